Source: an optimization exercise on an open RTL-to-GDS flow (aim: small area, a short achievable clock period and few clock cycles per item). Production flows keep margins and buffers that such runs may drop.
At most, simulation tests tie the RTL to the original design; equivalence was not proved.
Order is by start time. A run may have started before the one above it ended, and the first run may already hold edits.
The series may have gaps, and a smaller design here may also do less where the tests do not look.
No functional check of the RTL was part of runs 2 and 3.
Power figures rest on the tool's default switching activity, not on a simulated workload.

File: design.v
package dcmps_pkg;
  typedef enum logic [2:0] {
    MODE_IDLE    = 3'd0,
    MODE_MOVING  = 3'd1,
    MODE_HOMING  = 3'd2,
    MODE_SETTLED = 3'd3,
    MODE_FAULT   = 3'd4
  } mode_t;
  typedef enum logic [1:0] {
    CMD_TICK    = 2'd0,
    CMD_MOVE    = 2'd1,
    CMD_HOME    = 2'd2,
    CMD_UNKNOWN = 2'd3
  } cmd_t;
  typedef enum logic [3:0] {
    REG_CAL         = 4'd0,
    REG_STOP_BAND   = 4'd1,
    REG_REARM_BAND  = 4'd2,
    REG_STALL_WIN   = 4'd3,
    REG_HOME_GRACE  = 4'd4,
    REG_HOME_SETTLE = 4'd5,
    REG_ENC_WIDE    = 4'd6,
    REG_POLARITY    = 4'd7
  } cfg_reg_t;
  localparam int unsigned CFG_IDX_W = 4;
  localparam int unsigned IN_DATA_W = 104;
  localparam int unsigned OUT_DATA_W = 40;
  localparam int unsigned TGT_W = 18;
  localparam logic [31:0] RUN_TIMEOUT_MS     = 32'd200000;
  localparam logic [31:0] PROGRESS_MIN_COUNT = 32'd10;
  localparam logic [31:0] HOME_MOTION_MAX    = 32'd3;
  localparam logic signed [31:0] NARROW_LIMIT = 32'sd30000;
  localparam logic [31:0] NARROW_SPAN = 32'd65536;
  localparam logic [15:0] CAL_RESET         = 16'd20462;
  localparam logic [15:0] STOP_BAND_RESET   = 16'd20;
  localparam logic [15:0] REARM_BAND_RESET  = 16'd60;
  localparam logic [15:0] STALL_WIN_RESET   = 16'd1500;
  localparam logic [15:0] HOME_GRACE_RESET  = 16'd3000;
  localparam logic [15:0] HOME_SETTLE_RESET = 16'd1200;
  localparam logic [3:0]  ENC_WIDE_RESET    = 4'd9;
  localparam logic [1:0]  POLARITY_RESET    = 2'd3;
endpackage
module dc_motor_position_supervisor_core #(
  parameter int MOTORS = 4,
  parameter int MAX_MM = 600
) (
  input  logic                                clk,
  input  logic                                rst_n,
  input  logic [dcmps_pkg::IN_DATA_W-1:0]     in_tdata,
  input  logic [1:0]                          in_tuser,
  input  logic                                in_tvalid,
  output logic                                in_tready,
  output logic [dcmps_pkg::OUT_DATA_W-1:0]    out_tdata,
  output logic                                out_tvalid,
  input  logic                                out_tready,
  input  logic                                cfg_valid,
  output logic                                cfg_ready,
  input  logic [dcmps_pkg::CFG_IDX_W-1:0]     cfg_index,
  input  logic [15:0]                         cfg_data
);
  localparam int MM_W = $clog2(MAX_MM + 1);
  localparam int PROD_W = MM_W + 16;
  localparam logic [MM_W-1:0] MAX_MM_V = MM_W'(MAX_MM);
  function automatic logic [31:0] mag_diff(input logic [31:0] a, input logic [31:0] b);
    logic [31:0] d;
    d = a - b;
    mag_diff = d[31] ? (32'd0 - d) : d;
  endfunction
  logic [15:0] cal_r, stop_band_r, rearm_band_r, stall_win_r, home_grace_r, home_settle_r;
  logic [3:0]  enc_wide_r;
  logic [1:0]  polarity_r;
  assign cfg_ready = 1'b1;
  always_ff @(posedge clk) begin
    if (!rst_n) begin
      cal_r         <= dcmps_pkg::CAL_RESET;
      stop_band_r   <= dcmps_pkg::STOP_BAND_RESET;
      rearm_band_r  <= dcmps_pkg::REARM_BAND_RESET;
      stall_win_r   <= dcmps_pkg::STALL_WIN_RESET;
      home_grace_r  <= dcmps_pkg::HOME_GRACE_RESET;
      home_settle_r <= dcmps_pkg::HOME_SETTLE_RESET;
      enc_wide_r    <= dcmps_pkg::ENC_WIDE_RESET;
      polarity_r    <= dcmps_pkg::POLARITY_RESET;
    end else if (cfg_valid) begin
      case (cfg_index)
        dcmps_pkg::REG_CAL:         cal_r         <= cfg_data;
        dcmps_pkg::REG_STOP_BAND:   stop_band_r   <= cfg_data;
        dcmps_pkg::REG_REARM_BAND:  rearm_band_r  <= cfg_data;
        dcmps_pkg::REG_STALL_WIN:   stall_win_r   <= cfg_data;
        dcmps_pkg::REG_HOME_GRACE:  home_grace_r  <= cfg_data;
        dcmps_pkg::REG_HOME_SETTLE: home_settle_r <= cfg_data;
        dcmps_pkg::REG_ENC_WIDE:    enc_wide_r    <= cfg_data[3:0];
        dcmps_pkg::REG_POLARITY:    polarity_r    <= cfg_data[1:0];
        default: ;   
      endcase
    end
  end
  logic        in_valid_r;
  logic [1:0]        in_cmd_r;
  logic [1:0]  in_motor_r;
  logic [15:0] in_mm_r, in_delay_r;
  logic [31:0] in_now_r, in_raw_r;
  logic        out_valid_r;
  logic        advance;
  assign advance   = in_valid_r && (!out_valid_r || out_tready);
  assign in_tready = !in_valid_r || advance;
  always_ff @(posedge clk) begin
    if (!rst_n) begin
      in_valid_r <= 1'b0;
    end else if (in_tready) begin
      in_valid_r <= in_tvalid;
    end
  end
  always_ff @(posedge clk) begin
    if (in_tready && in_tvalid) begin
      in_cmd_r   <= in_tuser;
      in_motor_r <= in_tdata[1:0];
      in_mm_r    <= in_tdata[17:2];
      in_delay_r <= in_tdata[33:18];
      in_now_r   <= in_tdata[65:34];
      in_raw_r   <= in_tdata[97:66];
    end
  end
  logic [31:0]      pos_r   [MOTORS];
  logic [31:0]      last_r  [MOTORS];
  logic [dcmps_pkg::TGT_W-1:0] tgt_r   [MOTORS];
  logic [2:0]            mode_r  [MOTORS];
  logic [31:0]      start_r [MOTORS];
  logic [31:0]      refc_r  [MOTORS];
  logic [31:0]      reft_r  [MOTORS];
  logic             motor_ok;
  logic [31:0]      pos_cur, last_cur, start_cur, refc_cur, reft_cur;
  logic [dcmps_pkg::TGT_W-1:0] tgt_cur;
  logic [2:0]            mode_cur;
  assign motor_ok = int'({1'b0, in_motor_r}) < MOTORS;
  always_comb begin
    pos_cur   = '0;
    last_cur  = '0;
    tgt_cur   = '0;
    mode_cur  = dcmps_pkg::MODE_IDLE;
    start_cur = '0;
    refc_cur  = '0;
    reft_cur  = '0;
    for (int i = 0; i < MOTORS; i++) begin
      if (int'({1'b0, in_motor_r}) == i) begin
        pos_cur   = pos_r[i];
        last_cur  = last_r[i];
        tgt_cur   = tgt_r[i];
        mode_cur  = mode_r[i];
        start_cur = start_r[i];
        refc_cur  = refc_r[i];
        reft_cur  = reft_r[i];
      end
    end
  end
  logic        wide;
  logic [31:0] enc_cur, dif_raw, dif_fix, pos_ext, last_ext;
  assign wide    = enc_wide_r[in_motor_r];
  assign enc_cur = wide ? in_raw_r : {{16{in_raw_r[15]}}, in_raw_r[15:0]};
  assign dif_raw = enc_cur - last_cur;
  always_comb begin
    dif_fix = dif_raw;
    if (!wide) begin
      if ($signed(dif_raw) > dcmps_pkg::NARROW_LIMIT) begin
        dif_fix = dif_raw - dcmps_pkg::NARROW_SPAN;
      end else if ($signed(dif_raw) < -dcmps_pkg::NARROW_LIMIT) begin
        dif_fix = dif_raw + dcmps_pkg::NARROW_SPAN;
      end
    end
  end
  assign pos_ext  = (dif_fix != 32'd0) ? pos_cur + dif_fix : pos_cur;
  assign last_ext = (dif_fix != 32'd0) ? enc_cur : last_cur;
  logic [MM_W-1:0]   mm_clamp;
  logic [PROD_W-1:0] mm_prod;
  logic [dcmps_pkg::TGT_W-1:0]  tgt_move;
  logic [31:0]       sched_start;
  always_comb begin
    if (in_mm_r[15]) begin
      mm_clamp = '0;
    end else if ({16'd0, in_mm_r} > 32'(MAX_MM)) begin
      mm_clamp = MAX_MM_V;
    end else begin
      mm_clamp = in_mm_r[MM_W-1:0];
    end
  end
  assign mm_prod     = PROD_W'(mm_clamp) * PROD_W'(cal_r);
  assign tgt_move    = dcmps_pkg::TGT_W'(mm_prod >> 8);
  assign sched_start = in_now_r + {16'd0, in_delay_r};
  logic [31:0] since, err, err_mag, prog, home_reft;
  logic        pending, mv_settle, run_tmo, mv_prog, stalled, home_moved, home_done;
  logic        fwd_move;
  assign since      = in_now_r - start_cur;
  assign pending    = (mode_cur == dcmps_pkg::MODE_MOVING || mode_cur == dcmps_pkg::MODE_HOMING) && since[31];
  assign err        = {{(32-dcmps_pkg::TGT_W){1'b0}}, tgt_cur} - pos_ext;
  assign err_mag    = err[31] ? (32'd0 - err) : err;
  assign mv_settle  = err_mag <= {16'd0, stop_band_r};
  assign run_tmo    = since > dcmps_pkg::RUN_TIMEOUT_MS;
  assign prog       = mag_diff(pos_ext, refc_cur);
  assign mv_prog    = prog >= dcmps_pkg::PROGRESS_MIN_COUNT;
  assign stalled    = !mv_prog && ((in_now_r - reft_cur) > {16'd0, stall_win_r});
  assign home_moved = prog > dcmps_pkg::HOME_MOTION_MAX;
  assign home_reft  = (home_moved || since <= {16'd0, home_grace_r}) ? in_now_r : reft_cur;
  assign home_done  = (since > {16'd0, home_grace_r}) &&
                      ((in_now_r - home_reft) > {16'd0, home_settle_r});
  assign fwd_move   = polarity_r[0] ? err[31] : (!err[31] && err != 32'd0);
  logic [31:0]      pos_nxt, last_nxt, start_nxt, refc_nxt, reft_nxt;
  logic [dcmps_pkg::TGT_W-1:0] tgt_nxt;
  logic [2:0]            mode_nxt;
  always_comb begin
    pos_nxt   = pos_cur;
    last_nxt  = last_cur;
    tgt_nxt   = tgt_cur;
    mode_nxt  = mode_cur;
    start_nxt = start_cur;
    refc_nxt  = refc_cur;
    reft_nxt  = reft_cur;
    case (in_cmd_r)
      dcmps_pkg::CMD_MOVE: begin
        tgt_nxt   = tgt_move;
        start_nxt = sched_start;
        mode_nxt  = dcmps_pkg::MODE_MOVING;
        refc_nxt  = pos_cur;
        reft_nxt  = sched_start;
      end
      dcmps_pkg::CMD_HOME: begin
        start_nxt = sched_start;
        mode_nxt  = dcmps_pkg::MODE_HOMING;
        refc_nxt  = pos_cur;
        reft_nxt  = sched_start;
      end
      dcmps_pkg::CMD_TICK: begin
        pos_nxt  = pos_ext;
        last_nxt = last_ext;
        if (!pending) begin
          case (mode_cur)
            dcmps_pkg::MODE_MOVING: begin
              if (mv_settle) begin
                mode_nxt = dcmps_pkg::MODE_SETTLED;
              end else if (run_tmo) begin
                mode_nxt = dcmps_pkg::MODE_FAULT;
              end else if (mv_prog) begin
                refc_nxt = pos_ext;
                reft_nxt = in_now_r;
              end else if (stalled) begin
                mode_nxt = dcmps_pkg::MODE_FAULT;
              end
            end
            dcmps_pkg::MODE_HOMING: begin
              reft_nxt = home_reft;
              if (home_moved) begin
                refc_nxt = pos_ext;
              end
              if (home_done) begin
                pos_nxt  = '0;
                last_nxt = enc_cur;
                tgt_nxt  = '0;
                mode_nxt = dcmps_pkg::MODE_SETTLED;
              end else if (run_tmo) begin
                mode_nxt = dcmps_pkg::MODE_FAULT;
              end
            end
            dcmps_pkg::MODE_SETTLED: begin
              if (err_mag > {16'd0, rearm_band_r}) begin
                mode_nxt  = dcmps_pkg::MODE_MOVING;
                start_nxt = in_now_r;
                refc_nxt  = pos_ext;
                reft_nxt  = in_now_r;
              end
            end
            default: ;   
          endcase
        end
      end
      default: ;   
    endcase
  end
  logic drive_fwd, drive_rev;
  always_comb begin
    drive_fwd = 1'b0;
    drive_rev = 1'b0;
    if (in_cmd_r == dcmps_pkg::CMD_TICK && !pending) begin
      case (mode_cur)
        dcmps_pkg::MODE_MOVING: begin
          if (!mv_settle && !run_tmo && !stalled) begin
            drive_fwd = fwd_move;
            drive_rev = !fwd_move;
          end
        end
        dcmps_pkg::MODE_HOMING: begin
          if (!home_done && !run_tmo) begin
            drive_fwd = polarity_r[1];
            drive_rev = !polarity_r[1];
          end
        end
        default: ;   
      endcase
    end
  end
  always_ff @(posedge clk) begin
    if (!rst_n) begin
      for (int i = 0; i < MOTORS; i++) begin
        pos_r[i]   <= '0;
        last_r[i]  <= '0;
        tgt_r[i]   <= '0;
        mode_r[i]  <= dcmps_pkg::MODE_IDLE;
        start_r[i] <= '0;
        refc_r[i]  <= '0;
        reft_r[i]  <= '0;
      end
    end else if (advance) begin
      for (int i = 0; i < MOTORS; i++) begin
        if (int'({1'b0, in_motor_r}) == i) begin
          pos_r[i]   <= pos_nxt;
          last_r[i]  <= last_nxt;
          tgt_r[i]   <= tgt_nxt;
          mode_r[i]  <= mode_nxt;
          start_r[i] <= start_nxt;
          refc_r[i]  <= refc_nxt;
          reft_r[i]  <= reft_nxt;
        end
      end
    end
  end
  logic [1:0]  out_motor_r;
  logic [2:0]       out_mode_r;
  logic        out_fwd_r, out_rev_r;
  logic [31:0] out_pos_r;
  always_ff @(posedge clk) begin
    if (!rst_n) begin
      out_valid_r <= 1'b0;
    end else if (advance) begin
      out_valid_r <= 1'b1;
    end else if (out_tready) begin
      out_valid_r <= 1'b0;
    end
  end
  always_ff @(posedge clk) begin
    if (advance) begin
      out_motor_r <= in_motor_r;
      out_mode_r  <= motor_ok ? mode_nxt : dcmps_pkg::MODE_IDLE;
      out_fwd_r   <= motor_ok && drive_fwd;
      out_rev_r   <= motor_ok && drive_rev;
      out_pos_r   <= motor_ok ? pos_nxt : 32'd0;
    end
  end
  assign out_tvalid = out_valid_r;
  assign out_tdata  = {1'b0, out_pos_r, out_rev_r, out_fwd_r, out_mode_r, out_motor_r};
endmodule
File: run.sh
#!/bin/bash
# synth_recipe.tcl (not shown) runs the flow's synth.tcl, then flattens the netlist and writes it again
# the make line also repeats each setting of config.mk as NAME=value (left out here)
make -C /OpenROAD-flow-scripts/flow DESIGN_CONFIG=/design/flow/config.mk WORK_HOME=/design/flow/orfs CLKGATE_MAP_FILE= SYNTH_SCRIPT=/design/flow/synth_recipe.tcl finish
File: config.mk
export PLATFORM = sky130hd
export DESIGN_NAME = dc_motor_position_supervisor_core
export DESIGN_NICKNAME = dc_motor_position_supervisor_core
export VERILOG_FILES = /design/flow/design.v
export SDC_FILE = /design/flow/constraint.sdc
export NUM_CORES = 4
export LEC_CHECK = 0
export CAP_MARGIN = 20
export CORE_MARGIN = 2
export CORE_UTILIZATION = 40
export SLEW_MARGIN = 20
File: constraint.sdc
create_clock -name core_clock -period 22.0 [get_ports {clk}]
set_input_delay 4.4000 -clock core_clock [delete_from_list [all_inputs] [get_ports {clk}]]
set_output_delay 4.4000 -clock core_clock [all_outputs]
set_load 0.01 [all_outputs]
==> impl_metrics.tcl, run 1 <==
set metrics [dict create \
    final_area_mm2 0.0710 \
    grt_use_met2 0.407 \
    synth_area_mm2 0.0632 \
    ff2ff_setup_slack_ps 1460 \
    nFillCells 15194 \
    status "no timing/DRC/antenna violations" \
    cp_max_fo 33 \
    synth.distinct_cells 120 \
    cts_max_level 3 \
    die_y_um 402 \
    rr_worst_depth 85 \
    drtIter0Drc 4630 \
    tightest_slew_ps 1210 \
    row_count 145 \
    crit_type "register to register" \
    antenna_found_initial 2 \
    synthTopCellsByCount "dfxtp_1 (828), a21oi_1 (781), nand2_1 (780)" \
    regToRegEndpoint "last_r[1][6]$_SDFFE_PN0P_" \
    peakVddDrop_mv 0.0621 \
    yosysTopAreaCell "dfxtp_1" \
    hold_path.class "register to register" \
    slew_headroom 0.193 \
    final_nets 7978 \
    final_cells 9515 \
    sequentialPowerShare 0.310 \
    critical_path_arrival_ps 21090 \
    num_vias 56251 \
    place_inst 9303 \
    drv_slew 0 \
    drt_first_pass_iters 6 \
    cp_slowest_cell "or4_1" \
    synth_top_cell_area_share 0.262 \
    fin_crit_sh 0.933 \
    synth_cells 7415 \
    start_util 0.404 \
    use_met3 0.0286 \
    crit_start "in_motor_r[0]$_DFFE_PP_" \
    p_int_mw 3.83 \
    switchingPower_mw 2.30 \
    period_minus_slack_ps 20540 \
    cts-root-buf "clkbuf_16" \
    avgSynthCellArea_um2 8.53 \
    synth_warnings 8 \
    ys_seq_area_frac 0.328 \
    cts_max_path_buffers 3 \
    grt_max_degree 224 \
    p_leak_nw 26.7 \
    numPortBuffers 165 \
    post_dp_cell_area_mm2 0.0670 \
    grt_use_total 0.248 \
    synthesis.nets 8027 \
    gp_congestion 0.941 \
    synth_top_flop_cell "dfxtp_1" \
    die_w_um 402 \
    cts_buffers 110 \
    grt_busiest_layer "met2" \
    grt_pass1_wl_um 317000 \
    setup_viol 0 \
    ant_nets 0 \
    slowest_delay_ps 690 \
    hold_ws_ps 450 \
    routed_via_density 5.91 \
    routed_wl_um 206000 \
    die_area_mm2 0.161 \
    clkPwrFrac 0.308 \
    hpwl_um 144000 \
    switching_share 0.375 \
    powerDensity_mw_per_mm2 86.3 \
    fin_skew_ps 62.4 \
    cts_sinks 967 \
    syn2layout_area_growth_pct 12.2 \
    setup_ws_ps 1460 \
    cap_violations 0 \
    finalPower_mw 6.12 \
    combPwrFrac 0.382 \
    synth.most_common_cell "dfxtp_1" \
    synth-async-reset-ratio 0 \
    grt_overflow 0 \
    cp-start-kind "register" \
    clkTransAtPathRegs_ps 60 \
    cpMostUsedCell "o21ai_0" \
    grt_use_met1 0.331 \
    clock_latency_ps 760 \
    cp-end-kind "register" \
    hold_viol 0 \
    max_freq_mhz 48.7 \
    dp_slack_ps 566 \
    multi_input_area_mm2 0.0390 \
    route.detailed.drc 0 \
    ys_seq_elements 967 \
    regArea_mm2 0.0207 \
    critPathRequiredTime_ps 22560 \
    r2r-start "in_motor_r[0]$_DFFE_PP_" \
    endpoint "last_r[1][6]$_SDFFE_PN0P_" \
    cts_tree "built" \
    wl_per_cell_um 21.7 \
    ios 174 \
    synth_edf_count 139 \
    drive_gt1_frac 0.0896 \
    grt_pass1_vias 54316 \
    coreArea_mm2 0.157 \
    synth_area_leaders "dfxtp_1 (26%), ha_1 (7.2%), edfxtp_1 (6.6%), mux4_2 (6.4%), a21oi_1 (6.2%)" \
]
## stage by stage
| stage | util | TNS, ps |
|---|---|---|
| floorplan | - | 0 |
| global placement | 0.428 | 0 |
| detailed placement | 0.428 | 0 |
| CTS | 0.452 | 0 |
| finish | 0.453 | 0 |
| global route | 0.453 | -185 |
## cells by family (layout without fill, tap and decap cells)
group / Yosys count / in the layout / synth area share
AO/OA/AOI/OAI: 2340 / 2340 / 0.233
AND/OR/NAND/NOR: 2105 / 2105 / 0.155
buffers and inverters: 1000 / 1041 / 0.0605
flip-flops: 967 / 967 / 0.328
adder cells (fa/ha/maj): 485 / 485 / 0.110
multiplexers: 288 / 288 / 0.0819
XOR/XNOR: 228 / 228 / 0.0320
other: 2 / 3 / 0.000119
## worst min path at each step
| stage | from | to | slack (ps) | depth (start not counted) |
|---|---|---|---|---|
| final | reft_r[2][23]$_SDFFE_PN0P_ | reft_r[2][23]$_SDFFE_PN0P_ | 450 | 2 |
| after global routing | reft_r[3][4]$_SDFFE_PN0P_ | reft_r[3][4]$_SDFFE_PN0P_ | 470 | 2 |
| after CTS | reft_r[2][30]$_SDFFE_PN0P_ | reft_r[2][30]$_SDFFE_PN0P_ | 450 | 2 |
| after detailed placement | reft_r[2][25]$_SDFFE_PN0P_ | reft_r[2][25]$_SDFFE_PN0P_ | 440 | 2 |
| after global placement | reft_r[0][13]$_SDFFE_PN0P_ | reft_r[0][13]$_SDFFE_PN0P_ | 440 | 2 |
| after floorplan | reft_r[2][10]$_SDFFE_PN0P_ | reft_r[2][10]$_SDFFE_PN0P_ | 430 | 2 |
## power by group through the flow
stage	logic (mW)	registers (mW)	clock network, mW
floorplan	1.58	1.92	0
global placement	2.23	1.93	0
detailed placement	2.27	1.94	0
CTS	2.29	1.90	1.92
global route	2.57	1.90	1.99
finish	2.34	1.90	1.88
## what timing repair did
| action | CTS | global route |
|---|---|---|
| setup endpoints to repair | 0 | 377 |
| setup buffers | 0 | 7 |
| resized for setup | 0 | 40 |
| hold buffers | 0 | 0 |
## critical path: cells and delay by family (launching register included)
kind	cells	cell delay, ps
DFF	1	400
muxes	3	1410
AOI/OAI and AO/OA	41	8750
buffers and inverters	8	1560
xor gates and xnor gates	2	720
adders and majority gates	4	1100
and+or+nand+nor	27	6320
## layout make-up
type | count | area share
Timing Repair Buffer | 314 | 0.0416
Inverter | 525 | 0.0279
Tap cell | 2058 | 0.0363
Multi-Input combinational cell | 5448 | 0.549
Clock buffer | 164 | 0.0459
Clock inverter | 38 | 0.00663
Sequential cell | 967 | 0.292
Antenna cell | 1 | 0.0000353
## cells in the final DEF (no fill, tap or decap), drive strengths merged, types with 36 or more instances in the layout
cell,synthesis,final
buf,68,148
xnor2,159,159
and3,75,75
dfxtp,828,828
fa,117,117
o21a,67,67
o211ai,95,95
and2,92,92
nand2b,53,53
ha,364,364
a21boi,43,43
a22oi,39,39
nand3,158,158
or3,44,44
o31ai,45,45
a211oi,265,265
clkdlybuf4s50,0,164
nor2b,45,45
nor2,544,544
xor2,67,67
nand2,781,781
a221oi,62,62
o21bai,38,38
a21oi,783,783
nand4,56,56
edfxtp,139,139
a21o,62,62
o21ai,565,565
clkbuf,407,166
mux2i,75,75
inv,523,527
mux4,180,180
nor3,113,113
a22o,36,36
## registers in the layout, summed over array words and instances (netlist names), 32 cells and up
register and count:
pos_r 128, in_raw_r 32, tgt_r 72, reft_r 128
in_now_r 32, out_pos_r 32, start_r 128, refc_r 128
last_r 128
## routing by layer
metal | share of wire | vias to the layer above | wire (um)
met5 | 0 | - | 0
met4 | 0.040 | 0 | 8300
met3 | 0.062 | 367 | 12700
met2 | 0.46 | 1945 | 95100
met1 | 0.44 | 27265 | 90200
li1 | - | 26674 | -
Testbench counts, summed over its fixed seeds: cycles 80,016, items 80,000.
==> inputs of run 2 (changes only) <==
==> design.v (replaced) <==
package dcmps_pkg;
  typedef enum logic [2:0] {
    MODE_IDLE    = 3'd0,
    MODE_MOVING  = 3'd1,
    MODE_HOMING  = 3'd2,
    MODE_SETTLED = 3'd3,
    MODE_FAULT   = 3'd4
  } mode_t;
  typedef enum logic [1:0] {
    CMD_TICK    = 2'd0,
    CMD_MOVE    = 2'd1,
    CMD_HOME    = 2'd2,
    CMD_UNKNOWN = 2'd3
  } cmd_t;
  typedef enum logic [3:0] {
    REG_CAL         = 4'd0,
    REG_STOP_BAND   = 4'd1,
    REG_REARM_BAND  = 4'd2,
    REG_STALL_WIN   = 4'd3,
    REG_HOME_GRACE  = 4'd4,
    REG_HOME_SETTLE = 4'd5,
    REG_ENC_WIDE    = 4'd6,
    REG_POLARITY    = 4'd7
  } cfg_reg_t;
  localparam int unsigned CFG_IDX_W = 4;
  localparam int unsigned IN_DATA_W = 104;
  localparam int unsigned OUT_DATA_W = 40;
  localparam int unsigned TGT_W = 18;
  localparam logic [31:0] RUN_TIMEOUT_MS     = 32'd200000;
  localparam logic [31:0] PROGRESS_MIN_COUNT = 32'd10;
  localparam logic [31:0] HOME_MOTION_MAX    = 32'd3;
  localparam logic signed [31:0] NARROW_LIMIT = 32'sd30000;
  localparam logic [31:0] NARROW_SPAN = 32'd65536;
  localparam logic [15:0] CAL_RESET         = 16'd20462;
  localparam logic [15:0] STOP_BAND_RESET   = 16'd20;
  localparam logic [15:0] REARM_BAND_RESET  = 16'd60;
  localparam logic [15:0] STALL_WIN_RESET   = 16'd1500;
  localparam logic [15:0] HOME_GRACE_RESET  = 16'd3000;
  localparam logic [15:0] HOME_SETTLE_RESET = 16'd1200;
  localparam logic [3:0]  ENC_WIDE_RESET    = 4'd9;
  localparam logic [1:0]  POLARITY_RESET    = 2'd3;
endpackage
module dc_motor_position_supervisor_core #(
  parameter int MOTORS = 4,
  parameter int MAX_MM = 600
) (
  input  logic                                clk,
  input  logic                                rst_n,
  input  logic [dcmps_pkg::IN_DATA_W-1:0]     in_tdata,
  input  logic [1:0]                          in_tuser,
  input  logic                                in_tvalid,
  output logic                                in_tready,
  output logic [dcmps_pkg::OUT_DATA_W-1:0]    out_tdata,
  output logic                                out_tvalid,
  input  logic                                out_tready,
  input  logic                                cfg_valid,
  output logic                                cfg_ready,
  input  logic [dcmps_pkg::CFG_IDX_W-1:0]     cfg_index,
  input  logic [15:0]                         cfg_data
);
  function automatic logic [63:0] csa(input logic [31:0] a, input logic [31:0] b,
                                      input logic [31:0] c);
    csa = {((a & b) | (a & c) | (b & c)) << 1, a ^ b ^ c};
  endfunction
  logic [15:0] cal_r, stop_band_r, rearm_band_r, stall_win_r, home_grace_r, home_settle_r;
  logic [3:0]  enc_wide_r;
  logic [1:0]  polarity_r;
  assign cfg_ready = 1'b1;
  always_ff @(posedge clk) begin
    if (!rst_n) begin
      cal_r         <= dcmps_pkg::CAL_RESET;
      stop_band_r   <= dcmps_pkg::STOP_BAND_RESET;
      rearm_band_r  <= dcmps_pkg::REARM_BAND_RESET;
      stall_win_r   <= dcmps_pkg::STALL_WIN_RESET;
      home_grace_r  <= dcmps_pkg::HOME_GRACE_RESET;
      home_settle_r <= dcmps_pkg::HOME_SETTLE_RESET;
      enc_wide_r    <= dcmps_pkg::ENC_WIDE_RESET;
      polarity_r    <= dcmps_pkg::POLARITY_RESET;
    end else if (cfg_valid) begin
      case (cfg_index)
        dcmps_pkg::REG_CAL:         cal_r         <= cfg_data;
        dcmps_pkg::REG_STOP_BAND:   stop_band_r   <= cfg_data;
        dcmps_pkg::REG_REARM_BAND:  rearm_band_r  <= cfg_data;
        dcmps_pkg::REG_STALL_WIN:   stall_win_r   <= cfg_data;
        dcmps_pkg::REG_HOME_GRACE:  home_grace_r  <= cfg_data;
        dcmps_pkg::REG_HOME_SETTLE: home_settle_r <= cfg_data;
        dcmps_pkg::REG_ENC_WIDE:    enc_wide_r    <= cfg_data[3:0];
        dcmps_pkg::REG_POLARITY:    polarity_r    <= cfg_data[1:0];
        default: ;
      endcase
    end
  end
  logic        i_valid;
  logic [1:0]  i_cmd, i_mot;
  logic [31:0] i_now, i_y;
  logic        advance;
  logic [1:0]  q_cnt;
  logic        in_wide;
  logic [9:0]  in_mmc;
  logic [15:0] in_mm;
  assign in_wide = enc_wide_r[in_tdata[1:0]];
  assign in_mm   = in_tdata[17:2];
  always_comb begin
    if (in_mm[15])              in_mmc = 10'd0;
    else if (in_mm > 16'(MAX_MM)) in_mmc = 10'(MAX_MM);
    else                        in_mmc = in_mm[9:0];
  end
  assign advance   = i_valid && !q_cnt[1];
  assign in_tready = !i_valid || advance;
  always_ff @(posedge clk) begin
    if (!rst_n) begin
      i_valid <= 1'b0;
    end else if (in_tready) begin
      i_valid <= in_tvalid;
    end
  end
  always_ff @(posedge clk) begin
    if (in_tready && in_tvalid) begin
      i_cmd <= in_tuser;
      i_mot <= in_tdata[1:0];
      i_now <= in_tdata[65:34];
      if (in_tuser == dcmps_pkg::CMD_TICK)
        i_y <= in_wide ? in_tdata[97:66] : {{16{in_tdata[81]}}, in_tdata[81:66]};
      else
        i_y <= {6'd0, in_tdata[33:18], in_mmc};
    end
  end
  logic [MOTORS-1:0] rec_ok;
  logic [31:0] pos_r   [MOTORS];
  logic [31:0] last_r  [MOTORS];
  logic [17:0] tgt_r   [MOTORS];
  logic [2:0]  mode_r  [MOTORS];
  logic [31:0] start_r [MOTORS];
  logic [31:0] refc_r  [MOTORS];
  logic [31:0] reft_r  [MOTORS];
  logic [31:0] pos, last, start, refc, reft;
  logic [17:0] tgt;
  logic [2:0]  mode;
  always_comb begin
    pos = '0; last = '0; tgt = '0; mode = '0; start = '0; refc = '0; reft = '0;
    for (int i = 0; i < MOTORS; i++) begin
      if (i_mot == 2'(i) && rec_ok[i]) begin
        pos   = pos   | pos_r[i];
        last  = last  | last_r[i];
        tgt   = tgt   | tgt_r[i];
        mode  = mode  | mode_r[i];
        start = start | start_r[i];
        refc  = refc  | refc_r[i];
        reft  = reft  | reft_r[i];
      end
    end
  end
  logic        tick, wide;
  logic [31:0] enc, now, dif;
  logic        fold_dn, fold_up;
  assign tick = (i_cmd == dcmps_pkg::CMD_TICK);
  assign wide = enc_wide_r[i_mot];
  assign enc  = i_y;
  assign now  = i_now;
  assign dif     = enc - last;
  assign fold_dn = !wide && !dif[31] && (dif > 32'd30000);
  assign fold_up = !wide && dif[31] && (dif < 32'hFFFF_8AD0);   
  function automatic logic [31:0] fold(input logic [31:0] x0, input logic dn, input logic up);
    logic [15:0] hi;
    hi = x0[31:16];
    if (dn)      fold = {hi - 16'd1, x0[15:0]};
    else if (up) fold = {hi + 16'd1, x0[15:0]};
    else         fold = x0;
  endfunction
  logic [63:0] pe_cs, er_cs1, er_cs2, pg_cs1, pg_cs2;
  logic [31:0] pos_ext0, err0, prog0;
  logic [31:0] pos_ext, err, prog, dif_fix;
  assign pe_cs    = csa(pos, enc, ~last);
  assign pos_ext0 = pe_cs[31:0] + pe_cs[63:32] + 32'd1;
  assign er_cs1   = csa({14'd0, tgt}, ~pos, ~enc);
  assign er_cs2   = csa(er_cs1[31:0], er_cs1[63:32], last);
  assign err0     = er_cs2[31:0] + er_cs2[63:32] + 32'd2;
  assign pg_cs1   = csa(pos, enc, ~last);
  assign pg_cs2   = csa(pg_cs1[31:0], pg_cs1[63:32], ~refc);
  assign prog0    = pg_cs2[31:0] + pg_cs2[63:32] + 32'd2;
  assign pos_ext = fold(pos_ext0, fold_dn, fold_up);
  assign err     = fold(err0, fold_up, fold_dn);
  assign prog    = fold(prog0, fold_dn, fold_up);
  assign dif_fix = fold(dif, fold_dn, fold_up);
  logic [31:0] last_ext;
  assign last_ext = (dif_fix != 32'd0) ? enc : last;
  function automatic logic in_band(input logic [31:0] x, input logic [15:0] b);
    logic hi0, hi1;
    hi0 = (x[31:16] == 16'h0000);
    hi1 = (x[31:16] == 16'hFFFF);
    in_band = (hi0 && x[15:0] <= b) || (hi1 && {1'b0, x[15:0]} >= 17'h10000 - {1'b0, b});
  endfunction
  logic mv_settle, rearm, mv_prog, home_moved, fwd_move;
  assign mv_settle  = in_band(err, stop_band_r);
  assign rearm      = !in_band(err, rearm_band_r);
  assign mv_prog    = !in_band(prog, 16'd9);
  assign home_moved = !in_band(prog, 16'd3);
  assign fwd_move   = polarity_r[0] ? err[31] : (!err[31] && err != 32'd0);
  logic [31:0] since, el_t, sched;
  logic        busy, pending, run_tmo, in_grace, stall_exc, settle_exc, stalled, home_done;
  assign since      = now - start;
  assign el_t       = now - reft;
  assign sched      = now + {16'd0, i_y[25:10]};
  assign busy       = (mode == dcmps_pkg::MODE_MOVING) || (mode == dcmps_pkg::MODE_HOMING);
  assign pending    = busy && since[31];
  assign run_tmo    = since > dcmps_pkg::RUN_TIMEOUT_MS;
  assign in_grace   = since <= {16'd0, home_grace_r};
  assign stall_exc  = el_t > {16'd0, stall_win_r};
  assign settle_exc = el_t > {16'd0, home_settle_r};
  assign stalled    = !mv_prog && stall_exc;
  assign home_done  = !in_grace && !home_moved && settle_exc;
  logic [25:0] mm_prod;
  logic [17:0] tgt_move;
  assign mm_prod  = 26'(i_y[9:0]) * 26'(cal_r);
  assign tgt_move = mm_prod[25:8];
  logic [31:0] pos_nxt, last_nxt, start_nxt, refc_nxt, reft_nxt;
  logic [17:0] tgt_nxt;
  logic [2:0]  mode_nxt;
  logic        drive_fwd, drive_rev;
  always_comb begin
    pos_nxt   = pos;
    last_nxt  = last;
    tgt_nxt   = tgt;
    mode_nxt  = mode;
    start_nxt = start;
    refc_nxt  = refc;
    reft_nxt  = reft;
    drive_fwd = 1'b0;
    drive_rev = 1'b0;
    case (i_cmd)
      dcmps_pkg::CMD_MOVE: begin
        tgt_nxt   = tgt_move;
        start_nxt = sched;
        mode_nxt  = dcmps_pkg::MODE_MOVING;
        refc_nxt  = pos;
        reft_nxt  = sched;
      end
      dcmps_pkg::CMD_HOME: begin
        start_nxt = sched;
        mode_nxt  = dcmps_pkg::MODE_HOMING;
        refc_nxt  = pos;
        reft_nxt  = sched;
      end
      dcmps_pkg::CMD_TICK: begin
        pos_nxt  = pos_ext;
        last_nxt = last_ext;
        if (!pending) begin
          case (mode)
            dcmps_pkg::MODE_MOVING: begin
              if (mv_settle) begin
                mode_nxt = dcmps_pkg::MODE_SETTLED;
              end else if (run_tmo) begin
                mode_nxt = dcmps_pkg::MODE_FAULT;
              end else if (mv_prog) begin
                refc_nxt = pos_ext;
                reft_nxt = now;
              end else if (stall_exc) begin
                mode_nxt = dcmps_pkg::MODE_FAULT;
              end
              if (!mv_settle && !run_tmo && !stalled) begin
                drive_fwd = fwd_move;
                drive_rev = !fwd_move;
              end
            end
            dcmps_pkg::MODE_HOMING: begin
              if (home_moved || in_grace) reft_nxt = now;
              if (home_moved) refc_nxt = pos_ext;
              if (home_done) begin
                pos_nxt  = '0;
                last_nxt = enc;
                tgt_nxt  = '0;
                mode_nxt = dcmps_pkg::MODE_SETTLED;
              end else if (run_tmo) begin
                mode_nxt = dcmps_pkg::MODE_FAULT;
              end
              if (!home_done && !run_tmo) begin
                drive_fwd = polarity_r[1];
                drive_rev = !polarity_r[1];
              end
            end
            dcmps_pkg::MODE_SETTLED: begin
              if (rearm) begin
                mode_nxt  = dcmps_pkg::MODE_MOVING;
                start_nxt = now;
                refc_nxt  = pos_ext;
                reft_nxt  = now;
              end
            end
            default: ;
          endcase
        end
      end
      default: ;
    endcase
  end
  always_ff @(posedge clk) begin
    if (!rst_n) begin
      rec_ok <= '0;
    end else if (advance) begin
      rec_ok[i_mot] <= 1'b1;
    end
  end
  always_ff @(posedge clk) begin
    for (int i = 0; i < MOTORS; i++) begin
      if (advance && i_mot == 2'(i)) begin
        pos_r[i]   <= pos_nxt;
        last_r[i]  <= last_nxt;
        tgt_r[i]   <= tgt_nxt;
        mode_r[i]  <= mode_nxt;
        start_r[i] <= start_nxt;
        refc_r[i]  <= refc_nxt;
        reft_r[i]  <= reft_nxt;
      end
    end
  end
  logic [38:0] res, q0, q1;
  logic        pop;
  assign res = {pos_nxt, drive_rev, drive_fwd, mode_nxt, i_mot};
  assign pop = q_cnt != 2'd0 && out_tready;
  always_ff @(posedge clk) begin
    if (!rst_n) begin
      q_cnt <= 2'd0;
    end else begin
      q_cnt <= q_cnt + {1'b0, advance} - {1'b0, pop};
    end
  end
  always_ff @(posedge clk) begin
    if (advance && (q_cnt == 2'd0 || pop)) q0 <= res;
    else if (q_cnt[1] && pop)              q0 <= q1;
    if (advance && q_cnt == 2'd1 && !pop)  q1 <= res;
  end
  assign out_tvalid = q_cnt != 2'd0;
  assign out_tdata  = {1'b0, q0};
endmodule
==> impl_metrics.tcl, run 2 <==
set metrics [dict create \
    cts_max_path_buffers 3 \
    wl_per_cell_um 23.6 \
    synth_compound_area_frac 0.187 \
    synthSimpleGateAreaFrac 0.114 \
    ys_seq_area_frac 0.439 \
    cp_max_fo 43 \
    peakVddDrop_mv 0.118 \
    cp-start-kind "register" \
    syn2layout_area_growth_pct 12.2 \
    drtIter0Drc 3972 \
    synth_area_leaders "edfxtp_1 (41%), ha_1 (8.9%), fa_1 (7.0%), dfxtp_1 (3.4%), inv_1 (3.4%)" \
    crit_type "register to register" \
    ios 174 \
    grt_use_met1 0.310 \
    cp_slowest_cell "nand4_4" \
    synth-xor-area-share 0.0341 \
    grt_max_degree 130 \
    switchingPower_mw 2.81 \
    tightest_slew_ps 1190 \
    die_w_um 405 \
    start_util 0.402 \
    numPortBuffers 165 \
    coreArea_mm2 0.160 \
    avgSynthCellArea_um2 10.7 \
    critical_path_arrival_ps 13120 \
    slowest_delay_ps 810 \
    row_count 147 \
    layout_commonest_cell "edfxtp_1" \
    setup_tns_ps 0 \
    synth_cells 6011 \
    fin_crit_sh 0.573 \
    grt_use_met2 0.410 \
    num_vias 48429 \
    clkTransAtPathRegs_ps 60 \
    dp_slack_ps 9660 \
    crit_start "i_mot[1]$_DFFE_PP_" \
    hold_viol 0 \
    r2r-start "i_mot[1]$_DFFE_PP_" \
    synth_warnings 8 \
    synthTopCellsByCount "edfxtp_1 (870), inv_1 (578), nand2_1 (536)" \
    clock_latency_ps 760 \
    synth_edf_count 870 \
    final_cell_mix "edfxtp_1 (870), inv_1 (578), nand2_1 (534)" \
    status "no timing/DRC/antenna violations" \
    routed_via_density 5.78 \
    cts_max_level 3 \
    cts_tree "built" \
    route.detailed.drc 0 \
    period_minus_slack_ps 12610 \
    drive_gt1_frac 0.0659 \
    routed_wl_um 197000 \
    hpwl_um 141000 \
    setup_ws_ps 9390 \
    slew_headroom 0.199 \
    grt_pass1_vias 48315 \
    grt_use_total 0.238 \
    endpoint "last_r[3][19]$_DFFE_PP_" \
    clkPwrFrac 0.249 \
    synth_top_flop_cell "edfxtp_1" \
    holdBufCountCts 0 \
    grt_overflow 0 \
    yosysTopAreaCell "edfxtp_1" \
    grt_pass1_wl_um 298000 \
    antenna_found_initial 6 \
    cpMostUsedCell "buf_4" \
    cts_resized 0 \
    synth_area_mm2 0.0644 \
    post_cts_buffers 0 \
    cp-end-kind "register" \
    rr_worst_depth 31 \
    cts_sinks 979 \
    die_y_um 405 \
    setup_viol 0 \
    regToRegEndpoint "last_r[3][19]$_DFFE_PP_" \
    grt_busiest_layer "met2" \
    drv_slew 0 \
    gp_congestion 0.925 \
    synthesis.nets 6825 \
    synth.distinct_cells 104 \
    p_leak_nw 27.7 \
    hold_path.class "register to register" \
    use_met3 0.0269 \
    sequentialPowerShare 0.309 \
    fin_skew_ps 54.6 \
    cts_buffers 106 \
    drt_first_pass_iters 6 \
    synth.most_common_cell "edfxtp_1" \
    max_freq_mhz 79.3 \
    cap_violations 0 \
    ant_nets 0 \
    synth-async-reset-ratio 0 \
    powerDensity_mw_per_mm2 101 \
    ys_seq_elements 979 \
    combPwrFrac 0.443 \
    switching_share 0.384 \
    synth_adder_area_share 0.159 \
    synth_comb_area_leader "compound AO/OA/AOI/OAI gates" \
    cts-root-buf "clkbuf_16" \
    synth_top_cell_area_share 0.406 \
    final_nets 6944 \
    ff2ff_setup_slack_ps 9390 \
    die_area_mm2 0.164 \
    synth.area.mux_share 0.0161 \
    critPathRequiredTime_ps 22510 \
    rsz0062_at_grt "false" \
    p_int_mw 4.51 \
]
## run 2: layout make-up
class | count | area (um^2)
sequential | 979 | 28300
fill | 15037 | 87900
tap | 2160 | 2700
clock buffer | 135 | 2850
inverter | 579 | 2170
antenna | 2 | 5.00
clock inverter | 61 | 696
timing repair buffer | 275 | 2520
multi-input combinational | 4189 | 33000
## run 2: power groups by stage
stage	sequential (mW)	combinational [mW]	clock [mW]
final	2.26	3.24	1.82
after CTS	2.26	3.23	1.85
after global routing	2.27	3.61	1.92
after detailed placement	2.30	3.21	0
after global placement	2.30	3.16	0
after floorplan	2.30	2.33	0
## run 2: cells by family (layout without fill, tap and decap cells)
kind of cell / count (synthesis) / after routing
compound gates: 1660 / 1660
xor+xnor: 251 / 251
fa+ha+maj: 683 / 683
buf+inv: 843 / 1050
flops: 979 / 979
mux: 96 / 96
other cells: 2 / 4
simple gates: 1497 / 1497
## run 2: how the worst min path moves through the flow
stage	start	end	slack, ps	cells past startpoint
final	home_grace_r[12]$_SDFFE_PN0P_	home_grace_r[12]$_SDFFE_PN0P_	470	2
after global routing	rec_ok[1]$_SDFFE_PN0P_	rec_ok[1]$_SDFFE_PN0P_	480	1
after CTS	rec_ok[1]$_SDFFE_PN0P_	rec_ok[1]$_SDFFE_PN0P_	470	1
after detailed placement	rec_ok[1]$_SDFFE_PN0P_	rec_ok[1]$_SDFFE_PN0P_	450	1
after global placement	rec_ok[1]$_SDFFE_PN0P_	rec_ok[1]$_SDFFE_PN0P_	450	1
after floorplan	rec_ok[3]$_SDFFE_PN0P_	rec_ok[3]$_SDFFE_PN0P_	430	1
## run 2: metal layers
layer  share of wire  up-vias
met4           0.035        4
met5         0.00012        -
met1            0.43    24064
met3           0.053      306
met2            0.49     1498
li1                -    22557
## run 2: worst max-delay path: cells and delay by family (launching register included)
kind,cells,cell delay (ps)
AO/OA/AOI/OAI,10,3320
AND/OR/NAND/NOR,8,2970
adder cells (fa/ha/maj),5,2070
flip-flops,1,760
XOR/XNOR,1,650
multiplexers,1,470
buffers and inverters,6,1960
## run 2: metrics by stage
stage / util / cell area (um^2) / hold WS (ps) / cells / power (mW)
finish: 0.451 / 72300 / 467 / 8380 / 7.32
global route: 0.451 / 72300 / 478 / 8379 / 7.80
CTS: 0.451 / 72200 / 468 / 8377 / 7.35
detailed placement: 0.429 / 68700 / 453 / 8181 / 5.50
global placement: 0.429 / 68700 / 448 / 8181 / 5.46
floorplan: - / 64400 / 433 / 6011 / 4.62
==> inputs of run 3 (changes only) <==
--- a/config.mk
+++ b/config.mk
@@ -7,2 +7,3 @@
 export LEC_CHECK = 0
+export ABC_CLOCK_PERIOD_IN_PS = 6000
 export CAP_MARGIN = 20
==> impl_metrics.tcl, run 3 <==
set metrics [dict create \
    status "no timing/DRC/antenna violations" \
    grt_pass1_vias 48315 \
    setup_ws_ps 9390 \
    cts_sinks 979 \
    switchingPower_mw 2.81 \
    coreArea_mm2 0.160 \
    synthTopCellsByCount "edfxtp_1 (870), inv_1 (578), nand2_1 (536)" \
    max_freq_mhz 79.3 \
    critical_path_arrival_ps 13120 \
    powerDensity_mw_per_mm2 101 \
    hpwl_um 141000 \
    crit_type "register to register" \
    p_leak_nw 27.7 \
    grt_max_degree 130 \
    routed.top_layer "met5" \
    layout_commonest_cell "edfxtp_1" \
    grt_use_total 0.238 \
    grt_pass1_wl_um 298000 \
    cts_tree "built" \
    cts_buffers 106 \
    final_cell_mix "edfxtp_1 (870), inv_1 (578), nand2_1 (534)" \
    clock_latency_ps 760 \
    slew_headroom 0.199 \
    nFillCells 15037 \
    routed_wl_um 197000 \
    cp_max_fo 43 \
    synth.distinct_cells 104 \
    die_area_mm2 0.164 \
    avgSynthCellArea_um2 10.7 \
    grt_overflow 0 \
    numPortBuffers 165 \
    synthesis.nets 6825 \
    fin_crit_sh 0.573 \
    regArea_mm2 0.0283 \
    hold_path.class "register to register" \
    synth.most_common_cell "edfxtp_1" \
    r2r-start "i_mot[1]$_DFFE_PP_" \
    routed_via_density 5.78 \
    cts_max_path_buffers 3 \
    crit_start "i_mot[1]$_DFFE_PP_" \
    row_count 147 \
    ios 174 \
    clkTransAtPathRegs_ps 60 \
    start_util 0.402 \
    worstHoldStart "home_grace_r[12]$_SDFFE_PN0P_" \
    hold_viol 0 \
    cts_max_level 3 \
    dp_slack_ps 9660 \
    syn2layout_area_growth_pct 12.2 \
    synth_top_flop_cell "edfxtp_1" \
    final_nets 6944 \
    finalPower_mw 7.32 \
    post_cts_buffers 0 \
    cts-root-buf "clkbuf_16" \
    synth_area_mm2 0.0644 \
    cpMostUsedCell "buf_4" \
    synth_edf_count 870 \
    drt_first_pass_iters 6 \
    ys_seq_elements 979 \
    wl_met2_um 95900 \
    fin_skew_ps 54.6 \
    cp_slowest_cell "nand4_4" \
    setup_tns_ps 0 \
    critPathRequiredTime_ps 22510 \
    cts_resized 0 \
    multi_input_area_mm2 0.0330 \
    wl_per_cell_um 23.6 \
    synth_cells 6011 \
    sequentialPowerShare 0.309 \
    rsz0062_at_grt "false" \
    ant_nets 0 \
    ys_seq_area_frac 0.439 \
    wl_met3_um 10400 \
    clkPwrFrac 0.249 \
    synth_warnings 8 \
    slowest_delay_ps 810 \
    p_int_mw 4.51 \
    period_minus_slack_ps 12610 \
    gp_congestion 0.925 \
    synth_top_cell_area_share 0.406 \
    tightest_slew_ps 1190 \
    synth_area_leaders "edfxtp_1 (41%), ha_1 (8.9%), fa_1 (7.0%), dfxtp_1 (3.4%), inv_1 (3.4%)" \
    antenna_found_initial 6 \
    die_w_um 405 \
    synth-async-reset-ratio 0 \
    setup_viol 0 \
    cp-start-kind "register" \
    final_cells 8380 \
    routedLengthMet1_um 84300 \
    route.detailed.drc 0 \
    die_y_um 405 \
    place_inst 8181 \
    num_vias 48429 \
    final_area_mm2 0.0723 \
    peakVddDrop_mv 0.118 \
    cp-end-kind "register" \
    drtIter0Drc 3972 \
    yosysTopAreaCell "edfxtp_1" \
    drive_gt1_frac 0.0659 \
    combPwrFrac 0.443 \
    drv_slew 0 \
    switching_share 0.384 \
    holdBufCountCts 0 \
    cap_violations 0 \
    post_dp_cell_area_mm2 0.0687 \
]
[run 3: cell counts in the layout (fill, tap and decap cells not counted)]
Identical to the previous run, type by type.
[run 3: cells by family (layout without fill, tap and decap cells)]
family,count (synthesis),in the layout,share of synthesized area
xor+xnor,251,251,0.0341
compound gates,1660,1660,0.187
flops,979,979,0.439
simple gates,1497,1497,0.114
other cells,2,4,0.000117
fa+ha+maj,683,683,0.159
buf+inv,843,1050,0.0502
mux,96,96,0.0161
[run 3: metrics by stage]
stage          hold slack [ps]   util
2_1_floorplan              433      -
3_3_place_gp               448  0.429
3_5_place_dp               453  0.429
4_1_cts                    468  0.451
5_1_grt                    478  0.451
6_report                   467  0.451
[run 3: layout make-up]
class | instances | share of cell area
multi-input cells | 4189 | 0.457
inverters | 579 | 0.0301
clock buffers | 135 | 0.0394
well taps | 2160 | 0.0374
clock inverters | 61 | 0.00963
flip-flops and latches | 979 | 0.392
diodes | 2 | 0.0000693
repair buffers | 275 | 0.0349
[run 3: final timing paths]
check	end	slack [ps]	cells after the start
setup / recovery	last_r[3][19]$_DFFE_PP_	9390	31
hold / removal	home_grace_r[12]$_SDFFE_PN0P_	470	2
setup reg to reg	last_r[3][19]$_DFFE_PP_	9390	31
hold reg to reg	home_grace_r[12]$_SDFFE_PN0P_	470	2
[run 3: metal layers]
metal	vias to the layer above	track usage
met3	306	0.0269
met1	24064	0.310
met2	1498	0.410
li1	22557	-
met4	4	0.0824
met5	-	0
[run 3: power groups by stage]
stage                     Sequential, mW  Combinational [mW]  Clock [mW]
final                               2.26                3.24        1.82
after global routing                2.27                3.61        1.92
after CTS                           2.26                3.23        1.85
after detailed placement            2.30                3.21           0
after global placement              2.30                3.16           0
after floorplan                     2.30                2.33           0
[run 3: critical path: cells and delay by family (launching register included)]
kind / cells / cell delay (ps)
buf+inv: 6 / 1960
fa+ha+maj: 5 / 2070
xor+xnor: 1 / 650
compound gates: 10 / 3320
flops: 1 / 760
simple gates: 8 / 2970
mux: 1 / 470
==> inputs of run 4 (changes only) <==
--- a/design.v
+++ b/design.v
@@ -94,2 +94,3 @@
   logic [1:0]  i_cmd, i_mot;
+  logic [MOTORS-1:0] i_sel;
   logic [31:0] i_now, i_y;
@@ -97,2 +98,3 @@
   logic [1:0]  q_cnt;
+  logic [MOTORS-1:0] rec_ok, rec_ok_nxt;
   logic        in_wide;
@@ -103,5 +105,5 @@
   always_comb begin
-    if (in_mm[15])              in_mmc = 10'd0;
+    if (in_mm[15])                in_mmc = 10'd0;
     else if (in_mm > 16'(MAX_MM)) in_mmc = 10'(MAX_MM);
-    else                        in_mmc = in_mm[9:0];
+    else                          in_mmc = in_mm[9:0];
   end
@@ -109,2 +111,6 @@
   assign in_tready = !i_valid || advance;
+  always_comb begin
+    rec_ok_nxt = rec_ok;
+    if (advance) rec_ok_nxt[i_mot] = 1'b1;
+  end
   always_ff @(posedge clk) begin
@@ -112,4 +118,6 @@
       i_valid <= 1'b0;
-    end else if (in_tready) begin
-      i_valid <= in_tvalid;
+      rec_ok  <= '0;
+    end else begin
+      if (in_tready) i_valid <= in_tvalid;
+      rec_ok <= rec_ok_nxt;
     end
@@ -120,2 +128,3 @@
       i_mot <= in_tdata[1:0];
+      for (int i = 0; i < MOTORS; i++) i_sel[i] <= (in_tdata[1:0] == 2'(i)) && rec_ok_nxt[i];
       i_now <= in_tdata[65:34];
@@ -127,3 +136,2 @@
   end
-  logic [MOTORS-1:0] rec_ok;
   logic [31:0] pos_r   [MOTORS];
@@ -141,11 +149,9 @@
     for (int i = 0; i < MOTORS; i++) begin
-      if (i_mot == 2'(i) && rec_ok[i]) begin
-        pos   = pos   | pos_r[i];
-        last  = last  | last_r[i];
-        tgt   = tgt   | tgt_r[i];
-        mode  = mode  | mode_r[i];
-        start = start | start_r[i];
-        refc  = refc  | refc_r[i];
-        reft  = reft  | reft_r[i];
-      end
+      pos   = pos   | (pos_r[i]   & {32{i_sel[i]}});
+      last  = last  | (last_r[i]  & {32{i_sel[i]}});
+      tgt   = tgt   | (tgt_r[i]   & {18{i_sel[i]}});
+      mode  = mode  | (mode_r[i]  & {3{i_sel[i]}});
+      start = start | (start_r[i] & {32{i_sel[i]}});
+      refc  = refc  | (refc_r[i]  & {32{i_sel[i]}});
+      reft  = reft  | (reft_r[i]  & {32{i_sel[i]}});
     end
@@ -153,4 +159,3 @@
   logic        tick, wide;
-  logic [31:0] enc, now, dif;
-  logic        fold_dn, fold_up;
+  logic [31:0] enc, now;
   assign tick = (i_cmd == dcmps_pkg::CMD_TICK);
@@ -159,41 +164,52 @@
   assign now  = i_now;
-  assign dif     = enc - last;
-  assign fold_dn = !wide && !dif[31] && (dif > 32'd30000);
-  assign fold_up = !wide && dif[31] && (dif < 32'hFFFF_8AD0);   
-  function automatic logic [31:0] fold(input logic [31:0] x0, input logic dn, input logic up);
-    logic [15:0] hi;
-    hi = x0[31:16];
-    if (dn)      fold = {hi - 16'd1, x0[15:0]};
-    else if (up) fold = {hi + 16'd1, x0[15:0]};
-    else         fold = x0;
-  endfunction
-  logic [63:0] pe_cs, er_cs1, er_cs2, pg_cs1, pg_cs2;
-  logic [31:0] pos_ext0, err0, prog0;
-  logic [31:0] pos_ext, err, prog, dif_fix;
-  assign pe_cs    = csa(pos, enc, ~last);
-  assign pos_ext0 = pe_cs[31:0] + pe_cs[63:32] + 32'd1;
-  assign er_cs1   = csa({14'd0, tgt}, ~pos, ~enc);
-  assign er_cs2   = csa(er_cs1[31:0], er_cs1[63:32], last);
-  assign err0     = er_cs2[31:0] + er_cs2[63:32] + 32'd2;
-  assign pg_cs1   = csa(pos, enc, ~last);
-  assign pg_cs2   = csa(pg_cs1[31:0], pg_cs1[63:32], ~refc);
-  assign prog0    = pg_cs2[31:0] + pg_cs2[63:32] + 32'd2;
-  assign pos_ext = fold(pos_ext0, fold_dn, fold_up);
-  assign err     = fold(err0, fold_up, fold_dn);
-  assign prog    = fold(prog0, fold_dn, fold_up);
-  assign dif_fix = fold(dif, fold_dn, fold_up);
-  logic [31:0] last_ext;
-  assign last_ext = (dif_fix != 32'd0) ? enc : last;
-  function automatic logic in_band(input logic [31:0] x, input logic [15:0] b);
-    logic hi0, hi1;
-    hi0 = (x[31:16] == 16'h0000);
-    hi1 = (x[31:16] == 16'hFFFF);
-    in_band = (hi0 && x[15:0] <= b) || (hi1 && {1'b0, x[15:0]} >= 17'h10000 - {1'b0, b});
+  logic [31:0] dif, dif_fix, pos_ext, last_ext;
+  logic        fold_dn, fold_up, dif_zero;
+  assign dif      = enc - last;
+  assign fold_dn  = !wide && !dif[31] && (dif[30:15] != 16'd0 || dif[14:0] > 15'd30000);
+  assign fold_up  = !wide && dif[31] && (dif[30:15] != 16'hFFFF || dif[14:0] < 15'h0AD0);
+  assign dif_fix  = {dif[31:16] + (fold_dn ? 16'hFFFF : {15'd0, fold_up}), dif[15:0]};
+  assign dif_zero = (dif[15:0] == 16'd0) &&
+                    (dif[31:16] == 16'd0 || (!wide && (dif[31:16] == 16'd1 || dif[31:16] == 16'hFFFF)));
+  assign pos_ext  = pos + dif_fix;
+  assign last_ext = dif_zero ? last : enc;
+  logic [63:0] er_cs1, er_cs2, pg_cs1, pg_cs2;
+  logic [31:0] err0, prog0;
+  assign er_cs1 = csa({14'd0, tgt}, ~pos, ~enc);
+  assign er_cs2 = csa(er_cs1[31:0], er_cs1[63:32], last);
+  assign err0   = er_cs2[31:0] + er_cs2[63:32] + 32'd2;    
+  assign pg_cs1 = csa(pos, enc, ~last);
+  assign pg_cs2 = csa(pg_cs1[31:0], pg_cs1[63:32], ~refc);
+  assign prog0  = pg_cs2[31:0] + pg_cs2[63:32] + 32'd2;   
+  logic [15:0] eh, ph;
+  logic        e_hz, e_ho, p_hz, p_ho, err_neg, err_zero;
+  assign eh = err0[31:16];
+  assign ph = prog0[31:16];
+  always_comb begin
+    if (fold_dn) begin         
+      e_hz = (eh == 16'hFFFF); e_ho = (eh == 16'hFFFE);
+      p_hz = (ph == 16'h0001); p_ho = (ph == 16'h0000);
+      err_neg = eh[15] ^ (eh[14:0] == 15'h7FFF);
+    end else if (fold_up) begin   
+      e_hz = (eh == 16'h0001); e_ho = (eh == 16'h0000);
+      p_hz = (ph == 16'hFFFF); p_ho = (ph == 16'hFFFE);
+      err_neg = eh[15] ^ (eh[14:0] == 15'h0000);
+    end else begin
+      e_hz = (eh == 16'h0000); e_ho = (eh == 16'hFFFF);
+      p_hz = (ph == 16'h0000); p_ho = (ph == 16'hFFFF);
+      err_neg = eh[15];
+    end
+  end
+  assign err_zero = e_hz && (err0[15:0] == 16'd0);
+  function automatic logic in_band(input logic hz, input logic ho, input logic [15:0] lo,
+                                   input logic [15:0] b);
+    logic [16:0] s;
+    s = {1'b0, lo} + {1'b0, b};
+    in_band = (hz && lo <= b) || (ho && s[16]);
   endfunction
   logic mv_settle, rearm, mv_prog, home_moved, fwd_move;
-  assign mv_settle  = in_band(err, stop_band_r);
-  assign rearm      = !in_band(err, rearm_band_r);
-  assign mv_prog    = !in_band(prog, 16'd9);
-  assign home_moved = !in_band(prog, 16'd3);
-  assign fwd_move   = polarity_r[0] ? err[31] : (!err[31] && err != 32'd0);
+  assign mv_settle  = in_band(e_hz, e_ho, err0[15:0], stop_band_r);
+  assign rearm      = !in_band(e_hz, e_ho, err0[15:0], rearm_band_r);
+  assign mv_prog    = !in_band(p_hz, p_ho, prog0[15:0], 16'd9);
+  assign home_moved = !in_band(p_hz, p_ho, prog0[15:0], 16'd3);
+  assign fwd_move   = polarity_r[0] ? err_neg : (!err_neg && !err_zero);
   logic [31:0] since, el_t, sched;
@@ -206,5 +222,5 @@
   assign run_tmo    = since > dcmps_pkg::RUN_TIMEOUT_MS;
-  assign in_grace   = since <= {16'd0, home_grace_r};
-  assign stall_exc  = el_t > {16'd0, stall_win_r};
-  assign settle_exc = el_t > {16'd0, home_settle_r};
+  assign in_grace   = (since[31:16] == 16'd0) && (since[15:0] <= home_grace_r);
+  assign stall_exc  = (el_t[31:16] != 16'd0) || (el_t[15:0] > stall_win_r);
+  assign settle_exc = (el_t[31:16] != 16'd0) || (el_t[15:0] > home_settle_r);
   assign stalled    = !mv_prog && stall_exc;
@@ -295,9 +311,2 @@
   end
-  always_ff @(posedge clk) begin
-    if (!rst_n) begin
-      rec_ok <= '0;
-    end else if (advance) begin
-      rec_ok[i_mot] <= 1'b1;
-    end
-  end
   always_ff @(posedge clk) begin
--- a/config.mk
+++ b/config.mk
@@ -7,3 +7,2 @@
 export LEC_CHECK = 0
-export ABC_CLOCK_PERIOD_IN_PS = 6000
 export CAP_MARGIN = 20
==> impl_metrics.tcl, run 4 <==
set metrics [dict create \
    status "no timing/DRC/antenna violations" \
    slowest_delay_ps 700 \
    grt_max_degree 133 \
    critical_path_arrival_ps 11370 \
    clkTransAtPathRegs_ps 60 \
    p_leak_nw 26.7 \
    synth-async-reset-ratio 0 \
    hold_viol 0 \
    cpMostUsedCell "buf_4" \
    ant_nets 0 \
    synth.most_common_cell "edfxtp_1" \
    period_minus_slack_ps 10920 \
    critPathRequiredTime_ps 22450 \
    peakVddDrop_mv 0.0865 \
    cts-root-buf "clkbuf_16" \
    coreArea_mm2 0.154 \
    cts_max_level 3 \
    die_y_um 399 \
    cts_resized 0 \
    cp-end-kind "register" \
    gp_congestion 0.964 \
    row_count 144 \
    r2r-start "i_sel[1]$_DFFE_PP_" \
    num_vias 46723 \
    cts_sinks 983 \
    numPortBuffers 165 \
    critPathBufInv 10 \
    routed_via_density 5.85 \
    synth_top_flop_cell "edfxtp_1" \
    ff2ff_setup_slack_ps 11080 \
    synth_area_mm2 0.0623 \
    drv_slew 0 \
    synth_cells 5784 \
    grt_overflow 0 \
    synthesis.nets 6595 \
    drt_first_pass_iters 6 \
    drive_gt1_frac 0.0511 \
    crit_type "register to register" \
    grt_pass1_vias 44938 \
    route.detailed.drc 0 \
    fin_skew_ps 49.0 \
    holdPathStages 2 \
    finalPower_mw 8.60 \
    avgSynthCellArea_um2 10.8 \
    powerDensity_mw_per_mm2 123 \
    regToRegEndpoint "q0[30]$_DFFE_PP_" \
    tightest_slew_ps 1110 \
    clock_latency_ps 740 \
    die_area_mm2 0.159 \
    rr_worst_depth 32 \
    synth_edf_count 874 \
    cts_max_path_buffers 3 \
    routed_wl_um 186000 \
    yosysTopAreaCell "edfxtp_1" \
    setup_viol 0 \
    cpLargestDelayFamily "buffers and inverters" \
    synth_warnings 8 \
    die_w_um 399 \
    setup_tns_ps 0 \
    cts_tree "built" \
    grt_use_total 0.229 \
    final_cell_mix "edfxtp_1 (874), nand2_1 (761), ha_1 (453)" \
    cap_violations 0 \
    ios 174 \
    syn2layout_area_growth_pct 11.8 \
    holdBufCountCts 0 \
    worstHoldStart "home_settle_r[8]$_SDFFE_PN0P_" \
    ys_seq_area_frac 0.456 \
    synth_top_cell_area_share 0.421 \
    drtIter0Drc 4693 \
    wl_per_cell_um 23.2 \
    antenna_found_initial 4 \
    rsz0062_at_grt "false" \
    fin_crit_sh 0.497 \
    synth_area_leaders "edfxtp_1 (42%), ha_1 (9.1%), fa_1 (7.3%), nand2_1 (4.6%), dfxtp_1 (3.5%)" \
    grt_pass1_wl_um 278000 \
    dp_slack_ps 11140 \
    hpwl_um 133000 \
    final_area_mm2 0.0697 \
    post_cts_buffers 0 \
    start_util 0.404 \
    hold_path.class "register to register" \
    n_antenna_cell 0 \
    worstHoldEndpoint "home_settle_r[8]$_SDFFE_PN0P_" \
    cp-start-kind "register" \
    setup_ws_ps 11080 \
    slew_headroom 0.261 \
    synth.distinct_cells 100 \
    max_freq_mhz 91.5 \
    cts_buffers 105 \
    cp_slowest_cell "buf_4" \
    final_nets 6667 \
    synthTopCellsByCount "edfxtp_1 (874), nand2_1 (762), ha_1 (454)" \
    post_dp_cell_area_mm2 0.0662 \
    layout_commonest_cell "edfxtp_1" \
    cp_max_fo 50 \
    ys_seq_elements 983 \
]
[run 4: cell types whose count changed in the layout (fill, tap and decap cells not counted), sizes merged, moves of 65 or more]
cell and change:
nand2 +226, a22oi +172, inv -166, a221o -104, a22o -95, a21oi -65
[run 4: worst max path at each step]
stage               depth (start not counted)                 from                  to  slack [ps]
global route                               32   i_sel[1]$_DFFE_PP_    q0[30]$_DFFE_PP_       10570
CTS                                        32   i_sel[1]$_DFFE_PP_    q0[30]$_DFFE_PP_       11050
detailed placement                         32   i_sel[1]$_DFFE_PP_    q0[30]$_DFFE_PP_       11140
global placement                           32   i_sel[1]$_DFFE_PP_    q0[30]$_DFFE_PP_       11210
finish                                     32   i_sel[1]$_DFFE_PP_    q0[30]$_DFFE_PP_       11080
floorplan                                   4  q_cnt[1]$_SDFF_PN0_  i_sel[2]$_DFFE_PP_        7330
[run 4: per-layer routing]
layer | part of all wire | global-route usage | wire (um) | vias to the layer above
li1 | - | - | - | 21638
met1 | 0.46 | 0.334 | 85000 | 23231
met2 | 0.44 | 0.355 | 82200 | 1658
met3 | 0.076 | 0.0337 | 14200 | 196
met4 | 0.023 | 0.0617 | 4270 | 0
met5 | 0 | 0 | 0 | -
[run 4: power breakdown]
part           switching, mW  total, mW  internal [mW]
clock                  0.753       1.77           1.01
sequential            0.0457       2.30           2.26
combinational           2.82       4.53           1.71
[run 4: final cells by class]
type / count / area, um^2
well taps: 2044 / 2560
fillers: 14224 / 84700
repair buffers: 244 / 2330
clock inverters: 66 / 668
inverters: 413 / 1550
flip-flops and latches: 983 / 28400
multi-input cells: 4109 / 31400
clock buffers: 129 / 2760
[run 4: logic make-up (layout without fill, tap and decap cells)]
logic type,Yosys count,in the layout,share of synthesized area
AND/OR/NAND/NOR,1628,1628,0.122
AO/OA/AOI/OAI,1547,1547,0.178
flip-flops,983,983,0.456
buffers and inverters,692,852,0.0427
adder cells (fa/ha/maj),680,680,0.164
XOR/XNOR,199,199,0.0282
multiplexers,53,53,0.00911
other,2,2,0.000120
[run 4: worst reg2reg max path: cells and delay by family, from the launching register on]
family	cells	cell delay, ps
AOI/OAI and AO/OA	9	2740
adders and majority gates	5	1580
DFF	1	350
and+or+nand+nor	6	2110
xor gates and xnor gates	1	230
buffers and inverters	10	3260
muxes	1	380
[run 4: through the flow]
step                       util  std cells  hold WS, ps
after floorplan               -       5784          442
final                     0.451       7988          462
after detailed placement  0.429       7791          462
after CTS                 0.451       7986          471
after global placement    0.429       7790          455
after global routing      0.451       7988          493
Testbench counts for the RTL of run 4, summed over its fixed seeds: cycles 80,016, items 80,000.
==> inputs of run 5 (changes only) <==
--- a/design.v
+++ b/design.v
@@ -164,3 +164,4 @@
   assign now  = i_now;
-  logic [31:0] dif, dif_fix, pos_ext, last_ext;
+  logic [31:0] dif, pos_ext0, pos_ext, last_ext;
+  logic [63:0] pe_cs;
   logic        fold_dn, fold_up, dif_zero;
@@ -169,6 +170,11 @@
   assign fold_up  = !wide && dif[31] && (dif[30:15] != 16'hFFFF || dif[14:0] < 15'h0AD0);
-  assign dif_fix  = {dif[31:16] + (fold_dn ? 16'hFFFF : {15'd0, fold_up}), dif[15:0]};
   assign dif_zero = (dif[15:0] == 16'd0) &&
                     (dif[31:16] == 16'd0 || (!wide && (dif[31:16] == 16'd1 || dif[31:16] == 16'hFFFF)));
-  assign pos_ext  = pos + dif_fix;
+  assign pe_cs    = csa(pos, enc, ~last);
+  assign pos_ext0 = pe_cs[31:0] + pe_cs[63:32] + 32'd1;
+  always_comb begin
+    if (fold_dn)      pos_ext = {pos_ext0[31:16] - 16'd1, pos_ext0[15:0]};
+    else if (fold_up) pos_ext = {pos_ext0[31:16] + 16'd1, pos_ext0[15:0]};
+    else              pos_ext = pos_ext0;
+  end
   assign last_ext = dif_zero ? last : enc;
==> flow/run.sh (new file) <==
#!/bin/bash
# Standard layout, with the resizer's setup repair aimed well below the clock period so that it
# sizes and buffers the record-update loop (the clock period and constraints are unchanged).
set -euo pipefail
bash standard.sh synth > synth.log 2>&1
bash standard.sh SETUP_SLACK_MARGIN=15 finish > layout.log 2>&1
==> standard.sh (new file) <==
#!/bin/bash
# synth_recipe.tcl (not shown) runs the flow's synth.tcl, then flattens the netlist and writes it again
# the make line also repeats each setting of config.mk as NAME=value (left out here)
make -C /OpenROAD-flow-scripts/flow DESIGN_CONFIG=/design/flow/config.mk WORK_HOME=/design/flow/orfs CLKGATE_MAP_FILE= SYNTH_SCRIPT=/design/flow/synth_recipe.tcl "${@:-finish}"
removed: run.sh
==> impl_metrics.tcl, run 5 <==
set metrics [dict create \
    critPathRequiredTime_ps 22460 \
    p_leak_nw 30.6 \
    synth-async-reset-ratio 0 \
    max_freq_mhz 128 \
    slew_headroom 0.271 \
    routed_via_density 5.98 \
    cts_buffers 102 \
    synth_cells 6067 \
    wl_per_cell_um 26.9 \
    yosysTopAreaCell "edfxtp_1" \
    coreArea_mm2 0.158 \
    cap_violations 0 \
    drtIter0Drc 5323 \
    fin_crit_sh 0.356 \
    synth_warnings 8 \
    powerDensity_mw_per_mm2 127 \
    synthesis.nets 6858 \
    synth_area_leaders "edfxtp_1 (41%), ha_1 (9.3%), fa_1 (5.9%), nand2_1 (4.0%), dfxtp_1 (3.4%)" \
    drive_gt1_frac 0.190 \
    final_nets 7286 \
    cts_sinks 983 \
    slowest_delay_ps 470 \
    synth_top_flop_cell "edfxtp_1" \
    cts_max_path_buffers 3 \
    synth.distinct_cells 115 \
    setup_tns_ps 0 \
    synth.most_common_cell "edfxtp_1" \
    ys_seq_area_frac 0.446 \
    synth_area_mm2 0.0637 \
    drt_first_pass_iters 8 \
    cp_slowest_cell "or4b_1" \
    final_cell_mix "edfxtp_1 (874), nand2_1 (655), inv_1 (471)" \
    synth_top_cell_area_share 0.412 \
    avgSynthCellArea_um2 10.5 \
    grt_pass1_vias 49867 \
    grt_overflow 0 \
    drv_slew 0 \
    cts_tree "built" \
    layout_commonest_cell "edfxtp_1" \
    die_y_um 403 \
    setup_viol 0 \
    hold_viol 0 \
    period_minus_slack_ps 7840 \
    cp-start-kind "register" \
    hold_path.class "register to register" \
    synth_edf_count 874 \
    status "no timing/DRC/antenna violations" \
    ant_nets 0 \
    numPortBuffers 165 \
    die_w_um 403 \
    rsz0062_at_grt "true" \
    syn2layout_area_growth_pct 25.6 \
    cts_max_level 3 \
    routed_wl_um 233000 \
    post_dp_cell_area_mm2 0.0681 \
    die_area_mm2 0.162 \
    critPathBufInv 8 \
    hpwl_um 149000 \
    cts-root-buf "clkbuf_16" \
    ys_seq_elements 983 \
    tightest_slew_ps 1090 \
    final_area_mm2 0.0800 \
    critical_path_arrival_ps 8300 \
    clock_latency_ps 750 \
    row_count 146 \
    route.detailed.drc 0 \
    antenna_found_initial 6 \
    start_util 0.403 \
    cpLargestDelayFamily "compound AO/OA/AOI/OAI gates" \
    crit_type "register to register" \
    cp-end-kind "register" \
    grt_use_total 0.278 \
    clkTransAtPathRegs_ps 60 \
    grt_max_degree 115 \
    cp_max_fo 7 \
    ios 174 \
    synthTopCellsByCount "edfxtp_1 (874), nand2_1 (686), inv_1 (495)" \
    grt_pass1_wl_um 334000 \
    gp_congestion 0.937 \
    fin_skew_ps 32.1 \
    holdBufCountCts 0 \
    num_vias 51726 \
    peakVddDrop_mv 0.127 \
]
run 5: cell count changes after synthesis, moves of 22 or more:
cell,change
a21o_1,+25
a21oi_1,+81
a311o_1,+27
a32oi_1,-48
fa_1,-37
inv_1,+83
mux2i_1,-22
nand2_1,-76
nor2_1,+92
o21ai_0,+33
o221ai_1,-23
xnor2_1,+24
xor2_1,+23
run 5: area by class of cell:
class	instances	area, um^2
inverters	496	1880
repair buffers	600	6870
multi-input cells	4312	37000
well taps	2072	2590
flip-flops and latches	983	28400
diodes	1	2.50
clock buffers	132	2710
clock inverters	53	518
fillers	13913	78200
run 5: worst paths after layout:
path	from	end	slack, ps	cells past startpoint
max	i_sel[3]$_DFFE_PP_	reft_r[3][19]$_DFFE_PP_	14160	34
min	stall_win_r[5]$_SDFFE_PN0P_	stall_win_r[5]$_SDFFE_PN0P_	470	2
max reg2reg	i_sel[3]$_DFFE_PP_	reft_r[3][19]$_DFFE_PP_	14160	34
min reg2reg	stall_win_r[5]$_SDFFE_PN0P_	stall_win_r[5]$_SDFFE_PN0P_	470	2
run 5: layer usage:
metal  vias up  track usage  routed length (um)
li1      23274            -                   -
met1     25774        0.359               93500
met2      2158        0.444              106000
met3       516       0.0393               16800
met4         4        0.169               16200
met5         -            0                  27
run 5: worst min-delay path: cells and delay by family (launching register included):
family / cells / cell delay (ps)
AO/OA/AOI/OAI: 1 / 60
AND/OR/NAND/NOR: 1 / 50
flip-flops: 1 / 310
run 5: logic make-up after synthesis:
| group | Yosys count | share of synthesized area |
|---|---|---|
| simple gates | 1684 | 0.127 |
| compound gates | 1671 | 0.186 |
| flops | 983 | 0.446 |
| buf+inv | 780 | 0.0471 |
| fa+ha+maj | 664 | 0.153 |
| xor+xnor | 246 | 0.0340 |
| mux | 37 | 0.00656 |
| other cells | 2 | 0.000118 |
run 5: power breakdown:
part           switching, mW  leakage [nW]  internal [mW]  total [mW]
Sequential            0.0621          8.91           2.25        2.31
Clock                  0.747          1.57          0.961        1.71
Combinational           3.57          20.1           2.59        6.17
run 5: per-stage QoR:
step	hold slack (ps)	power [mW]	setup slack (ps)	util	cells
5_1_grt	483	10.7	13990	0.506	8649
2_1_floorplan	442	5.63	14660	-	6067
6_report	467	10.2	14160	0.506	8649
3_5_place_dp	461	7.00	12030	0.430	8120
4_1_cts	469	9.67	14210	0.488	8527
3_3_place_gp	456	6.95	12070	0.430	8119
run 5: what timing repair did:
item	CTS	global route
setup buffers	182	117
endpoints found under the setup margin	798	798
pin swaps	164	145
resized for setup	644	332
cloned	40	4
Testbench counts for the RTL of run 5, summed over its fixed seeds: cycles 80,016, items 80,000.
==> inputs of run 6 (changes only) <==
--- a/config.mk
+++ b/config.mk
@@ -7,2 +7,3 @@
 export LEC_CHECK = 0
+export ABC_AREA = 1
 export CAP_MARGIN = 20
==> impl_metrics.tcl, run 6 <==
set metrics [dict create \
    status "no timing/DRC/antenna violations" \
    ff2ff_setup_slack_ps 15040 \
    hpwl_um 170000 \
    grt_overflow 0 \
    cp_slowest_cell "fa_1" \
    clock_latency_ps 770 \
    slowest_delay_ps 510 \
    routed.top_layer "met5" \
    drt_first_pass_iters 7 \
    coreArea_mm2 0.169 \
    cts_max_level 3 \
    die_y_um 416 \
    layout_commonest_cell "nand2_1" \
    grt_use_total 0.276 \
    setup_tns_ps 0 \
    cap_violations 0 \
    yosysTopAreaCell "edfxtp_1" \
    cp_max_fo 7 \
    synth_warnings 8 \
    gp_congestion 0.963 \
    cts_max_path_buffers 3 \
    row_count 151 \
    r2r-start "i_sel[3]$_DFFE_PP_" \
    worstHoldStart "home_settle_r[14]$_SDFFE_PN0P_" \
    routed_via_density 5.58 \
    ios 174 \
    dp_slack_ps 11800 \
    synth_top_flop_cell "edfxtp_1" \
    synth.most_common_cell "nand2_1" \
    cts_tree "built" \
    worstHoldEndpoint "home_settle_r[14]$_SDFFE_PN0P_" \
    cp-start-kind "register" \
    final_cell_mix "nand2_1 (1,835), inv_1 (1,204), edfxtp_1 (874)" \
    synth_area_mm2 0.0680 \
    setup_ws_ps 15040 \
    synth_area_leaders "edfxtp_1 (39%), nand2_1 (10%), ha_1 (8.7%), inv_1 (6.8%), fa_1 (5.6%)" \
    cp-end-kind "register" \
    fin_crit_sh 0.316 \
    drtIter0Drc 5537 \
    regToRegEndpoint "tgt_r[1][15]$_DFFE_PP_" \
    ys_seq_area_frac 0.418 \
    numPortBuffers 165 \
    final_cells 10616 \
    ys_seq_elements 983 \
    grt_pass1_vias 56340 \
    slew_headroom 0.210 \
    post_dp_cell_area_mm2 0.0721 \
    cts_buffers 107 \
    place_inst 10242 \
    synth-async-reset-ratio 0 \
    start_util 0.402 \
    cts_sinks 983 \
    die_area_mm2 0.173 \
    drv_slew 0 \
    routedLengthMet1_um 103000 \
    hold_ws_ps 461 \
    synthTopCellsByCount "nand2_1 (1,893), inv_1 (1,230), edfxtp_1 (874)" \
    tightest_slew_ps 1180 \
    powerDensity_mw_per_mm2 147 \
    max_freq_mhz 144 \
    num_vias 59250 \
    avgSynthCellArea_um2 8.46 \
    hold_path.class "register to register" \
    synth.distinct_cells 69 \
    holdBufCountCts 0 \
    antenna_found_initial 7 \
    rsz0062_at_grt "true" \
    wl_met2_um 115000 \
    final_nets 9094 \
    critPathRequiredTime_ps 22480 \
    hold_viol 0 \
    route.detailed.drc 0 \
    ant_nets 0 \
    die_w_um 416 \
    synth_top_cell_area_share 0.386 \
    grt_max_degree 128 \
    setup_viol 0 \
    holdPathStages 2 \
    wl_met3_um 19700 \
    cts-root-buf "clkbuf_16" \
    p_leak_nw 35.5 \
    fin_skew_ps 59.9 \
    final_area_mm2 0.0815 \
    routed_wl_um 250000 \
    crit_type "register to register" \
    rr_worst_depth 41 \
    synthesis.nets 8828 \
    wl_per_cell_um 23.6 \
    syn2layout_area_growth_pct 19.9 \
    synth_cells 8037 \
    peakVddDrop_mv 0.119 \
    clkTransAtPathRegs_ps 60 \
    grt_pass1_wl_um 358000 \
    period_minus_slack_ps 6960 \
    critical_path_arrival_ps 7440 \
    drive_gt1_frac 0.120 \
    synth_edf_count 874 \
]
[run 6: area by class of cell]
type,instances,area (um^2)
repair buffers,393,4350
clock buffers,131,2850
fillers,15771,87600
multi-input cells,5567,37500
well taps,2218,2780
flip-flops and latches,983,28400
clock inverters,69,873
inverters,1251,4720
diodes,4,10.0
[run 6: worst max-delay path by stage]
| stage | start | endpoint | slack (ps) | cells past startpoint |
|---|---|---|---|---|
| after CTS | i_sel[3]$_DFFE_PP_ | reft_r[0][18]$_DFFE_PP_ | 14990 | 33 |
| final | i_sel[3]$_DFFE_PP_ | tgt_r[1][15]$_DFFE_PP_ | 15040 | 41 |
| after global routing | i_sel[2]$_DFFE_PP_ | refc_r[3][22]$_DFFE_PP_ | 14930 | 35 |
| after floorplan | q_cnt[1]$_SDFF_PN0_ | last_r[1][0]$_DFFE_PP_ | 13780 | 3 |
| after detailed placement | i_sel[3]$_DFFE_PP_ | refc_r[0][22]$_DFFE_PP_ | 11800 | 32 |
| after global placement | i_sel[3]$_DFFE_PP_ | refc_r[1][20]$_DFFE_PP_ | 11950 | 32 |
[run 6: repair_timing]
action | in CTS | in global routing
setup buffers | 62 | 69
pin swaps | 59 | 106
cloned | 25 | 13
resized for setup | 424 | 348
setup endpoints to repair | 798 | 794
[run 6: cells by family (layout without fill, tap and decap cells)]
family	Yosys count	after routing	share of synthesized area
AND/OR/NAND/NOR	3301	3316	0.202
buffers and inverters	1502	1844	0.0842
AO/OA/AOI/OAI	1412	1412	0.130
flip-flops	983	983	0.418
adder cells (fa/ha/maj)	660	660	0.142
XOR/XNOR	174	174	0.0225
multiplexers	3	3	0.000442
other	2	6	0.000110
[run 6: critical path, delay by kind of cell (launching register included)]
kind | cells | cell delay (ps)
simple gates | 20 | 2560
buf+inv | 13 | 1680
fa+ha+maj | 4 | 1250
compound gates | 3 | 440
flops | 1 | 430
xor+xnor | 1 | 230
[run 6: where the power goes]
| part | switching [mW] | internal, mW |
|---|---|---|
| Combinational | 4.92 | 2.78 |
| Clock | 0.814 | 1.09 |
| Sequential | 0.0786 | 2.32 |
[run 6: per-stage QoR]
stage | util | power (mW)
finish | 0.482 | 12.0
global route | 0.482 | 12.8
CTS | 0.466 | 11.2
detailed placement | 0.426 | 8.70
global placement | 0.426 | 8.63
floorplan | - | 6.78
[run 6: per-layer routing]
| layer | global-route usage | vias to the layer above |
|---|---|---|
| met1 | 0.361 | 28812 |
| met4 | 0.130 | 2 |
| met2 | 0.450 | 2420 |
| met5 | 0 | - |
| met3 | 0.0410 | 514 |
| li1 | - | 27502 |
==> inputs of run 7 (changes only) <==
==> flow/run.sh (replaced) <==
#!/bin/bash
# Standard layout, with the resizer's setup repair aimed well below the clock period so that it
# sizes and buffers the record-update loop, and a clock tree without dummy balancing loads.
# The clock period and constraints are unchanged.
set -euo pipefail
bash standard.sh synth > synth.log 2>&1
bash standard.sh SETUP_SLACK_MARGIN=15 \
  "CTS_ARGS=-sink_clustering_enable -repair_clock_nets -dont_use_dummy_load" \
  finish > layout.log 2>&1
--- a/config.mk
+++ b/config.mk
@@ -10,3 +10,3 @@
 export CORE_MARGIN = 2
-export CORE_UTILIZATION = 40
+export CORE_UTILIZATION = 65
 export SLEW_MARGIN = 20
==> impl_metrics.tcl, run 7 <==
set metrics [dict create \
    die_area_mm2 0.107 \
    synth_warnings 8 \
    finalPower_mw 10.9 \
    row_count 118 \
    cts-root-buf "clkbuf_16" \
    numPortBuffers 165 \
    grt_overflow 0 \
    cp-end-kind "register" \
    grt_pass1_wl_um 342000 \
    clock_latency_ps 710 \
    slew_headroom 0.0609 \
    slowest_delay_ps 530 \
    crit_type "register to register" \
    drv_slew 0 \
    ys_seq_elements 983 \
    multi_input_area_mm2 0.0361 \
    cap_violations 0 \
    die_y_um 327 \
    clkTransAtPathRegs_ps 60 \
    synth_area_mm2 0.0680 \
    tightest_slew_ps 1400 \
    setup_viol 0 \
    cp_max_fo 12 \
    critPathRequiredTime_ps 22410 \
    grt_use_total 0.425 \
    route.detailed.drc 0 \
    grt_max_degree 136 \
    grt_pass1_vias 57163 \
    gp_congestion 1.09 \
    cts_buffers 97 \
    cp-start-kind "register" \
    synth_area_leaders "edfxtp_1 (39%), nand2_1 (10%), ha_1 (8.7%), inv_1 (6.8%), fa_1 (5.6%)" \
    fin_crit_sh 0.323 \
    avgSynthCellArea_um2 8.46 \
    synth-async-reset-ratio 0 \
    nFillCells 7417 \
    antenna_found_initial 3 \
    hold_viol 0 \
    coreArea_mm2 0.104 \
    routed_wl_um 242000 \
    hpwl_um 158000 \
    fin_skew_ps 65.6 \
    layout_commonest_cell "nand2_1" \
    cp_slowest_cell "fa_1" \
    ios 174 \
    syn2layout_area_growth_pct 13.3 \
    drt_first_pass_iters 19 \
    rsz0062_at_grt "true" \
    drtIter0Drc 8301 \
    yosysTopAreaCell "edfxtp_1" \
    powerDensity_mw_per_mm2 142 \
    regArea_mm2 0.0284 \
    synthTopCellsByCount "nand2_1 (1,893), inv_1 (1,230), edfxtp_1 (874)" \
    cts_max_path_buffers 3 \
    start_util 0.656 \
    final_nets 9013 \
    max_freq_mhz 141 \
    die_w_um 327 \
    critical_path_arrival_ps 7520 \
    cts_max_level 3 \
    peakVddDrop_mv 0.147 \
    ant_nets 0 \
    num_vias 61030 \
    wl_per_cell_um 25.2 \
    hold_ws_ps 460 \
    setup_tns_ps 0 \
    synth_cells 8037 \
    cpMostUsedCell "nand2_1" \
    synthesis.nets 8828 \
    synth.distinct_cells 69 \
    cts_sinks 983 \
    final_cells 9604 \
    place_inst 9391 \
    routed_via_density 6.35 \
    ys_seq_area_frac 0.418 \
    holdBufCountCts 0 \
    final_cell_mix "nand2_1 (1,868), inv_1 (1,223), edfxtp_1 (874)" \
    p_leak_nw 34.2 \
    synth_top_flop_cell "edfxtp_1" \
    drive_gt1_frac 0.0860 \
    period_minus_slack_ps 7110 \
    cts_tree "built" \
    synth_top_cell_area_share 0.386 \
    synth_edf_count 874 \
    hold_path.class "register to register" \
    status "no timing/DRC/antenna violations" \
    synth.most_common_cell "nand2_1" \
]
run 7: metal layers:
| metal | GRT usage | share of wire | up-vias | routed length (um) |
|---|---|---|---|---|
| met4 | 0.248 | 0.074 | 2 | 17900 |
| met5 | 0 | 0.00041 | - | 98 |
| met3 | 0.0890 | 0.13 | 956 | 31100 |
| li1 | - | - | 27200 | - |
| met1 | 0.561 | 0.37 | 28584 | 88300 |
| met2 | 0.653 | 0.43 | 4288 | 104000 |
run 7: cell type report:
type                    count  share of cell area
clock buffers              97              0.0315
flip-flops and latches    983               0.369
inverters                1251              0.0612
multi-input cells        5563               0.469
repair buffers            326              0.0472
well taps                1380              0.0224
diodes                      4            0.000130
run 7: metrics by stage:
| stage | util | instance area (um^2) | setup WS (ps) |
|---|---|---|---|
| 3_5_place_dp | 0.685 | 71000 | 12860 |
| 6_report | 0.743 | 77000 | 14890 |
| 2_1_floorplan | - | 68000 | 13780 |
| 5_1_grt | 0.743 | 77000 | 14730 |
| 3_3_place_gp | 0.685 | 70900 | 13030 |
| 4_1_cts | 0.721 | 74800 | 15000 |
run 7: logic make-up after synthesis:
family | Yosys count | synth area share
AO/OA/AOI/OAI | 1412 | 0.130
other | 2 | 0.000110
adder cells (fa/ha/maj) | 660 | 0.142
AND/OR/NAND/NOR | 3301 | 0.202
buffers and inverters | 1502 | 0.0842
XOR/XNOR | 174 | 0.0225
flip-flops | 983 | 0.418
multiplexers | 3 | 0.000442
run 7: power by group:
group / internal, mW / switching [mW]
combinational: 2.39 / 4.70
sequential: 2.32 / 0.0746
clock: 0.769 / 0.667
run 7: worst paths after layout:
| check | cells past startpoint | end | slack, ps | startpoint |
|---|---|---|---|---|
| setup / recovery | 34 | q0[9]$_DFFE_PP_ | 14890 | i_sel[1]$_DFFE_PP_ |
| hold / removal | 2 | rec_ok[3]$_SDFF_PN0_ | 460 | rec_ok[3]$_SDFF_PN0_ |
| setup reg to reg | 34 | q0[9]$_DFFE_PP_ | 14890 | i_sel[1]$_DFFE_PP_ |
| hold reg to reg | 2 | rec_ok[3]$_SDFF_PN0_ | 460 | rec_ok[3]$_SDFF_PN0_ |
run 7: repair_timing:
item | in CTS | in global routing
setup endpoints to repair | 798 | 795
pin swaps | 15 | 52
setup buffers | 21 | 62
cloned | 14 | 15
resized for setup | 181 | 317
run 7: worst max-delay path: cells and delay by family, from the launching register on:
| family | cells | cell delay [ps] |
|---|---|---|
| and+or+nand+nor | 23 | 3430 |
| DFF | 1 | 480 |
| adders and majority gates | 4 | 1590 |
| AOI/OAI and AO/OA | 2 | 600 |
| xor gates and xnor gates | 1 | 170 |
| buffers and inverters | 4 | 560 |
==> inputs of run 8 (changes only) <==
--- a/design.v
+++ b/design.v
@@ -100,11 +100,3 @@
   logic        in_wide;
-  logic [9:0]  in_mmc;
-  logic [15:0] in_mm;
   assign in_wide = enc_wide_r[in_tdata[1:0]];
-  assign in_mm   = in_tdata[17:2];
-  always_comb begin
-    if (in_mm[15])                in_mmc = 10'd0;
-    else if (in_mm > 16'(MAX_MM)) in_mmc = 10'(MAX_MM);
-    else                          in_mmc = in_mm[9:0];
-  end
   assign advance   = i_valid && !q_cnt[1];
@@ -133,3 +125,3 @@
       else
-        i_y <= {6'd0, in_tdata[33:18], in_mmc};
+        i_y <= in_tdata[33:2];
     end
@@ -224,3 +216,3 @@
   assign el_t       = now - reft;
-  assign sched      = now + {16'd0, i_y[25:10]};
+  assign sched      = now + {16'd0, i_y[31:16]};
   assign busy       = (mode == dcmps_pkg::MODE_MOVING) || (mode == dcmps_pkg::MODE_HOMING);
@@ -233,5 +225,11 @@
   assign home_done  = !in_grace && !home_moved && settle_exc;
+  logic [9:0]  mm_clamp;
   logic [25:0] mm_prod;
   logic [17:0] tgt_move;
-  assign mm_prod  = 26'(i_y[9:0]) * 26'(cal_r);
+  always_comb begin
+    if (i_y[15])                   mm_clamp = 10'd0;
+    else if (i_y[15:0] > 16'(MAX_MM)) mm_clamp = 10'(MAX_MM);
+    else                           mm_clamp = i_y[9:0];
+  end
+  assign mm_prod  = 26'(mm_clamp) * 26'(cal_r);
   assign tgt_move = mm_prod[25:8];
==> impl_metrics.tcl, run 8 <==
set metrics [dict create \
    routed_via_density 6.29 \
    cts_buffers 99 \
    drtIter0Drc 8475 \
    slowest_delay_ps 520 \
    wl_per_cell_um 24.6 \
    status "no timing/DRC/antenna violations" \
    layout_commonest_cell "nand2_1" \
    synth_area_leaders "edfxtp_1 (39%), nand2_1 (10%), ha_1 (8.8%), inv_1 (6.7%), fa_1 (5.6%)" \
    grt_overflow 0 \
    cts_tree "built" \
    fin_crit_sh 0.317 \
    post_dp_cell_area_mm2 0.0703 \
    p_leak_nw 34.0 \
    cap_violations 0 \
    ys_seq_area_frac 0.423 \
    grt_pass1_vias 55983 \
    synth_top_cell_area_share 0.390 \
    avgSynthCellArea_um2 8.51 \
    drive_gt1_frac 0.0927 \
    grt_max_degree 132 \
    antenna_found_initial 11 \
    final_nets 8962 \
    clock_latency_ps 750 \
    coreArea_mm2 0.102 \
    path_depth 33 \
    powerDensity_mw_per_mm2 133 \
    final_cells 9537 \
    setup_tns_ps 0 \
    routed_wl_um 235000 \
    critPathBufInv 6 \
    cp_slowest_cell "fa_1" \
    cts_max_level 3 \
    holdPathStages 2 \
    drv_slew 0 \
    setup_viol 0 \
    numPortBuffers 165 \
    multi_input_area_mm2 0.0356 \
    synth-async-reset-ratio 0 \
    fin_skew_ps 128 \
    clkTransAtPathRegs_ps 70 \
    final_area_mm2 0.0769 \
    place_inst 9273 \
    cpLargestDelayFamily "adder cells" \
    cp-start-kind "register" \
    row_count 117 \
    synth.distinct_cells 66 \
    nFillCells 7137 \
    cts-root-buf "clkbuf_16" \
    start_util 0.658 \
    synth_area_mm2 0.0673 \
    synth_top_flop_cell "edfxtp_1" \
    critical_path_arrival_ps 7460 \
    slew_headroom 0.240 \
    syn2layout_area_growth_pct 14.4 \
    hold_viol 0 \
    num_vias 59971 \
    critPathRequiredTime_ps 22490 \
    cts_max_path_buffers 3 \
    grt_pass1_wl_um 331000 \
    ys_seq_elements 983 \
    synthTopCellsByCount "nand2_1 (1,861), inv_1 (1,203), edfxtp_1 (874)" \
    regArea_mm2 0.0284 \
    cp-end-kind "register" \
    hold_ws_ps 460 \
    hpwl_um 156000 \
    cts_sinks 983 \
    yosysTopAreaCell "edfxtp_1" \
    die_area_mm2 0.106 \
    n_antenna_cell 0 \
    holdBufCountCts 0 \
    crit_type "register to register" \
    gp_congestion 1.02 \
    synthesis.nets 8692 \
    cp_max_fo 16 \
    final_cell_mix "nand2_1 (1,816), inv_1 (1,186), edfxtp_1 (874)" \
    cpMostUsedCell "nand2_1" \
    max_freq_mhz 143 \
    rr_worst_depth 33 \
    ant_nets 0 \
    synth_edf_count 874 \
    synth_cells 7901 \
    hold_path.class "register to register" \
    period_minus_slack_ps 6970 \
    synth.most_common_cell "nand2_1" \
    grt_use_total 0.414 \
    peakVddDrop_mv 0.113 \
    route.detailed.drc 0 \
    die_w_um 326 \
    tightest_slew_ps 1140 \
    ios 174 \
    rsz0062_at_grt "true" \
    finalPower_mw 10.2 \
    drt_first_pass_iters 9 \
    die_y_um 326 \
    synth_warnings 8 \
]
run 8: worst paths after layout:
| kind | slack, ps | end | from |
|---|---|---|---|
| setup / recovery | 15030 | reft_r[2][15]$_DFFE_PP_ | i_sel[3]$_DFFE_PP_ |
| hold / removal | 460 | home_settle_r[11]$_SDFFE_PN0P_ | home_settle_r[11]$_SDFFE_PN0P_ |
| setup reg to reg | 15030 | reft_r[2][15]$_DFFE_PP_ | i_sel[3]$_DFFE_PP_ |
| hold reg to reg | 460 | home_settle_r[11]$_SDFFE_PN0P_ | home_settle_r[11]$_SDFFE_PN0P_ |
run 8: final cells by class:
cell class	instances	share of cell area
Clock buffer	99	0.0322
Inverter	1215	0.0598
Multi-Input combinational cell	5483	0.462
Sequential cell	983	0.369
Tap cell	1368	0.0222
Timing Repair Buffer	388	0.0540
Timing Repair inverter	1	0.0000976
run 8: worst reg2reg max path: cells and delay by family (launching register included):
kind / cells / cell delay [ps]
buf+inv: 6 / 1140
compound gates: 5 / 1210
simple gates: 15 / 1700
fa+ha+maj: 5 / 1860
xor+xnor: 2 / 430
flops: 1 / 440
run 8: cell families (layout without fill, tap and decap cells):
family          count (synthesis)  after routing  share of synthesized area
simple gates                 3202           3206                      0.195
other cells                     2              2                   0.000112
fa+ha+maj                     660            660                      0.144
buf+inv                      1439           1703                     0.0824
xor+xnor                      164            164                     0.0215
mux                             1              1                   0.000149
compound gates               1450           1450                      0.134
flops                         983            983                      0.423
run 8: layer usage:
| layer | share of wire | track usage |
|---|---|---|
| met5 | 0.00036 | 0 |
| met4 | 0.077 | 0.251 |
| met3 | 0.13 | 0.0929 |
| met2 | 0.43 | 0.636 |
| met1 | 0.36 | 0.538 |
run 8: through the flow:
| stage | worst slack, ps | utilization |
|---|---|---|
| floorplan | 13780 | - |
| global placement | 13390 | 0.688 |
| detailed placement | 13360 | 0.688 |
| CTS | 15000 | 0.727 |
| global route | 14830 | 0.753 |
| finish | 15030 | 0.753 |
run 8: power by group:
part	total [mW]	internal, mW	switching, mW
clock network	1.44	0.783	0.658
logic	6.39	2.18	4.21
registers	2.37	2.29	0.0776
run 8: what timing repair did:
item,4_1_cts,5_1_grt
setup endpoints to repair,798,795
pin swaps,17,49
setup buffers,44,95
gates resized for setup,176,364
cloned,12,14
Testbench counts for the RTL of run 8, summed over its fixed seeds: cycles 80,016, items 80,000.

## re-timing with driven ports
The results above use ideal ports. As a check the final layouts listed here were re-extracted and re-timed, cells and wires unchanged.
Step 1, drivers: a clkbuf_16 drives clk and a buf_2 each remaining input, both assumed.
Step 2 also shifts input and output timing later by t, the mid clock arrival at the registers, as if the neighbouring blocks saw the same clock.
Slacks: ideal ports / drivers / drivers and shift; pairs: ideal ports / drivers.
run	t, ns	slack for setup (ns)	hold WS [ns]	slew at the worst register clock pin (ns)
run 1	0.815	1.464 / 1.464 / 1.464	0.450 / 0.450 / 0.450	0.07 / 0.07
run 2	0.816	9.389 / 9.389 / 9.389	0.467 / 0.467 / 0.467	0.07 / 0.07
run 3	0.816	9.389 / 9.389 / 9.389	0.467 / 0.467 / 0.467	0.07 / 0.07
run 4	0.791	11.077 / 11.077 / 11.077	0.462 / 0.462 / 0.462	0.07 / 0.07
run 5	0.816	14.158 / 14.158 / 14.158	0.467 / 0.467 / 0.467	0.07 / 0.07
run 6	0.823	15.040 / 15.040 / 14.678	0.461 / 0.461 / 0.461	0.07 / 0.07
run 7	0.766	14.888 / 14.888 / 14.458	0.460 / 0.460 / 0.460	0.08 / 0.08
run 8	0.767	15.026 / 15.026 / 14.887	0.460 / 0.460 / 0.460	0.07 / 0.07
After both steps every run listed still meets setup and hold. The setup slack of run 7, which loses most, moves by 0.000 ns with the drivers and by -0.430 ns with both steps.
